Background: an optimization exercise with open tools, aiming at small area. Do not read the settings as production practice. In this exercise RTL edits were held to simulation tests only and were not proved equivalent to the original. Runs are listed by start time; runs that overlapped did not see each other's results, and the first one shown may already differ from the original design. Some runs may be left out. An edit can pass the tests and still lose a function that they never use. No activity file was given, so power comes from the tool's default toggle rates.

**design/flow/run.sh**
```bash
#!/bin/bash
# synth_recipe.tcl (not shown) runs the flow's synth.tcl, then flattens the netlist and writes it again
# the make line also repeats each setting of config.mk as NAME=value (left out here)
make -C /OpenROAD-flow-scripts/flow DESIGN_CONFIG=/design/flow/config.mk WORK_HOME=/design/flow/orfs CLKGATE_MAP_FILE= SYNTH_SCRIPT=/design/flow/synth_recipe.tcl finish
```
**design/flow/config.mk**
```make
export PLATFORM = sky130hd
export DESIGN_NAME = snn_cfg_loader
export DESIGN_NICKNAME = snn_cfg_loader
export VERILOG_FILES = /design/flow/design.v
export SDC_FILE = /design/flow/constraint.sdc
export NUM_CORES = 4
export LEC_CHECK = 0
export CAP_MARGIN = 20
export CORE_MARGIN = 2
export CORE_UTILIZATION = 40
export SLEW_MARGIN = 20
```
**design/flow/constraint.sdc**
```tcl
create_clock -name core_clock -period 5.0 [get_ports {clk}]
set_input_delay 1.0000 -clock core_clock [delete_from_list [all_inputs] [get_ports {clk}]]
set_output_delay 1.0000 -clock core_clock [all_outputs]
set_load 0.01 [all_outputs]
```
**design/flow/design.v**
```verilog
module snn_cfg_loader #(
  parameter  int unsigned M1        = 24,
  parameter  int unsigned N1        = 8,
  parameter  int unsigned N2        = 2,
  parameter  int unsigned WBITS     = 2,
  parameter  int unsigned DBITS     = 3,
  parameter  int unsigned PBITS     = 2,
  parameter  int unsigned BUS_W     = 8,
  localparam int unsigned CFG_BITS  = (N1*M1 + N2*N1)*(WBITS + DBITS + 1) + 3*PBITS,
  localparam int unsigned CFG_WORDS = (CFG_BITS + BUS_W - 1) / BUS_W,
  localparam int unsigned CNT_W     = (CFG_WORDS > 1) ? $clog2(CFG_WORDS) : 1
) (
  input  logic                      clk,
  input  logic                      reset,
  input  logic                      cfg_start,
  input  logic                      cfg_valid,
  input  logic [BUS_W-1:0]          cfg_data,
  output logic                      cfg_ready,
  input  logic                      enable,
  output logic                      net_enable,
  output logic [N1*M1*WBITS-1:0]    weights1,
  output logic [N2*N1*WBITS-1:0]    weights2,
  output logic [N1*M1*DBITS-1:0]    delay_values1,
  output logic [N1*M1-1:0]          delays1,
  output logic [N2*N1*DBITS-1:0]    delay_values2,
  output logic [N2*N1-1:0]          delays2,
  output logic [PBITS-1:0]          threshold,
  output logic [PBITS-1:0]          decay,
  output logic [PBITS-1:0]          refractory_period,
  output logic                      cfg_loaded,
  output logic                      commit_done,
  output logic                      load_abort,
  output logic                      busy
  ,
  input  logic [CNT_W-1:0]          rb_addr,
  output logic [BUS_W-1:0]          rb_data
);
  localparam int unsigned DF     = DBITS + 1;
  localparam int unsigned OFF_W2 = N1*M1*WBITS;
  localparam int unsigned OFF_D1 = OFF_W2 + N2*N1*WBITS;
  localparam int unsigned OFF_D2 = OFF_D1 + N1*M1*DF;
  localparam int unsigned OFF_P  = OFF_D2 + N2*N1*DF;
  typedef enum logic [1:0] {
    S_IDLE   = 2'd0,
    S_LOAD   = 2'd1,
    S_COMMIT = 2'd2
  } state_t;
  state_t              r_state;
  logic [CNT_W-1:0]    r_cnt;
  logic                r_ready;
  logic                r_busy;
  logic                r_loaded;
  logic                r_commit;
  logic                r_abort;
  logic [CFG_BITS-1:0] r_shadow;
  logic [CFG_BITS-1:0] r_active;
  logic                w_accept;
  logic                w_last;
  assign w_accept = (r_state == S_LOAD) && cfg_valid && !cfg_start;
  assign w_last   = (r_cnt == CNT_W'(CFG_WORDS - 1));
  always_ff @(posedge clk) begin
    if (!reset) begin
      r_state  <= S_IDLE;
      r_cnt    <= '0;
      r_ready  <= 1'b0;
      r_busy   <= 1'b0;
      r_loaded <= 1'b0;
      r_commit <= 1'b0;
      r_abort  <= 1'b0;
    end else begin
      r_commit <= 1'b0;
      r_abort  <= 1'b0;
      case (r_state)
        S_IDLE: begin
          if (cfg_start) begin
            r_state <= S_LOAD;
            r_cnt   <= '0;
            r_ready <= 1'b1;
            r_busy  <= 1'b1;
          end
        end
        S_LOAD: begin
          if (cfg_start) begin
            r_cnt   <= '0;
            r_abort <= 1'b1;
          end else if (cfg_valid) begin
            if (w_last) begin
              r_state <= S_COMMIT;
              r_ready <= 1'b0;
            end else begin
              r_cnt <= r_cnt + 1'b1;
            end
          end
        end
        S_COMMIT: begin
          r_state  <= S_IDLE;
          r_cnt    <= '0;
          r_busy   <= 1'b0;
          r_loaded <= 1'b1;
          r_commit <= 1'b1;
        end
        default: begin
          r_state <= S_IDLE;
          r_cnt   <= '0;
          r_ready <= 1'b0;
          r_busy  <= 1'b0;
        end
      endcase
    end
  end
  always_ff @(posedge clk) begin
    if (!reset) begin
      r_shadow <= '0;
    end else if (w_accept) begin
      for (int unsigned b = 0; b < CFG_BITS; b++) begin
        if (b / BUS_W == 32'(r_cnt)) begin
          r_shadow[b] <= cfg_data[b % BUS_W];
        end
      end
    end
  end
  always_ff @(posedge clk) begin
    if (!reset) begin
      r_active <= '0;
    end else if (r_state == S_COMMIT) begin
      r_active <= r_shadow;
    end
  end
  assign cfg_ready   = r_ready;
  assign busy        = r_busy;
  assign cfg_loaded  = r_loaded;
  assign commit_done = r_commit;
  assign load_abort  = r_abort;
  assign net_enable  = enable & r_loaded;
  assign weights1          = r_active[0      +: N1*M1*WBITS];
  assign weights2          = r_active[OFF_W2 +: N2*N1*WBITS];
  assign threshold         = r_active[OFF_P             +: PBITS];
  assign decay             = r_active[OFF_P + PBITS     +: PBITS];
  assign refractory_period = r_active[OFF_P + 2*PBITS   +: PBITS];
  for (genvar i = 0; i < N1*M1; i++) begin : g_delay1
    assign delay_values1[i*DBITS +: DBITS] = r_active[OFF_D1 + i*DF +: DBITS];
    assign delays1[i]                      = r_active[OFF_D1 + i*DF + DBITS];
  end
  for (genvar i = 0; i < N2*N1; i++) begin : g_delay2
    assign delay_values2[i*DBITS +: DBITS] = r_active[OFF_D2 + i*DF +: DBITS];
    assign delays2[i]                      = r_active[OFF_D2 + i*DF + DBITS];
  end
  logic [BUS_W-1:0] w_rb_word;
  always_comb begin
    w_rb_word = '0;
    if (32'(rb_addr) < CFG_WORDS) begin
      for (int unsigned j = 0; j < BUS_W; j++) begin
        if (32'(rb_addr) * BUS_W + j < CFG_BITS) begin
          w_rb_word[j] = r_active[32'(rb_addr) * BUS_W + j];
        end
      end
    end
  end
  always_ff @(posedge clk) begin
    if (!reset) begin
      rb_data <= '0;
    end else begin
      rb_data <= w_rb_word;
    end
  end
endmodule
```
==> summary.txt, run 1 <==
Crit. Startpoint=rb_addr[0]; Power Density=330 mW/mm^2; max-cap violation count=0; CTS H-Tree Depth=5; total clock sinks=2531; unrepaired setup endpoints after global routing=false; synthesized flop and latch total=2531; TritonCTS buffer count=a little under 300; Die ar.=0.267 sq mm; number of warnings printed during yosys synthesis=1; Crit Path Class=input pin to flop; part of the power in combinational logic=3.6%; Worst Max-Slew Pin Slew=roughly 1300 ps; GR Layer Usage met1=45.8%; final worst clock skew=88.5 ps; residual overflow from global routing=0; number of enable-type register cells in the synthesized netlist=0; final-report hold violation count=0; detail-routed via count per cell=5.87; Initial Utilization=40.2%; sort of element at the end of the critical path=flop; met3 GRT Util=under 10%; share of synthesized registers carrying an async set or reset=0%; portion of the clock cycle consumed by the worst path in the final layout=71.2%; residual DRC count=0; first-pass GRT wire length=between 600000 and 700000 um; share of the yosys chip area belonging to registers=48.1%; Avg Cell Area, Syn=8.64 sq um; relative max-transition margin=between 10% and 20%; achievable clock frequency=281 MHz; combined area of the multi-input logic cells=about 0.05 sq mm; root buffer selected by CTS=sky130_fd_sc_hd__clkbuf_16; crit-path max cell delay=550 ps; Most Used Layer, Global Route=met2; shortest clock period the worst path allows after layout=3560 ps; cell internal power dissipation=33300 uW; crit path max-delay cell type=sky130_fd_sc_hd__mux4_2; number of placed I/O pins=roughly 1300; cell area after synthesis=0.105 sq mm; Std-Cell Core Area=roughly 0.26 sq mm; proportion of netlist area held by the largest area contributor=48.1%; critical path fanouts, max=30; switching share of power=22.8%; required time of the critical path=5810 ps; Total Routed Length=492000 um; Filler Cells Inserted=24400; outcome=finished clean; hold bufs inserted after CTS=0; overall die height=517 um; type of the worst min-delay path=flop to flop; number of placement rows=about 190; worst skew pair latency=1000 ps; number of setup violations in the final report=0; Sequential Area=approximately 0.051 sq mm; fraction of final layout cells sized beyond drive strength 1=approximately 7.8%; total leakage power=0.0408 uW; Max VDD drop=0.391 mV; first drt pass iteration count=8; Crit Reg-Reg Startpoint=r_active[513]$_SDFFE_PN0P_; total net switching power=around 9900 uW; Primary FF master, synth=sky130_fd_sc_hd__dfxtp_1; TNS Setup=0 ps; IO Port Bufs=1288; share of power burned in registers=46.7%; launch point of the worst hold path=r_shadow[892]$_SDFFE_PN0P_; Detail Placement HPWL=roughly 340000 um; pin count of the biggest net entering global routing=~280; drt initial violations=12700; dominant cells by area after synthesis=sky130_fd_sc_hd__dfxtp_1 (48%), sky130_fd_sc_hd__a21boi_0 (18%), sky130_fd_sc_hd__nand2_1 (14%), sky130_fd_sc_hd__nand3_1 (6.0%), sky130_fd_sc_hd__mux4_2 (5.4%); instance count of the mapped netlist=12200; routability cong.=0.966; met2 track utilization from global routing=53.2%; power share of the clock group=49.6%; post-cts sizing count=0; Power, Total=43200 uW; chip width=517 um; clock tree from TritonCTS=done; buffer count from post-CTS setup fixing=0; ANT nets after route=0; post-DR wirelength/cell=29.6 um; GRT Total Usage=a little over a third; antenna violations before repair=40; count of distinct cell types in the synthesized netlist=61; clock slew at the register clock pins of the worst setup and hold paths=roughly 60 ps; number of vias after detailed routing=97600; Max clock buf depth=4; ordered cell list for the critical path=buf_8 -> buf_12 -> buf_12 -> mux4_2 -> a22oi_1 -> nand3_1 -> a22oi_1 -> buf_4 -> a31oi_1 -> o21ba_2; post-synth top area cell=sky130_fd_sc_hd__dfxtp_1; number of global-route vias before repair=88900; net total in the final layout=12900; Max Transition Viols Final=0; Worst setup SP type=input pin; Area Overhead vs Synth=24.3%; CP arrival=around 4400 ps
==> synth_stat cells (all sizes together), types with 4 or more instances <==
master,count
a211o,11
a211oi,23
a21boi,2510
a21oi,33
a221oi,17
a22o,22
a22oi,35
a31oi,6
and2,7
and3,4
buf,141
clkbuf,974
dfxtp,2531
ha,4
inv,7
mux2,33
mux2i,107
mux4,257
nand2,3965
nand2b,10
nand3,1269
nand4,4
nor2,46
nor2b,16
nor3,16
o211ai,7
o21ai,18
o221ai,37
o22ai,26
or3,6
==> layer usage <==
layer  vias up  share of wire, %
li1      42700                 -
met1     48000                39
met2      5808                44
met3      1112                10
met4        28               6.8
met5         -             0.039
==> cells in the final DEF (no fill, tap or decap), drive strengths merged, types with 17 or more instances in the layout <==
cell           count
o21ai             18
nand3           1269
buf              254
a21oi             33
clkdlybuf4s50   1273
nand2           3965
clkbuf           420
a22oi             35
mux4             257
a21boi          2510
mux2i            107
clkinv            55
o221ai            37
o22ai             26
a221oi            17
nor2              46
dfxtp           2531
a211oi            23
mux2              33
a22o              22
==> worst paths after layout <==
| path | to | slack (ps) | depth (start not counted) |
|---|---|---|---|
| worst max-delay path | rb_data[6]$_SDFF_PN0_ | 1440 | 10 |
| worst max register to register | rb_data[1]$_SDFF_PN0_ | 1910 | 6 |
| worst min register to register | r_active[892]$_SDFFE_PN0P_ | 390 | 2 |
| worst min-delay path | r_active[892]$_SDFFE_PN0P_ | 390 | 2 |
==> worst max-delay path, delay by kind of cell <==
| family | cells | cell delay (ps) |
|---|---|---|
| compound gates | 4 | 1190 |
| buf+inv | 4 | 1160 |
| mux | 1 | 550 |
| simple gates | 1 | 310 |
==> power by group through the flow <==
stage                     Clock (uW)  Combinational (uW)  Sequential [uW]
after floorplan                    0                 926            20600
after global placement             0                1530            20600
after detailed placement           0                1550            20600
after CTS                      21600                1550            20200
after global routing           22400                1600            20200
final                          21400                1580            20200
==> cell type report <==
class | count | area share [%]
diodes | 16 | 0.0306
inverters | 8 | 0.0239
multi-input cells | 8523 | 38.4
well taps | 3515 | 3.36
flip-flops and latches | 2531 | 38.7
clock buffers | 420 | 6.55
clock inverters | 82 | 0.661
repair buffers | 1527 | 12.3
==> state kept, by name, indices dropped and copies added, names as in the netlist <==
signal,count
r_commit,1
r_shadow,1254
r_abort,1
r_ready,1
rb_data,8
r_state,2
r_busy,1
r_active,1254
r_loaded,1
r_cnt,8
==> stage by stage <==
| step | cells | utilization, % | hold WS (ps) | worst slack [ps] | cell area, sq um |
|---|---|---|---|---|---|
| CTS | 16600 | 49.9 | 404 | 1630 | 131000 |
| floorplan | 12200 | - | 435 | 2090 | 105000 |
| global route | 16600 | 49.9 | 424 | 1450 | 131000 |
| finish | 16600 | 49.9 | 391 | 1440 | 131000 |
| detailed placement | 16100 | 46.3 | 448 | 646 | 121000 |
| global placement | 16100 | 46.3 | 441 | 601 | 121000 |
==> kinds of logic (layout without fill, tap and decap cells) <==
group	after synthesis	count (layout)	synth area share [%]
simple gates	5354	5354	20.8
compound gates	2762	2762	19.7
flops	2531	2531	48.1
buf+inv	1123	2037	4.40
mux	397	397	6.89
xor+xnor	6	6	0.0499
fa+ha+maj	4	4	0.0475
other cells	0	16	0
==> run 2, diff against run 1 <==
==> design/flow/design.v (replaced) <==
module snn_cfg_loader #(
  parameter  int unsigned M1        = 24,
  parameter  int unsigned N1        = 8,
  parameter  int unsigned N2        = 2,
  parameter  int unsigned WBITS     = 2,
  parameter  int unsigned DBITS     = 3,
  parameter  int unsigned PBITS     = 2,
  parameter  int unsigned BUS_W     = 8,
  localparam int unsigned CFG_BITS  = (N1*M1 + N2*N1)*(WBITS + DBITS + 1) + 3*PBITS,
  localparam int unsigned CFG_WORDS = (CFG_BITS + BUS_W - 1) / BUS_W,
  localparam int unsigned CNT_W     = (CFG_WORDS > 1) ? $clog2(CFG_WORDS) : 1
) (
  input  logic                      clk,
  input  logic                      reset,
  input  logic                      cfg_start,
  input  logic                      cfg_valid,
  input  logic [BUS_W-1:0]          cfg_data,
  output logic                      cfg_ready,
  input  logic                      enable,
  output logic                      net_enable,
  output logic [N1*M1*WBITS-1:0]    weights1,
  output logic [N2*N1*WBITS-1:0]    weights2,
  output logic [N1*M1*DBITS-1:0]    delay_values1,
  output logic [N1*M1-1:0]          delays1,
  output logic [N2*N1*DBITS-1:0]    delay_values2,
  output logic [N2*N1-1:0]          delays2,
  output logic [PBITS-1:0]          threshold,
  output logic [PBITS-1:0]          decay,
  output logic [PBITS-1:0]          refractory_period,
  output logic                      cfg_loaded,
  output logic                      commit_done,
  output logic                      load_abort,
  output logic                      busy
  ,
  input  logic [CNT_W-1:0]          rb_addr,
  output logic [BUS_W-1:0]          rb_data
);
  localparam int unsigned DF     = DBITS + 1;
  localparam int unsigned OFF_W2 = N1*M1*WBITS;
  localparam int unsigned OFF_D1 = OFF_W2 + N2*N1*WBITS;
  localparam int unsigned OFF_D2 = OFF_D1 + N1*M1*DF;
  localparam int unsigned OFF_P  = OFF_D2 + N2*N1*DF;
  localparam int unsigned SH_BITS   = (CFG_WORDS - 1) * BUS_W;    
  localparam int unsigned LAST_BITS = CFG_BITS - SH_BITS;         
  logic                r_load;      
  logic                r_cst;       
  logic [CNT_W-1:0]    r_cnt;
  logic                r_loaded;
  logic                r_commit;
  logic                r_abort;
  logic [SH_BITS-1:0]  r_shadow;
  logic [LAST_BITS-1:0] r_last;
  logic [CFG_BITS-1:0] r_active;
  logic                w_accept;
  logic                w_last;
  assign w_accept = r_load && cfg_valid && !cfg_start;
  assign w_last   = (r_cnt == CNT_W'(CFG_WORDS - 1));
  always_ff @(posedge clk) begin
    if (!reset) begin
      r_load   <= 1'b0;
      r_cst    <= 1'b0;
      r_cnt    <= '0;
      r_loaded <= 1'b0;
      r_commit <= 1'b0;
      r_abort  <= 1'b0;
    end else begin
      r_commit <= r_cst;
      r_abort  <= r_load && cfg_start;
      r_cst    <= w_accept && w_last;
      if (r_cst) r_loaded <= 1'b1;
      if (r_load) begin
        if (cfg_start) begin
          r_cnt <= '0;
        end else if (cfg_valid) begin
          if (w_last) begin
            r_load <= 1'b0;
            r_cnt  <= '0;
          end else begin
            r_cnt <= r_cnt + 1'b1;
          end
        end
      end else if (!r_cst && cfg_start) begin
        r_load <= 1'b1;
      end
    end
  end
  logic                w_sh, w_nsh;
  logic [SH_BITS-1:0]  w_shadow_d;
  assign w_sh  = w_accept & !w_last;
  assign w_nsh = !w_sh;
  snn_cfg_loader_ao22 #(.W(SH_BITS)) u_shadow_d (
    .x(w_sh), .a({cfg_data, r_shadow[SH_BITS-1:BUS_W]}),
    .h(w_nsh), .b(r_shadow), .y(w_shadow_d)
  );
  always_ff @(posedge clk) begin
    r_shadow <= w_shadow_d;
    if (w_accept && w_last)
      r_last <= cfg_data[LAST_BITS-1:0];
  end
  logic                w_ld, w_hold;
  logic [CFG_BITS-1:0] w_active_d;
  assign w_ld   = reset & r_cst;
  assign w_hold = reset & !r_cst;
  snn_cfg_loader_ao22 #(.W(CFG_BITS)) u_active_d (
    .x(w_ld), .a({r_last, r_shadow}),
    .h(w_hold), .b(r_active), .y(w_active_d)
  );
  always_ff @(posedge clk) begin
    r_active <= w_active_d;
  end
  assign cfg_ready   = r_load;
  assign busy        = r_load | r_cst;
  assign cfg_loaded  = r_loaded;
  assign commit_done = r_commit;
  assign load_abort  = r_abort;
  assign net_enable  = enable & r_loaded;
  assign weights1          = r_active[0      +: N1*M1*WBITS];
  assign weights2          = r_active[OFF_W2 +: N2*N1*WBITS];
  assign threshold         = r_active[OFF_P             +: PBITS];
  assign decay             = r_active[OFF_P + PBITS     +: PBITS];
  assign refractory_period = r_active[OFF_P + 2*PBITS   +: PBITS];
  for (genvar i = 0; i < N1*M1; i++) begin : g_delay1
    assign delay_values1[i*DBITS +: DBITS] = r_active[OFF_D1 + i*DF +: DBITS];
    assign delays1[i]                      = r_active[OFF_D1 + i*DF + DBITS];
  end
  for (genvar i = 0; i < N2*N1; i++) begin : g_delay2
    assign delay_values2[i*DBITS +: DBITS] = r_active[OFF_D2 + i*DF +: DBITS];
    assign delays2[i]                      = r_active[OFF_D2 + i*DF + DBITS];
  end
  logic [CFG_WORDS*BUS_W-1:0] w_img;
  logic [CFG_WORDS-1:0]       w_rb_sel;
  logic [BUS_W-1:0]           w_rb_word;
  assign w_img = {{(CFG_WORDS*BUS_W-CFG_BITS){1'b0}}, r_active};
  snn_cfg_loader_rbdec #(.N(CFG_WORDS), .AW(CNT_W)) u_rb_dec (
    .en(reset), .addr(rb_addr), .sel(w_rb_sel)
  );
  for (genvar j = 0; j < BUS_W; j++) begin : g_rb
    logic [CFG_WORDS-1:0] w_col;
    for (genvar w = 0; w < CFG_WORDS; w++) begin : g_w
      assign w_col[w] = w_img[w*BUS_W + j];
    end
    snn_cfg_loader_andor #(.N(CFG_WORDS)) u_rb_or (
      .sel(w_rb_sel), .d(w_col), .y(w_rb_word[j])
    );
  end
  always_ff @(posedge clk) begin
    rb_data <= w_rb_word;
  end
endmodule
module snn_cfg_loader_ao22 #(
  parameter int unsigned W = 1
) (
  input  logic         x,
  input  logic [W-1:0] a,
  input  logic         h,
  input  logic [W-1:0] b,
  output logic [W-1:0] y
);
  assign y = ({W{x}} & a) | ({W{h}} & b);
endmodule
module snn_cfg_loader_rbdec #(
  parameter int unsigned N  = 2,
  parameter int unsigned AW = 2,
  localparam int unsigned LW = AW / 2,
  localparam int unsigned HW = AW - LW,
  localparam int unsigned NH = (N + (1 << LW) - 1) >> LW,
  localparam int unsigned NL = (N < (1 << LW)) ? N : (1 << LW)
) (
  input  logic          en,
  input  logic [AW-1:0] addr,
  output logic [N-1:0]  sel
);
  logic [NH-1:0] w_hn;
  logic [NL-1:0] w_ln;
  snn_cfg_loader_pdec #(.W(HW), .N(NH)) u_hi (
    .en(en), .a(addr[AW-1:LW]), .yn(w_hn)
  );
  snn_cfg_loader_pdec #(.W(LW), .N(NL)) u_lo (
    .en(1'b1), .a(addr[LW-1:0]), .yn(w_ln)
  );
  for (genvar w = 0; w < N; w++) begin : g_sel
    snn_cfg_loader_nor2 u_sel (
      .a(w_hn[w >> LW]), .b(w_ln[w % (1 << LW)]), .y(sel[w])
    );
  end
endmodule
module snn_cfg_loader_pdec #(
  parameter int unsigned W = 1,
  parameter int unsigned N = 2
) (
  input  logic         en,
  input  logic [W-1:0] a,
  output logic [N-1:0] yn
);
  for (genvar k = 0; k < N; k++) begin : g_k
    assign yn[k] = !(en && a == W'(k));
  end
endmodule
module snn_cfg_loader_andor #(
  parameter int unsigned N = 2,
  localparam int unsigned K1 = (N + 2) / 3,
  localparam int unsigned K2 = (K1 + 3) / 4,
  localparam int unsigned K3 = (K2 + 3) / 4
) (
  input  logic [N-1:0] sel,
  input  logic [N-1:0] d,
  output logic         y
);
  logic [K1-1:0] w_l1n;    
  logic [K2-1:0] w_l2;     
  logic [K3-1:0] w_l3n;    
  for (genvar g = 0; g < K1; g++) begin : g_l1
    if (3*g + 2 < N) begin : g_3
      snn_cfg_loader_aoi222 u (
        .a1(sel[3*g]),   .a2(d[3*g]),
        .b1(sel[3*g+1]), .b2(d[3*g+1]),
        .c1(sel[3*g+2]), .c2(d[3*g+2]),
        .y(w_l1n[g])
      );
    end else if (3*g + 1 < N) begin : g_2
      snn_cfg_loader_aoi22 u (
        .a1(sel[3*g]),   .a2(d[3*g]),
        .b1(sel[3*g+1]), .b2(d[3*g+1]),
        .y(w_l1n[g])
      );
    end else begin : g_1
      snn_cfg_loader_nand #(.W(2)) u (.a({sel[3*g], d[3*g]}), .y(w_l1n[g]));
    end
  end
  for (genvar g = 0; g < K2; g++) begin : g_l2
    localparam int unsigned C = (K1 - 4*g < 4) ? K1 - 4*g : 4;
    snn_cfg_loader_nand #(.W(C)) u (.a(w_l1n[4*g +: C]), .y(w_l2[g]));
  end
  for (genvar g = 0; g < K3; g++) begin : g_l3
    localparam int unsigned C = (K2 - 4*g < 4) ? K2 - 4*g : 4;
    snn_cfg_loader_nor #(.W(C)) u (.a(w_l2[4*g +: C]), .y(w_l3n[g]));
  end
  snn_cfg_loader_nand #(.W(K3)) u_l4 (.a(w_l3n), .y(y));
endmodule
module snn_cfg_loader_aoi222 (
  input  logic a1, a2, b1, b2, c1, c2,
  output logic y
);
  assign y = !((a1 & a2) | (b1 & b2) | (c1 & c2));
endmodule
module snn_cfg_loader_aoi22 (
  input  logic a1, a2, b1, b2,
  output logic y
);
  assign y = !((a1 & a2) | (b1 & b2));
endmodule
module snn_cfg_loader_nand #(
  parameter int unsigned W = 2
) (
  input  logic [W-1:0] a,
  output logic         y
);
  assign y = !(&a);
endmodule
module snn_cfg_loader_nor #(
  parameter int unsigned W = 2
) (
  input  logic [W-1:0] a,
  output logic         y
);
  assign y = !(|a);
endmodule
module snn_cfg_loader_nor2 (
  input  logic a, b,
  output logic y
);
  assign y = !(a | b);
endmodule
==> design/flow/flow/run.sh (new file) <==
#!/bin/bash
# Standard layout, with two changes: port buffers use the smallest buffer
# cell, and clock tree synthesis inserts no dummy loads.
set -euo pipefail
cd "$(dirname "${BASH_SOURCE[0]}")/.."
bash standard.sh finish \
  "BUFFER_PORTS_ARGS=-buffer_cell sky130_fd_sc_hd__buf_1" \
  "CTS_ARGS=-sink_clustering_enable -repair_clock_nets -dont_use_dummy_load -buf_list {sky130_fd_sc_hd__clkbuf_8} -sink_clustering_size 16 -sink_clustering_max_diameter 45" \
  > standard_flow.log 2>&1
==> design/flow/standard.sh (new file) <==
#!/bin/bash
# synth_recipe.tcl (not shown) runs the flow's synth.tcl, then flattens the netlist and writes it again
# the make line also repeats each setting of config.mk as NAME=value (left out here)
make -C /OpenROAD-flow-scripts/flow DESIGN_CONFIG=/design/flow/config.mk WORK_HOME=/design/flow/orfs CLKGATE_MAP_FILE= SYNTH_SCRIPT=/design/flow/synth_recipe.tcl "${@:-finish}"
--- a/design/flow/config.mk
+++ b/design/flow/config.mk
@@ -7,5 +7,10 @@
 export LEC_CHECK = 0
 export CAP_MARGIN = 20
 export CORE_MARGIN = 2
-export CORE_UTILIZATION = 40
+export CORE_UTILIZATION = 52
+export CTS_BUF_LIST = sky130_fd_sc_hd__clkbuf_8
+export CTS_CLUSTER_DIAMETER = 45
+export CTS_CLUSTER_SIZE = 16
 export SLEW_MARGIN = 20
+export SYNTH_HIERARCHICAL = 1
+export SYNTH_MINIMUM_KEEP_SIZE = 0
removed: design/flow/run.sh
==> run 2 against run 1 <==
Compared with the run above: first-iteration DRC count down 9.2%; sequential cell count is 2 lower; largest power group is now sequential cells; still clean on timing, DRC and antenna; clock power shrank about 50%; sequential share of layout area rose by 17 points; die area shrank 38%; worst setup slack got worse by 710 ps; combinational power down 59%; non-clock buffer count shrank 150; largest cell class unchanged; count of clock-buffer cells in the layout shrank 190; maximum frequency fell by 17%.
==> summary.txt, run 2 <==
residual DRC count=0 (unchanged); Power Density=347 mW/mm^2 (was 330 mW/mm^2); first-pass GRT wire length=476000 um (was 680000 um); proportion of netlist area held by the largest area contributor=59.9% (was 48.1%); Crit Reg-Reg Startpoint=r_cnt[0]$_SDFFE_PN0P_ (was r_active[513]$_SDFFE_PN0P_); type of the worst min-delay path=input pin to flop (was flop to flop); register with the highest flop count=r_active; number of placement rows=147 (was 188); synthesized flop and latch total=2529 (was 2531); total clock sinks=2529 (was 2531); achievable clock frequency=234 MHz (was 281 MHz); cell area after synthesis=0.0844 sq mm (was 0.105 sq mm); clock slew at the register clock pins of the worst setup and hold paths=100 ps (was 60 ps); worst setup timing slack at the placement stage=-63.0 ps (was 646 ps); most used standard cell by instance count after synthesis=sky130_fd_sc_hd__dfxtp_1 (was sky130_fd_sc_hd__nand2_1); relative max-transition margin=18.3% (was 10.4%); GRT Total Usage=39.8% (was 35.2%); required time of the critical path=5810 ps (about the same); outcome=finished clean (unchanged); final worst clock skew=113 ps (was 88.5 ps); Primary FF master, synth=sky130_fd_sc_hd__dfxtp_1 (unchanged); number of global-route vias before repair=60100 (was 88900); launch point of the worst hold path=cfg_data[6] (was r_shadow[892]$_SDFFE_PN0P_); Std-Cell Core Area=0.161 sq mm (was 0.262 sq mm); TritonCTS buffer count=230 (was 294); commonest non-fill, non-tap cell in the layout=sky130_fd_sc_hd__dfxtp_1 (was sky130_fd_sc_hd__nand2_1); post-DR wirelength/cell=36.4 um (was 29.6 um); Avg Cell Area, Syn=13.1 sq um (was 8.64 sq um); final-report hold violation count=0 (unchanged); CP arrival=5080 ps (was 4370 ps); number of warnings printed during yosys synthesis=7 (was 1); shortest clock period the worst path allows after layout=4270 ps (was 3560 ps); total cell area at the placement stage=0.0878 sq mm (was 0.121 sq mm); Area Overhead vs Synth=7.87% (was 24.3%); share of the yosys chip area belonging to registers=60.1% (was 48.1%); buffer count from post-CTS setup fixing=0 (unchanged); Largest register FFs=1254; root buffer selected by CTS=sky130_fd_sc_hd__clkbuf_8 (was sky130_fd_sc_hd__clkbuf_16); IO Port Bufs=1288 (unchanged); sort of element at the end of the critical path=flop (unchanged); number of enable-type register cells in the synthesized netlist=6 (was 0); Power, Total=31600 uW (was 43200 uW); Detail Placement HPWL=255000 um (was 339000 um); fraction of final layout cells sized beyond drive strength 1=5.04% (was 7.85%); share of synthesized registers carrying an async set or reset=0% (unchanged); Crit. Startpoint=rb_addr[1] (was rb_addr[0]); drt initial violations=11600 (was 12700); dominant cells by area after synthesis=sky130_fd_sc_hd__dfxtp_1 (60%), sky130_fd_sc_hd__a22o_1 (26%), sky130_fd_sc_hd__buf_6 (5.3%), sky130_fd_sc_hd__a222oi_1 (4.9%), sky130_fd_sc_hd__buf_2 (0.91%) (was sky130_fd_sc_hd__dfxtp_1 (48%), sky130_fd_sc_hd__a21boi_0 (18%), sky130_fd_sc_hd__nand2_1 (14%), sky130_fd_sc_hd__nand3_1 (6.0%), sky130_fd_sc_hd__mux4_2 (5.4%)); routability cong.=1.05 (was 0.966); register-to-register setup slack=1860 ps (was 1910 ps); residual overflow from global routing=0 (unchanged); total leakage power=0.0333 uW (was 0.0408 uW); clock tree from TritonCTS=done (unchanged); ANT nets after route=0 (unchanged); Synth top cells by count=sky130_fd_sc_hd__dfxtp_1 (2523), sky130_fd_sc_hd__a22o_1 (2502), sky130_fd_sc_hd__a222oi_1 (416) (was sky130_fd_sc_hd__nand2_1 (3965), sky130_fd_sc_hd__dfxtp_1 (2531), sky130_fd_sc_hd__a21boi_0 (2498)); hold bufs inserted after CTS=0 (unchanged); net total in the final layout=7506 (was 12900); Worst Setup Slack, final=732 ps (was 1440 ps); unrepaired setup endpoints after global routing=false (unchanged); critical path fanouts, max=8 (was 30); Max clock buf depth=3 (was 4); instance count of the mapped netlist=6427 (was 12200); first drt pass iteration count=12 (was 8); most used cells in the layout excluding fill and tap cells=sky130_fd_sc_hd__dfxtp_1 (2523), sky130_fd_sc_hd__a22o_1 (2502), sky130_fd_sc_hd__buf_1 (1288), sky130_fd_sc_hd__a222oi_1 (416), sky130_fd_sc_hd__clkbuf_8 (230) (was sky130_fd_sc_hd__nand2_1 (3963), sky130_fd_sc_hd__dfxtp_1 (2531), sky130_fd_sc_hd__a21boi_0 (2498), sky130_fd_sc_hd__clkdlybuf4s50_1 (1273), sky130_fd_sc_hd__nand3_1 (1269)); antenna violations before repair=8 (was 40); max-cap violation count=0 (unchanged); post-synth top area cell=sky130_fd_sc_hd__dfxtp_1 (unchanged); biggest regs=r_active (1254), r_shadow (1248) (was r_active (1254), r_shadow (1254)); number of placed I/O pins=1289 (unchanged); Total Routed Length=351000 um (was 492000 um); Max Transition Viols Final=0 (unchanged); Die ar.=0.165 sq mm (was 0.267 sq mm); Initial Utilization=52.5% (was 40.2%); worst skew pair latency=1020 ps (was 1000 ps); Sequential Area=0.0507 sq mm (about the same); number of vias after detailed routing=66700 (was 97600); Filler Cells Inserted=13900 (was 24400); Worst setup SP type=input pin (unchanged); pin count of the biggest net entering global routing=214 (was 275); combined area of the multi-input logic cells=0.0284 sq mm (was 0.0502 sq mm); Worst Max-Slew Pin Slew=1230 ps (was 1340 ps); portion of the clock cycle consumed by the worst path in the final layout=85.4% (was 71.2%); final design instance area without fill=0.0910 sq mm (was 0.131 sq mm); post-cts sizing count=0 (unchanged); overall die height=407 um (was 517 um); chip width=407 um (was 517 um); detail-routed via count per cell=6.92 (was 5.87); count of distinct cell types in the synthesized netlist=44 (was 61); Max VDD drop=0.273 mV (was 0.391 mV); CTS H-Tree Depth=4 (was 5); Crit Path Class=input pin to flop (unchanged); number of setup violations in the final report=0 (unchanged)
-- run 2: cell families after synthesis --
group / share of synthesized area, %
buffers and inverters: 6.36
other: 0.00890
adder cells (fa/ha/maj): 0.0297
AO/OA/AOI/OAI: 31.0
flip-flops: 60.1
AND/OR/NAND/NOR: 2.49
-- run 2: layer usage --
layer | wire length [um] | vias to the layer above | GRT usage (%)
li1 | - | 28200 | -
met1 | 134000 | 33700 | 50.3
met2 | 155000 | 4061 | 59.7
met3 | 38800 | 830 | 12.7
met4 | 23400 | 12 | 23.0
met5 | 71 | - | 0
-- run 2: final timing paths --
check                                 to  depth (start not counted)
hold / removal    r_shadow[1246]$_DFF_P_                          2
hold reg to reg    r_shadow[686]$_DFF_P_                          1
setup reg to reg   r_shadow[957]$_DFF_P_                          8
setup / recovery      rb_data[1]$_DFF_P_                          9
-- run 2: report_power, final --
group          internal [uW]  switching (uW)  leakage (uW)
combinational            129             515        0.0113
sequential             20200             108        0.0204
clock                   4060            6560       0.00165
-- run 2: critical path, stage by stage --
cell	delay [ps]
sky130_fd_sc_hd__buf_1	480
sky130_fd_sc_hd__and2b_2	340
sky130_fd_sc_hd__nand2_2	380
sky130_fd_sc_hd__buf_4	340
sky130_fd_sc_hd__nor2_1	250
sky130_fd_sc_hd__a222oi_1	680
sky130_fd_sc_hd__nand4_1	410
sky130_fd_sc_hd__nor4_2	940
sky130_fd_sc_hd__nand4_1	220
-- run 2: area by class of cell --
class	instances	share of cell area (%)
clock buffers	230	3.48
diodes	7	0.0192
well taps	2160	2.97
inverters	17	0.0990
flip-flops and latches	2529	55.7
multi-input cells	3328	31.2
repair buffers	1377	6.53
-- run 2: Yosys stat by module (local to each module, per instance), excerpt --
module                 times used  cell area (sq um)  cells inside
snn_cfg_loader                  1              51100          2596
snn_cfg_loader_nor2           157               3.75             1
snn_cfg_loader_aoi222         416               10.0             1
-- run 2: through the flow --
stage / TNS [ps] / hold slack (ps) / std cells / util [%]
6_report: 0 / 218 / 9648 / 56.6
5_1_grt: 0 / 209 / 9642 / 56.6
4_1_cts: 0 / 145 / 9641 / 56.6
3_5_place_dp: -176 / 458 / 9411 / 54.6
3_3_place_gp: -33.0 / 449 / 9411 / 54.6
2_1_floorplan: 0 / 440 / 6431 / -
==> run 3, diff against run 2 <==
==> design/flow/flow/run.sh (replaced) <==
#!/bin/bash
# Standard layout, with two changes: port buffers use the smallest buffer
# cell, and clock tree synthesis inserts no dummy loads.
set -euo pipefail
cd "$(dirname "${BASH_SOURCE[0]}")/.."
bash standard.sh finish \
  "BUFFER_PORTS_ARGS=-buffer_cell sky130_fd_sc_hd__buf_1" \
  "CTS_ARGS=-sink_clustering_enable -repair_clock_nets -dont_use_dummy_load -buf_list {sky130_fd_sc_hd__clkbuf_4 sky130_fd_sc_hd__clkbuf_8} -sink_clustering_size 18 -sink_clustering_max_diameter 60" \
  > standard_flow.log 2>&1
--- a/design/flow/config.mk
+++ b/design/flow/config.mk
@@ -8,9 +8,9 @@
 export CAP_MARGIN = 20
 export CORE_MARGIN = 2
 export CORE_UTILIZATION = 52
-export CTS_BUF_LIST = sky130_fd_sc_hd__clkbuf_8
-export CTS_CLUSTER_DIAMETER = 45
-export CTS_CLUSTER_SIZE = 16
+export CTS_BUF_LIST = sky130_fd_sc_hd__clkbuf_4 sky130_fd_sc_hd__clkbuf_8
+export CTS_CLUSTER_DIAMETER = 60
+export CTS_CLUSTER_SIZE = 18
 export SLEW_MARGIN = 20
 export SYNTH_HIERARCHICAL = 1
 export SYNTH_MINIMUM_KEEP_SIZE = 0
==> run 3 against run 2 <==
Compared with the run above: still clean on timing, DRC and antenna; worst setup slack got worse by 110 ps; final area decreased by 0.85%; die area unchanged; count of clock-buffer cells in the layout decreased by 56; hold slack improved by 62 ps; global-route usage decreased by 0.14 points; utilization decreased by 0.48 points; largest cell class unchanged; highest routed layer unchanged.
==> summary.txt, run 3 <==
chip width=407 um (unchanged); pin count of the biggest net entering global routing=214 (unchanged); proportion of netlist area held by the largest area contributor=59.9% (unchanged); max-cap violation count=0 (unchanged); clock tree from TritonCTS=done (unchanged); Detail Placement HPWL=255000 um (unchanged); number of stages on the worst hold path=2 (unchanged); CP arrival=5130 ps (was 5080 ps); register with the highest flop count=r_active (unchanged); Primary FF master, synth=sky130_fd_sc_hd__dfxtp_1 (unchanged); biggest regs=r_active (1254), r_shadow (1248) (unchanged); register-to-register setup slack=1870 ps (was 1860 ps); Crit Reg-Reg Startpoint=r_cnt[0]$_SDFFE_PN0P_ (unchanged); terminus of the critical flop-to-flop path=r_shadow[258]$_DFF_P_ (was r_shadow[957]$_DFF_P_); unrepaired setup endpoints after global routing=false (unchanged); TNS Setup=0 ps (unchanged); required time of the critical path=5760 ps (was 5810 ps); buffer count from post-CTS setup fixing=0 (unchanged); dominant cells by area after synthesis=sky130_fd_sc_hd__dfxtp_1 (60%), sky130_fd_sc_hd__a22o_1 (26%), sky130_fd_sc_hd__buf_6 (5.3%), sky130_fd_sc_hd__a222oi_1 (4.9%), sky130_fd_sc_hd__buf_2 (0.91%) (unchanged); crit-path max cell delay=1010 ps (was 940 ps); Worst setup SP type=input pin (unchanged); achievable clock frequency=229 MHz (was 234 MHz); hold bufs inserted after CTS=0 (unchanged); Synth top cells by count=sky130_fd_sc_hd__dfxtp_1 (2523), sky130_fd_sc_hd__a22o_1 (2502), sky130_fd_sc_hd__a222oi_1 (416) (unchanged); drt initial violations=11900 (was 11600); GRT Total Usage=39.7% (was 39.8%); shortest clock period the worst path allows after layout=4370 ps (was 4270 ps); count of distinct cell types in the synthesized netlist=44 (unchanged); total net switching power=6940 uW (was 7180 uW); antenna violations before repair=10 (was 8); first-pass GRT wire length=475000 um (was 476000 um); number of setup violations in the final report=0 (unchanged); final worst clock skew=86.7 ps (was 113 ps); share of synthesized registers carrying an async set or reset=0% (unchanged); number of global-route vias before repair=59700 (was 60100); Avg Cell Area, Syn=13.1 sq um (unchanged); sort of element at the end of the critical path=flop (unchanged); hold endpoint=r_shadow[1246]$_DFF_P_ (unchanged); Worst Max-Slew Pin Slew=1170 ps (was 1230 ps); crit-path most repeated cell=sky130_fd_sc_hd__nand4_1 (unchanged); share of power burned in registers=66.8% (was 64.4%); Max clock buf depth=3 (unchanged); part of the power in combinational logic=2.1% (was 2.0%); first drt pass iteration count=11 (was 12); relative max-transition margin=21.6% (was 18.3%); clock slew at the register clock pins of the worst setup and hold paths=100 ps (about the same); critical path fanouts, max=8 (unchanged); routability cong.=1.05 (unchanged); cell area after synthesis=0.0844 sq mm (unchanged); post-DR wirelength/cell=36.4 um (about the same); worst skew pair latency=950 ps (was 1020 ps); most used cells in the layout excluding fill and tap cells=sky130_fd_sc_hd__dfxtp_1 (2523), sky130_fd_sc_hd__a22o_1 (2502), sky130_fd_sc_hd__buf_1 (1288), sky130_fd_sc_hd__a222oi_1 (416), sky130_fd_sc_hd__clkbuf_8 (174) (was sky130_fd_sc_hd__dfxtp_1 (2523), sky130_fd_sc_hd__a22o_1 (2502), sky130_fd_sc_hd__buf_1 (1288), sky130_fd_sc_hd__a222oi_1 (416), sky130_fd_sc_hd__clkbuf_8 (230)); number of placed I/O pins=1289 (unchanged); residual overflow from global routing=0 (unchanged); ordered cell list for the critical path=buf_1 -> and2b_2 -> nand2_2 -> buf_4 -> nor2_1 -> a222oi_1 -> nand4_1 -> nor4_2 -> nand4_1 (unchanged); number of warnings printed during yosys synthesis=7 (unchanged); Area Overhead vs Synth=6.95% (was 7.87%); post-cts sizing count=0 (unchanged); commonest non-fill, non-tap cell in the layout=sky130_fd_sc_hd__dfxtp_1 (unchanged); launch point of the worst hold path=cfg_data[6] (unchanged); fraction of final layout cells sized beyond drive strength 1=4.31% (was 5.04%); instance count of the mapped netlist=6427 (unchanged); share of the yosys chip area belonging to registers=60.1% (unchanged); Std-Cell Core Area=0.161 sq mm (unchanged); residual DRC count=0 (unchanged); Max Transition Viols Final=0 (unchanged); TritonCTS buffer count=174 (was 230); Power, Total=30400 uW (was 31600 uW); Power Density=337 mW/mm^2 (was 347 mW/mm^2); number of placement rows=147 (unchanged); most used standard cell by instance count after synthesis=sky130_fd_sc_hd__dfxtp_1 (unchanged); ANT nets after route=0 (unchanged); type of the worst min-delay path=input pin to flop (unchanged); synthesized flop and latch total=2529 (unchanged); number of enable-type register cells in the synthesized netlist=6 (unchanged); portion of the clock cycle consumed by the worst path in the final layout=87.5% (was 85.4%); overall die height=407 um (unchanged); total leakage power=0.0329 uW (was 0.0333 uW); final-report hold violation count=0 (unchanged); total clock sinks=2529 (unchanged); Crit Path Class=input pin to flop (unchanged); root buffer selected by CTS=sky130_fd_sc_hd__clkbuf_8 (unchanged); Initial Utilization=52.5% (unchanged); CTS H-Tree Depth=4 (unchanged); outcome=finished clean (unchanged); IO Port Bufs=1288 (unchanged); crit path max-delay cell type=sky130_fd_sc_hd__nor4_2 (unchanged); net total in the final layout=7450 (was 7506); Total Routed Length=349000 um (was 351000 um); Die ar.=0.165 sq mm (unchanged); detail-routed via count per cell=6.94 (was 6.92); post-synth top area cell=sky130_fd_sc_hd__dfxtp_1 (unchanged); power share of the clock group=31.0% (was 33.6%); switching share of power=22.8% (was 22.7%); cell internal power dissipation=23500 uW (was 24400 uW); Largest register FFs=1254 (unchanged); Max VDD drop=0.255 mV (was 0.273 mV); worst reg2reg path depth=8 (unchanged); number of vias after detailed routing=66500 (was 66700)
==> run 3: cells by family (layout without fill, tap and decap cells) <==
kind of cell             Yosys count  after routing  share of synthesized area (%)
buffers and inverters            574           1568                           6.36
adder cells (fa/ha/maj)            2              2                         0.0297
AND/OR/NAND/NOR                  387            387                           2.49
AO/OA/AOI/OAI                   2933           2933                           31.0
other                              2             12                        0.00890
flip-flops                      2529           2529                           60.1
==> run 3: power by group through the flow <==
stage	combinational, uW	sequential (uW)	clock, uW
floorplan	591	20800	0
global placement	623	20800	0
detailed placement	626	20800	0
CTS	627	20300	9460
global route	671	20400	10200
finish	642	20400	9450
==> run 3: per-module statistics from Yosys (local to each module, per instance), a selection <==
module / cell area, sq um / flops+latches / cells
snn_cfg_loader_aoi222: 10.0 / 0 / 1
snn_cfg_loader_nor2: 3.75 / 0 / 1
snn_cfg_loader: 51100 / 2529 / 2596
==> run 3: final cells by class <==
type                            instances  area [sq um]
Fill cell                           13900         70500
Sequential cell                      2529         50700
Multi-Input combinational cell       3328         28400
Timing Repair Buffer                 1377          5940
Tap cell                             2160          2700
Clock buffer                          174          2390
Inverter                               17          90.1
Antenna cell                            6          15.0
==> run 3: stage by stage <==
stage / setup slack, ps / utilization (%) / cells / hold WS (ps) / cell area, sq um
2_1_floorplan: 2300 / - / 6431 / 440 / 84400
3_3_place_gp: -33.0 / 54.6 / 9411 / 449 / 87800
3_5_place_dp: -63.0 / 54.6 / 9411 / 458 / 87800
4_1_cts: 940 / 56.1 / 9585 / 210 / 90200
5_1_grt: 816 / 56.1 / 9587 / 258 / 90200
6_report: 627 / 56.1 / 9591 / 280 / 90200
==> run 3: worst max-delay path by stage <==
stage / start / to / slack (ps) / depth (start not counted)
global placement: rb_addr[1] / rb_data[2]$_DFF_P_ / -30 / 9
floorplan: rb_addr[7] / rb_data[0]$_DFF_P_ / 2300 / 7
global route: rb_addr[1] / rb_data[7]$_DFF_P_ / 820 / 9
finish: rb_addr[1] / rb_data[1]$_DFF_P_ / 630 / 9
CTS: rb_addr[1] / rb_data[2]$_DFF_P_ / 940 / 9
detailed placement: rb_addr[1] / rb_data[1]$_DFF_P_ / -60 / 9
==> run 3: critical path, delay by kind of cell <==
family / cells / cell delay (ps)
and+or+nand+nor: 6 / 2590
AOI/OAI and AO/OA: 1 / 680
buffers and inverters: 2 / 820
==> run 3: routing by layer <==
layer	part of all wire [%]	wire (um)	vias up	GRT usage (%)
met2	44	154000	4135	59.5
met3	11	38800	788	12.1
met5	0.033	115	-	0
met1	38	133000	33500	50.6
li1	-	-	28100	-
met4	6.7	23300	12	22.8
==> run 4, diff against run 3 <==
==> design/flow/flow/run.sh (replaced) <==
#!/bin/bash
# Standard layout, with two changes: port buffers use the smallest buffer
# cell, and clock tree synthesis inserts no dummy loads.
set -euo pipefail
cd "$(dirname "${BASH_SOURCE[0]}")/.."
bash standard.sh finish \
  "BUFFER_PORTS_ARGS=-buffer_cell sky130_fd_sc_hd__buf_1" \
  "CTS_ARGS=-sink_clustering_enable -repair_clock_nets -dont_use_dummy_load -buf_list {sky130_fd_sc_hd__clkbuf_4 sky130_fd_sc_hd__clkbuf_8} -sink_clustering_size 17 -sink_clustering_max_diameter 55" \
  > standard_flow.log 2>&1
==> design/flow/config.mk (replaced) <==
export PLATFORM = sky130hd
export DESIGN_NAME = snn_cfg_loader
export DESIGN_NICKNAME = snn_cfg_loader
export VERILOG_FILES = /design/flow/design.v
export SDC_FILE = /design/flow/constraint.sdc
export NUM_CORES = 4
export LEC_CHECK = 0
export CAP_MARGIN = 5
export CORE_MARGIN = 2
export CORE_UTILIZATION = 52
export CTS_BUF_LIST = sky130_fd_sc_hd__clkbuf_4 sky130_fd_sc_hd__clkbuf_8
export CTS_CLUSTER_DIAMETER = 55
export CTS_CLUSTER_SIZE = 17
export SLEW_MARGIN = 5
export SYNTH_HIERARCHICAL = 1
export SYNTH_MINIMUM_KEEP_SIZE = 0
==> run 4 against run 3 <==
Compared with the run above: still clean; hold slack worse by 22 ps; first-iteration DRC count fell by 0.41%; non-clock buffer count unchanged; utilization increased by 0.12 points; critical path depth unchanged; via count grew 0.21%; sequential share of layout area down 0.12 points; global-route usage increased by 0.056 points; power increased by 0.85%.
==> summary.txt, run 4 <==
number of setup violations in the final report=0 (unchanged); Power Density=340 mW/mm^2 (was 337 mW/mm^2); residual DRC count=0 (unchanged); Crit Reg-Reg Startpoint=r_cnt[0]$_SDFFE_PN0P_ (unchanged); launch point of the worst hold path=cfg_data[7] (was cfg_data[6]); buffer count from post-CTS setup fixing=0 (unchanged); overall die height=407 um (unchanged); Detail Placement HPWL=255000 um (about the same); net total in the final layout=7464 (was 7450); post-cts sizing count=0 (unchanged); Initial Utilization=52.5% (unchanged); number of warnings printed during yosys synthesis=7 (unchanged); outcome=finished clean (unchanged); Total Routed Length=350000 um (was 349000 um); met3 GRT Util=12.6% (was 12.1%); most used standard cell by instance count after synthesis=sky130_fd_sc_hd__dfxtp_1 (unchanged); commonest non-fill, non-tap cell in the layout=sky130_fd_sc_hd__dfxtp_1 (unchanged); total leakage power=0.0330 uW (was 0.0329 uW); first-pass GRT wire length=475000 um (about the same); final worst clock skew=81.8 ps (was 86.7 ps); worst skew pair latency=970 ps (was 950 ps); post-synth top area cell=sky130_fd_sc_hd__dfxtp_1 (unchanged); Worst setup SP type=input pin (unchanged); Worst Max-Slew Pin Slew=1420 ps (was 1170 ps); Std-Cell Core Area=0.161 sq mm (unchanged); Max clock buf depth=3 (unchanged); number of placement rows=147 (unchanged); max-cap violation count=0 (unchanged); CP arrival=5020 ps (was 5130 ps); hold bufs inserted after CTS=0 (unchanged); number of enable-type register cells in the synthesized netlist=6 (unchanged); share of the yosys chip area belonging to registers=60.1% (unchanged); unrepaired setup endpoints after global routing=false (unchanged); ANT nets after route=0 (unchanged); Die ar.=0.165 sq mm (unchanged); final standard cell count with taps included and fillers excluded=9604 (was 9591); placed insts=9411 (unchanged); Largest register FFs=1254 (unchanged); required time of the critical path=5770 ps (was 5760 ps); dominant cells by area after synthesis=sky130_fd_sc_hd__dfxtp_1 (60%), sky130_fd_sc_hd__a22o_1 (26%), sky130_fd_sc_hd__buf_6 (5.3%), sky130_fd_sc_hd__a222oi_1 (4.9%), sky130_fd_sc_hd__buf_2 (0.91%) (unchanged); clock slew at the register clock pins of the worst setup and hold paths=110 ps (was 100 ps); achievable clock frequency=235 MHz (was 229 MHz); Sequential Area=0.0507 sq mm (unchanged); Worst Setup Slack, final=750 ps (was 627 ps); Primary FF master, synth=sky130_fd_sc_hd__dfxtp_1 (unchanged); chip width=407 um (unchanged); detail-routed via count per cell=6.94 (about the same); relative max-transition margin=5.04% (was 21.6%); Filler Cells Inserted=13900 (about the same); number of global-route vias before repair=59800 (was 59700); clock tree from TritonCTS=done (unchanged); number of placed I/O pins=1289 (unchanged); Max VDD drop=0.263 mV (was 0.255 mV); total clock sinks=2529 (unchanged); fraction of final layout cells sized beyond drive strength 1=4.48% (was 4.31%); antenna violations before repair=10 (unchanged); proportion of netlist area held by the largest area contributor=59.9% (unchanged); Crit Path Class=input pin to flop (unchanged); IO Port Bufs=1288 (unchanged); type of the worst min-delay path=input pin to flop (unchanged); shortest clock period the worst path allows after layout=4250 ps (was 4370 ps); worst reg2reg path depth=8 (unchanged); Avg Cell Area, Syn=13.1 sq um (unchanged); TritonCTS buffer count=188 (was 174); synthesized flop and latch total=2529 (unchanged); residual overflow from global routing=0 (unchanged); root buffer selected by CTS=sky130_fd_sc_hd__clkbuf_8 (unchanged); pin count of the biggest net entering global routing=214 (unchanged); worst setup timing slack at the placement stage=-36.9 ps (was -63.0 ps); CTS H-Tree Depth=4 (unchanged); portion of the clock cycle consumed by the worst path in the final layout=85.0% (was 87.5%); critical path fanouts, max=8 (unchanged); met2 track utilization from global routing=59.9% (was 59.5%); Synth top cells by count=sky130_fd_sc_hd__dfxtp_1 (2523), sky130_fd_sc_hd__a22o_1 (2502), sky130_fd_sc_hd__a222oi_1 (416) (unchanged); number of stages on the worst hold path=2 (unchanged); routability cong.=1.05 (unchanged); most used cells in the layout excluding fill and tap cells=sky130_fd_sc_hd__dfxtp_1 (2523), sky130_fd_sc_hd__a22o_1 (2502), sky130_fd_sc_hd__buf_1 (1288), sky130_fd_sc_hd__a222oi_1 (416), sky130_fd_sc_hd__clkbuf_8 (188) (was sky130_fd_sc_hd__dfxtp_1 (2523), sky130_fd_sc_hd__a22o_1 (2502), sky130_fd_sc_hd__buf_1 (1288), sky130_fd_sc_hd__a222oi_1 (416), sky130_fd_sc_hd__clkbuf_8 (174)); Max Transition Viols Final=0 (unchanged); GR Layer Usage met1=50.3% (was 50.6%); biggest regs=r_active (1254), r_shadow (1248) (unchanged); final-report hold violation count=0 (unchanged); first drt pass iteration count=14 (was 11); cell area after synthesis=0.0844 sq mm (unchanged); Area Overhead vs Synth=7.18% (was 6.95%); count of distinct cell types in the synthesized netlist=44 (unchanged); share of synthesized registers carrying an async set or reset=0% (unchanged); Most Used Layer, Global Route=met2 (unchanged); GRT Total Usage=39.7% (about the same); register with the highest flop count=r_active (unchanged); combined area of the multi-input logic cells=0.0284 sq mm (about the same); drt initial violations=11900 (about the same); Crit. Startpoint=rb_addr[1] (unchanged); instance count of the mapped netlist=6427 (unchanged); number of vias after detailed routing=66700 (was 66500); post-DR wirelength/cell=36.4 um (about the same); sort of element at the end of the critical path=flop (unchanged)
-- run 4: cell types whose count changed in the layout (fill, tap and decap cells not counted) --
cell	before	now
sky130_fd_sc_hd__nor2_1	173	174
sky130_fd_sc_hd__diode_2	6	5
sky130_fd_sc_hd__clkbuf_8	174	188
sky130_fd_sc_hd__nor2_2	1	0
-- run 4: logic make-up (layout without fill, tap and decap cells) --
| family | after synthesis | after routing | share of synthesized area [%] |
|---|---|---|---|
| adders and majority gates | 2 | 2 | 0.0297 |
| buffers and inverters | 574 | 1582 | 6.36 |
| AOI/OAI and AO/OA | 2933 | 2933 | 31.0 |
| other | 2 | 11 | 0.00890 |
| and+or+nand+nor | 387 | 387 | 2.49 |
| DFF | 2529 | 2529 | 60.1 |
-- run 4: Yosys stat by module (local to each module, per instance), a selection --
module,cell area (sq um),cells,times used,flops+latches
snn_cfg_loader,51100,2596,1,2529
snn_cfg_loader_aoi222,10.0,1,416,0
snn_cfg_loader_nor2,3.75,1,157,0
-- run 4: layout make-up --
class / instances / share of cell area, %
clock buffers: 188 / 2.86
inverters: 17 / 0.0996
well taps: 2160 / 2.99
flip-flops and latches: 2529 / 56.1
diodes: 5 / 0.0138
repair buffers: 1377 / 6.57
multi-input cells: 3328 / 31.4
-- run 4: stage by stage --
step | hold WS [ps] | cell area, sq um | TNS, ps | utilization, % | power (uW)
floorplan | 440 | 84400 | 0 | - | 21400
global placement | 449 | 87800 | -33.0 | 54.6 | 21400
detailed placement | 458 | 87800 | -79.6 | 54.6 | 21400
global route | 224 | 90400 | 0 | 56.2 | 31500
CTS | 188 | 90400 | 0 | 56.2 | 30800
finish | 258 | 90400 | 0 | 56.2 | 30700
-- run 4: layer usage --
layer / share of wire, % / up-vias
li1: - / 28100
met3: 11 / 758
met5: 0.017 / -
met1: 38 / 33700
met2: 44 / 4100
met4: 6.4 / 10
-- run 4: worst paths after layout --
kind | to | slack, ps
worst max-delay path | rb_data[1]$_DFF_P_ | 750
worst min-delay path | r_shadow[1247]$_DFF_P_ | 260
worst max register to register | r_shadow[954]$_DFF_P_ | 1860
worst min register to register | r_active[1253]$_DFF_P_ | 470
-- run 4: power by group --
group | switching (uW) | total (uW) | internal [uW]
combinational | 514 | 643 | 129
clock | 6350 | 9710 | 3360
sequential | 107 | 20400 | 20200
total | 6970 | 30700 | 23700
-- run 4: worst max-delay path, cell delays in order --
cell and delay (ps):
sky130_fd_sc_hd__buf_1 470, sky130_fd_sc_hd__and2b_2 340, sky130_fd_sc_hd__nand2_1 490, sky130_fd_sc_hd__buf_4 330
sky130_fd_sc_hd__nor2_1 200, sky130_fd_sc_hd__a222oi_1 680, sky130_fd_sc_hd__nand4_1 330, sky130_fd_sc_hd__nor4_2 970
sky130_fd_sc_hd__nand4_1 190
==> run 5, diff against run 4 <==
--- a/design/flow/design.v
+++ b/design/flow/design.v
@@ -84,27 +84,37 @@
       end
     end
   end
-  logic                w_sh, w_nsh;
+  localparam int unsigned SH_SL  = 24;                  
+  localparam int unsigned SH_SW  = SH_BITS / SH_SL;     
+  localparam int unsigned ACT_SL = 22;                  
+  localparam int unsigned ACT_SW = CFG_BITS / ACT_SL;
   logic [SH_BITS-1:0]  w_shadow_d;
-  assign w_sh  = w_accept & !w_last;
-  assign w_nsh = !w_sh;
-  snn_cfg_loader_ao22 #(.W(SH_BITS)) u_shadow_d (
-    .x(w_sh), .a({cfg_data, r_shadow[SH_BITS-1:BUS_W]}),
-    .h(w_nsh), .b(r_shadow), .y(w_shadow_d)
-  );
+  logic [SH_BITS-1:0]  w_shadow_in;
+  logic                w_not_last;
+  assign w_shadow_in = {cfg_data, r_shadow[SH_BITS-1:BUS_W]};
+  assign w_not_last  = !w_last;
+  for (genvar k = 0; k < SH_SL; k++) begin : g_sh
+    snn_cfg_loader_bank_d #(.W(SH_SW), .MODE(0)) u_d (
+      .a(w_accept), .b(w_not_last),
+      .p(w_shadow_in[k*SH_SW +: SH_SW]), .q(r_shadow[k*SH_SW +: SH_SW]),
+      .y(w_shadow_d[k*SH_SW +: SH_SW])
+    );
+  end
   always_ff @(posedge clk) begin
     r_shadow <= w_shadow_d;
     if (w_accept && w_last)
       r_last <= cfg_data[LAST_BITS-1:0];
   end
-  logic                w_ld, w_hold;
   logic [CFG_BITS-1:0] w_active_d;
-  assign w_ld   = reset & r_cst;
-  assign w_hold = reset & !r_cst;
-  snn_cfg_loader_ao22 #(.W(CFG_BITS)) u_active_d (
-    .x(w_ld), .a({r_last, r_shadow}),
-    .h(w_hold), .b(r_active), .y(w_active_d)
-  );
+  logic [CFG_BITS-1:0] w_active_in;
+  assign w_active_in = {r_last, r_shadow};
+  for (genvar k = 0; k < ACT_SL; k++) begin : g_act
+    snn_cfg_loader_bank_d #(.W(ACT_SW), .MODE(1)) u_d (
+      .a(reset), .b(r_cst),
+      .p(w_active_in[k*ACT_SW +: ACT_SW]), .q(r_active[k*ACT_SW +: ACT_SW]),
+      .y(w_active_d[k*ACT_SW +: ACT_SW])
+    );
+  end
   always_ff @(posedge clk) begin
     r_active <= w_active_d;
   end
@@ -146,6 +156,21 @@
   always_ff @(posedge clk) begin
     rb_data <= w_rb_word;
   end
+endmodule
+module snn_cfg_loader_bank_d #(
+  parameter int unsigned W    = 1,
+  parameter int unsigned MODE = 0
+) (
+  input  logic         a,
+  input  logic         b,
+  input  logic [W-1:0] p,
+  input  logic [W-1:0] q,
+  output logic [W-1:0] y
+);
+  logic x, h;
+  assign x = a & b;
+  assign h = (MODE == 0) ? !(a & b) : (a & !b);
+  snn_cfg_loader_ao22 #(.W(W)) u_ao (.x(x), .a(p), .h(h), .b(q), .y(y));
 endmodule
 module snn_cfg_loader_ao22 #(
   parameter int unsigned W = 1
==> design/flow/flow/run.sh (replaced) <==
#!/bin/bash
# Standard layout, with two changes: port buffers use the smallest buffer
# cell, and clock tree synthesis inserts no dummy loads.
set -euo pipefail
cd "$(dirname "${BASH_SOURCE[0]}")/.."
bash standard.sh finish \
  "BUFFER_PORTS_ARGS=-buffer_cell sky130_fd_sc_hd__buf_1" \
  "CTS_ARGS=-sink_clustering_enable -repair_clock_nets -dont_use_dummy_load -buf_list {sky130_fd_sc_hd__clkbuf_4 sky130_fd_sc_hd__clkbuf_8} -sink_clustering_size 18 -sink_clustering_max_diameter 60" \
  > standard_flow.log 2>&1
==> design/flow/config.mk (replaced) <==
export PLATFORM = sky130hd
export DESIGN_NAME = snn_cfg_loader
export DESIGN_NICKNAME = snn_cfg_loader
export VERILOG_FILES = /design/flow/design.v
export SDC_FILE = /design/flow/constraint.sdc
export NUM_CORES = 4
export LEC_CHECK = 0
export CAP_MARGIN = 20
export CORE_MARGIN = 2
export CORE_UTILIZATION = 52
export CTS_BUF_LIST = sky130_fd_sc_hd__clkbuf_4 sky130_fd_sc_hd__clkbuf_8
export CTS_CLUSTER_DIAMETER = 60
export CTS_CLUSTER_SIZE = 18
export SLEW_MARGIN = 20
export SYNTH_HIERARCHICAL = 1
export SYNTH_MINIMUM_KEEP_SIZE = 0
==> run 5 against run 4 <==
Compared with the run above: maximum frequency is 6.0% lower; synthesized cell count is 1.3% higher; count of clock-buffer cells in the layout is 15 lower; hold slack worse by 25 ps; first-iteration DRC count is 10% higher; final area is 0.33% higher; utilization is 0.58 points lower; combinational power is 5.3% higher; critical endpoint is now rb_data[4]$_DFF_P_.
==> summary.txt, run 5 <==
Worst Setup Slack, final=478 ps (was 750 ps); share of the yosys chip area belonging to registers=59.4% (was 60.1%); count of distinct cell types in the synthesized netlist=38 (was 44); worst skew pair latency=970 ps (about the same); Max Transition Viols Final=0 (unchanged); commonest non-fill, non-tap cell in the layout=sky130_fd_sc_hd__dfxtp_1 (unchanged); final worst clock skew=54.9 ps (was 81.8 ps); combined area of the multi-input logic cells=0.0291 sq mm (was 0.0284 sq mm); Filler Cells Inserted=14100 (was 13900); Max VDD drop=0.324 mV (was 0.263 mV); hold bufs inserted after CTS=0 (unchanged); Crit Path Class=input pin to flop (unchanged); Total Routed Length=366000 um (was 350000 um); Area Overhead vs Synth=6.29% (was 7.18%); post-cts sizing count=0 (unchanged); first drt pass iteration count=11 (was 14); Std-Cell Core Area=0.163 sq mm (was 0.161 sq mm); residual DRC count=0 (unchanged); Power Density=336 mW/mm^2 (was 340 mW/mm^2); first-pass GRT wire length=497000 um (was 475000 um); CP arrival=5350 ps (was 5020 ps); biggest regs=r_active (1254), r_shadow (1248) (unchanged); chip width=409 um (was 407 um); IO Port Bufs=1288 (unchanged); TNS Setup=0 ps (unchanged); required time of the critical path=5830 ps (was 5770 ps); Avg Cell Area, Syn=13.1 sq um (about the same); residual overflow from global routing=0 (unchanged); terminus of the critical flop-to-flop path=r_shadow[1200]$_DFF_P_ (was r_shadow[954]$_DFF_P_); instance count of the mapped netlist=6508 (was 6427); buffer count from post-CTS setup fixing=0 (unchanged); Initial Utilization=52.4% (was 52.5%); sort of element at the end of the critical path=flop (unchanged); net total in the final layout=7558 (was 7464); shortest clock period the worst path allows after layout=4520 ps (was 4250 ps); Die ar.=0.167 sq mm (was 0.165 sq mm); clock slew at the register clock pins of the worst setup and hold paths=110 ps (about the same); pin count of the biggest net entering global routing=58 (was 214); critical path fanouts, max=10 (was 8); register with the highest flop count=r_active (unchanged); Synth top cells by count=sky130_fd_sc_hd__dfxtp_1 (2523), sky130_fd_sc_hd__a22o_1 (2455), sky130_fd_sc_hd__buf_6 (464) (was sky130_fd_sc_hd__dfxtp_1 (2523), sky130_fd_sc_hd__a22o_1 (2502), sky130_fd_sc_hd__a222oi_1 (416)); root buffer selected by CTS=sky130_fd_sc_hd__clkbuf_8 (unchanged); Sequential Area=0.0507 sq mm (about the same); type of the worst min-delay path=input pin to flop (unchanged); cell area after synthesis=0.0853 sq mm (was 0.0844 sq mm); CTS H-Tree Depth=4 (unchanged); fraction of final layout cells sized beyond drive strength 1=6.11% (was 4.48%); total leakage power=0.0332 uW (was 0.0330 uW); portion of the clock cycle consumed by the worst path in the final layout=90.4% (was 85.0%); GRT Total Usage=41.1% (was 39.7%); Primary FF master, synth=sky130_fd_sc_hd__dfxtp_1 (unchanged); register-to-register setup slack=1720 ps (was 1860 ps); number of enable-type register cells in the synthesized netlist=6 (unchanged); worst setup path end=rb_data[4]$_DFF_P_ (was rb_data[1]$_DFF_P_); worst setup timing slack at the placement stage=-243 ps (was -36.9 ps); Crit. Startpoint=rb_addr[1] (unchanged); number of global-route vias before repair=60900 (was 59800); number of warnings printed during yosys synthesis=7 (unchanged); proportion of netlist area held by the largest area contributor=59.2% (was 59.9%); outcome=finished clean (unchanged); final worst hold slack=234 ps (was 258 ps); Largest register FFs=1254 (unchanged); unrepaired setup endpoints after global routing=false (unchanged); relative max-transition margin=21.7% (was 5.04%); routability cong.=1.04 (was 1.05); Worst setup SP type=input pin (unchanged); Crit Reg-Reg Startpoint=r_cnt[0]$_SDFFE_PN0P_ (unchanged); dominant cells by area after synthesis=sky130_fd_sc_hd__dfxtp_1 (59%), sky130_fd_sc_hd__a22o_1 (25%), sky130_fd_sc_hd__buf_6 (6.1%), sky130_fd_sc_hd__a222oi_1 (4.9%), sky130_fd_sc_hd__nand4_1 (0.84%) (was sky130_fd_sc_hd__dfxtp_1 (60%), sky130_fd_sc_hd__a22o_1 (26%), sky130_fd_sc_hd__buf_6 (5.3%), sky130_fd_sc_hd__a222oi_1 (4.9%), sky130_fd_sc_hd__buf_2 (0.91%)); TritonCTS buffer count=173 (was 188); total clock sinks=2529 (unchanged); post-DR wirelength/cell=37.6 um (was 36.4 um); Worst Max-Slew Pin Slew=1170 ps (was 1420 ps); ANT nets after route=0 (unchanged); number of placement rows=148 (was 147); Detail Placement HPWL=271000 um (was 255000 um); Max clock buf depth=3 (unchanged); most used cells in the layout excluding fill and tap cells=sky130_fd_sc_hd__dfxtp_1 (2522), sky130_fd_sc_hd__a22o_1 (2455), sky130_fd_sc_hd__buf_1 (1287), sky130_fd_sc_hd__a222oi_1 (416) (was sky130_fd_sc_hd__dfxtp_1 (2523), sky130_fd_sc_hd__a22o_1 (2502), sky130_fd_sc_hd__buf_1 (1288), sky130_fd_sc_hd__a222oi_1 (416), sky130_fd_sc_hd__clkbuf_8 (188)); number of placed I/O pins=1289 (unchanged); overall die height=409 um (was 407 um); worst reg2reg path depth=9 (was 8); share of synthesized registers carrying an async set or reset=0% (unchanged); antenna violations before repair=10 (unchanged); clock tree from TritonCTS=done (unchanged); final-report hold violation count=0 (unchanged); number of setup violations in the final report=0 (unchanged); most used standard cell by instance count after synthesis=sky130_fd_sc_hd__dfxtp_1 (unchanged); drt initial violations=13100 (was 11900); post-synth top area cell=sky130_fd_sc_hd__dfxtp_1 (unchanged); detail-routed via count per cell=7.07 (was 6.94); number of vias after detailed routing=68700 (was 66700); synthesized flop and latch total=2529 (unchanged); achievable clock frequency=221 MHz (was 235 MHz); max-cap violation count=0 (unchanged)
run 5: changes by cell type in the layout (fill, tap and decap cells not counted), moves of 7 or more:
cell | previous run | this run
sky130_fd_sc_hd__buf_4 | 54 | 106
sky130_fd_sc_hd__and2_4 | 0 | 11
sky130_fd_sc_hd__and2b_4 | 0 | 10
sky130_fd_sc_hd__nand2_2 | 12 | 25
sky130_fd_sc_hd__buf_12 | 35 | 5
sky130_fd_sc_hd__and2b_2 | 2 | 14
sky130_fd_sc_hd__and2_2 | 0 | 29
sky130_fd_sc_hd__a22o_1 | 2502 | 2455
sky130_fd_sc_hd__clkbuf_8 | 188 | 173
sky130_fd_sc_hd__a22o_2 | 0 | 48
sky130_fd_sc_hd__nand2_1 | 25 | 35
sky130_fd_sc_hd__and2_1 | 1 | 8
run 5: per-stage QoR:
step                      total power, uW  std cells  cell area [sq um]  utilization (%)
after CTS                           30500       9708              90700             55.6
final                               30500       9715              90700             55.7
after detailed placement            21500       9535              88300             54.2
after global placement              21500       9534              88300             54.2
after global routing                31200       9710              90700             55.7
after floorplan                     21400       6512              85400                -
run 5: kinds of logic after synthesis:
kind of cell | after synthesis | share of synthesized area (%)
AO/OA/AOI/OAI | 2934 | 30.8
XOR/XNOR | 1 | 0.0103
adder cells (fa/ha/maj) | 2 | 0.0293
buffers and inverters | 567 | 6.70
flip-flops | 2529 | 59.4
multiplexers | 2 | 0.0235
other | 2 | 0.00880
AND/OR/NAND/NOR | 471 | 3.07
run 5: report_power, final:
part	internal (uW)	switching, uW	leakage [uW]
clock network	3110	6330	0.00124
logic	139	538	0.0116
registers	20200	109	0.0204
total	23500	6980	0.0332
run 5: modules after synthesis, one instance, submodules excluded, excerpt:
module / cells inside / times used
snn_cfg_loader: 2589 / 1
snn_cfg_loader_aoi222: 1 / 416
snn_cfg_loader_nor2: 1 / 157
run 5: worst min-delay path by stage:
| stage | from | end | slack (ps) | cells past startpoint |
|---|---|---|---|---|
| finish | cfg_data[2] | r_last[2]$_DFFE_PP_ | 230 | 1 |
| floorplan | r_cnt[7]$_SDFFE_PN0P_ | r_cnt[7]$_SDFFE_PN0P_ | 440 | 1 |
| CTS | cfg_data[2] | r_last[2]$_DFFE_PP_ | 140 | 1 |
| global route | cfg_data[2] | r_last[2]$_DFFE_PP_ | 210 | 1 |
| global placement | r_last[4]$_DFFE_PP_ | r_active[1252]$_DFF_P_ | 450 | 1 |
| detailed placement | r_last[4]$_DFFE_PP_ | r_active[1252]$_DFF_P_ | 460 | 1 |
run 5: layout make-up:
class	instances	share of cell area, %
Antenna cell	7	0.0193
Clock buffer	173	2.62
Inverter	15	0.0621
Multi-Input combinational cell	3416	32.1
Sequential cell	2529	55.9
Tap cell	2175	3.00
Timing Repair Buffer	1400	6.35
run 5: per-layer routing:
layer	part of all wire, %	global-route usage [%]	vias up
li1	-	-	28400
met1	38	53.4	34800
met2	43	60.6	4626
met3	11	11.3	858
met4	7.5	25.7	4
met5	0.0079	0	-
run 5: critical path: stages:
cell and delay (ps):
sky130_fd_sc_hd__buf_1 520, sky130_fd_sc_hd__and2b_2 340, sky130_fd_sc_hd__nand2_2 710, sky130_fd_sc_hd__nor2_1 410
sky130_fd_sc_hd__a222oi_1 830, sky130_fd_sc_hd__nand4_1 410, sky130_fd_sc_hd__nor4_2 780, sky130_fd_sc_hd__buf_4 230
sky130_fd_sc_hd__nand4_1 80

## separate check: timing with driven ports
Ports are ideal in the flow. The routed layouts listed here were re-timed in OpenROAD. Step 1: set_driving_cell puts a clkbuf_16 on clk and a buf_2 on each other input, an assumption about the parent block. Step 2 times the ports against the registers' clock, not the clock port: input delays grow and output delays shrink by t, the midpoint of the rising clock arrivals with the driver on. Slacks: ideal / step 1 / step 2; pairs: ideal / step 1.
| run | shift t [ns] | setup slack, ns | worst register clock-pin slew, ns | worst slew at a driven data input, ns | pins driven straight from the clock port |
|---|---|---|---|---|---|
| run 1 | 1.056 | 1.442 / 1.490 / 0.433 | 0.07 / 0.07 | 0.19 | 1 |
| run 2 | 1.043 | 0.732 / 0.798 / -0.245 | 0.10 / 0.10 | 0.15 | 1 |
| run 3 | 0.996 | 0.627 / 0.695 / -0.301 | 0.12 / 0.12 | 0.17 | 1 |
| run 4 | 0.996 | 0.750 / 0.811 / -0.184 | 0.11 / 0.11 | 0.15 | 1 |
| run 5 | 1.044 | 0.478 / 0.543 / -0.501 | 0.12 / 0.12 | 0.14 | 1 |
Met with ideal ports but missed after step 2: setup timing in run 2, run 3, run 4 and run 5. For run 1, which loses most, drivers alone change the setup slack by +0.048 ns; drivers and shift together by -1.009 ns.
